This design comes from an exercise in tuning for small area, a short achievable clock period and few clock cycles per item on the open sky130 flow, not from production work. Function was checked by simulation only, so behaviour that the tests miss may differ from the original. Order is by start time. A run may have started before the one above it ended, and the first run may already hold edits. Not every run is shown, and edits may drop behaviour that the tests do not exercise. Power is estimated from default activity; no workload was simulated.

## flow/config.mk

```make
export PLATFORM = sky130hd
export DESIGN_NAME = priority_deque_with_wait_tracking
export DESIGN_NICKNAME = priority_deque_with_wait_tracking
export VERILOG_FILES = /design/flow/design.v
export SDC_FILE = /design/flow/constraint.sdc
export NUM_CORES = 4
export LEC_CHECK = 0
export CAP_MARGIN = 20
export CORE_MARGIN = 2
export CORE_UTILIZATION = 40
export SLEW_MARGIN = 20
```

## flow/constraint.sdc

```tcl
create_clock -name core_clock -period 8.0 [get_ports {clk}]
set_input_delay 1.6000 -clock core_clock [delete_from_list [all_inputs] [get_ports {clk}]]
set_output_delay 1.6000 -clock core_clock [all_outputs]
set_load 0.01 [all_outputs]
```

## flow/design.v

```verilog
`timescale 1ns / 1ps
`default_nettype none
package pdq_pkg;
  localparam int NUM_QUEUES  = 4;
  localparam int QUEUE_DEPTH = 16;
  localparam int MODE_W = 2;
  localparam int QSEL_W = 2;
  localparam int KEY_W  = 16;
  localparam int TIME_W = 32;
  localparam int STAT_W = 2;
  localparam int OCC_W  = 5;
  localparam int QIDX_W = (NUM_QUEUES > 1) ? $clog2(NUM_QUEUES) : 1;
  localparam int PTR_W  = $clog2(QUEUE_DEPTH);
  localparam int CNT_W  = $clog2(QUEUE_DEPTH + 1);
  localparam int MEM_DEPTH = NUM_QUEUES * QUEUE_DEPTH;
  localparam int ADDR_W = $clog2(MEM_DEPTH);
  localparam logic [MODE_W-1:0] MODE_TAIL = 2'd0;
  localparam logic [MODE_W-1:0] MODE_HEAD = 2'd1;
  localparam logic [MODE_W-1:0] MODE_POP  = 2'd2;
  localparam logic [STAT_W-1:0] STATUS_DONE  = 2'd0;
  localparam logic [STAT_W-1:0] STATUS_FULL  = 2'd1;
  localparam logic [STAT_W-1:0] STATUS_EMPTY = 2'd2;
  typedef logic [QIDX_W-1:0] qidx_t;
  typedef logic [PTR_W-1:0]  ptr_t;
  typedef logic [CNT_W-1:0]  cnt_t;
  typedef logic [ADDR_W-1:0] addr_t;
  localparam logic [PTR_W-1:0] PTR_LAST = PTR_W'(QUEUE_DEPTH - 1);
  localparam logic [CNT_W-1:0] CNT_FULL = CNT_W'(QUEUE_DEPTH);
  typedef struct packed {
    logic [KEY_W-1:0]  key;
    logic [TIME_W-1:0] stamp;
  } entry_t;
  localparam int ENTRY_W = KEY_W + TIME_W;
  typedef struct packed {
    logic load;    
    logic exec;    
  } ctl_cmd_t;
  typedef struct packed {
    logic out_valid;
  } dp_stat_t;
  function automatic qidx_t q_map(input logic [QSEL_W-1:0] sel);
    q_map = sel[QIDX_W-1:0];
  endfunction
  function automatic ptr_t ring_next(input ptr_t p);
    ring_next = (p == PTR_LAST) ? '0 : p + 1'b1;
  endfunction
  function automatic ptr_t ring_prev(input ptr_t p);
    ring_prev = (p == '0) ? PTR_LAST : p - 1'b1;
  endfunction
  function automatic addr_t entry_addr(input qidx_t q, input ptr_t slot);
    entry_addr = {q, slot};
  endfunction
endpackage
`default_nettype wire
`timescale 1ns / 1ps
`default_nettype none
module pdq_ram #(
  parameter int WIDTH = 48,
  parameter int DEPTH = 64
) (
  input  wire logic                     clk,
  input  wire logic                     we,
  input  wire logic [$clog2(DEPTH)-1:0] waddr,
  input  wire logic [WIDTH-1:0]         wdata,
  input  wire logic                     re,
  input  wire logic [$clog2(DEPTH)-1:0] raddr,
  output logic      [WIDTH-1:0]         rdata
);
  logic [WIDTH-1:0] mem [DEPTH];
  always_ff @(posedge clk) begin
    if (we) begin
      mem[waddr] <= wdata;
    end
  end
  always_ff @(posedge clk) begin
    if (re) begin
      rdata <= mem[raddr];
    end
  end
endmodule
`default_nettype wire
`timescale 1ns / 1ps
`default_nettype none
module pdq_ctrl
(
  input  wire logic     clk,
  input  wire logic     rst,
  input  wire logic     in_valid,
  output logic          in_ready,
  input  wire logic     out_ready,
  input  pdq_pkg::dp_stat_t stat,
  output pdq_pkg::ctl_cmd_t cmd
);
  localparam logic ST_IDLE = 1'b0;
  localparam logic ST_EXEC = 1'b1;
  logic state;
  logic state_next;
  assign in_ready = (state == ST_IDLE);
  always_comb begin
    state_next = state;
    cmd        = '0;
    unique case (state)
      ST_IDLE: begin
        if (in_valid) begin
          cmd.load   = 1'b1;
          state_next = ST_EXEC;
        end
      end
      ST_EXEC: begin
        if (!stat.out_valid || out_ready) begin
          cmd.exec   = 1'b1;
          state_next = ST_IDLE;
        end
      end
      default: state_next = ST_IDLE;
    endcase
  end
  always_ff @(posedge clk) begin
    if (rst) begin
      state <= ST_IDLE;
    end else begin
      state <= state_next;
    end
  end
endmodule
`default_nettype wire
`timescale 1ns / 1ps
`default_nettype none
module pdq_dp
(
  input  wire logic              clk,
  input  wire logic              rst,
  input  pdq_pkg::ctl_cmd_t cmd,
  output pdq_pkg::dp_stat_t stat,
  input  wire logic [pdq_pkg::MODE_W-1:0] mode,
  input  wire logic [pdq_pkg::QSEL_W-1:0] queue_select,
  input  wire logic [pdq_pkg::KEY_W-1:0]  user_key,
  input  wire logic [pdq_pkg::TIME_W-1:0] current_time,
  input  wire logic              out_ready,
  output logic                   out_valid,
  output logic [pdq_pkg::STAT_W-1:0]      status,
  output logic [pdq_pkg::KEY_W-1:0]       removed_key,
  output logic [pdq_pkg::TIME_W-1:0]      removed_wait,
  output logic [pdq_pkg::TIME_W-1:0]      max_wait,
  output logic [pdq_pkg::OCC_W-1:0]       occupancy
);
  pdq_pkg::ptr_t              head [pdq_pkg::NUM_QUEUES];
  pdq_pkg::ptr_t              tail [pdq_pkg::NUM_QUEUES];
  pdq_pkg::cnt_t              count [pdq_pkg::NUM_QUEUES];
  logic [pdq_pkg::TIME_W-1:0] longest [pdq_pkg::NUM_QUEUES];
  logic [pdq_pkg::MODE_W-1:0] req_mode;
  pdq_pkg::qidx_t             req_q;
  logic [pdq_pkg::KEY_W-1:0]  req_key;
  logic [pdq_pkg::TIME_W-1:0] req_time;
  pdq_pkg::qidx_t  in_q;
  pdq_pkg::addr_t  rd_addr;
  pdq_pkg::entry_t rd_entry;
  logic   wr_en;
  pdq_pkg::addr_t  wr_addr;
  pdq_pkg::entry_t wr_entry;
  pdq_pkg::ptr_t              head_next;
  pdq_pkg::ptr_t              tail_next;
  pdq_pkg::cnt_t              count_next;
  logic [pdq_pkg::TIME_W-1:0] longest_next;
  pdq_pkg::ptr_t              slot;
  logic [pdq_pkg::TIME_W-1:0] wait_val;
  logic [pdq_pkg::STAT_W-1:0] res_status;
  logic [pdq_pkg::KEY_W-1:0]  res_key;
  logic [pdq_pkg::TIME_W-1:0] res_wait;
  assign in_q    = pdq_pkg::q_map(queue_select);
  assign rd_addr = pdq_pkg::entry_addr(in_q, head[in_q]);
  always_ff @(posedge clk) begin
    if (cmd.load) begin
      req_mode <= mode;
      req_q    <= in_q;
      req_key  <= user_key;
      req_time <= current_time;
    end
  end
  pdq_ram #(
    .WIDTH (pdq_pkg::ENTRY_W),
    .DEPTH (pdq_pkg::MEM_DEPTH)
  ) u_ram (
    .clk   (clk),
    .we    (wr_en),
    .waddr (wr_addr),
    .wdata (wr_entry),
    .re    (cmd.load),
    .raddr (rd_addr),
    .rdata (rd_entry)
  );
  assign wait_val = req_time - rd_entry.stamp;
  always_comb begin
    head_next    = head[req_q];
    tail_next    = tail[req_q];
    count_next   = count[req_q];
    longest_next = longest[req_q];
    slot         = tail[req_q];
    wr_en        = 1'b0;
    res_status   = pdq_pkg::STATUS_DONE;
    res_key      = '0;
    res_wait     = '0;
    priority if (req_mode == pdq_pkg::MODE_TAIL || req_mode == pdq_pkg::MODE_HEAD) begin
      if (count[req_q] >= pdq_pkg::CNT_FULL) begin
        res_status = pdq_pkg::STATUS_FULL;
      end else begin
        if (req_mode == pdq_pkg::MODE_TAIL) begin
          slot      = tail[req_q];
          tail_next = pdq_pkg::ring_next(tail[req_q]);
        end else begin
          slot      = pdq_pkg::ring_prev(head[req_q]);
          head_next = slot;
        end
        wr_en      = cmd.exec;
        count_next = count[req_q] + 1'b1;
      end
    end else if (req_mode == pdq_pkg::MODE_POP) begin
      if (count[req_q] == '0) begin
        res_status = pdq_pkg::STATUS_EMPTY;
      end else begin
        res_key    = rd_entry.key;
        res_wait   = wait_val;
        if (wait_val > longest[req_q]) longest_next = wait_val;
        head_next  = pdq_pkg::ring_next(head[req_q]);
        count_next = count[req_q] - 1'b1;
      end
    end else begin
      res_status = pdq_pkg::STATUS_DONE;
    end
  end
  assign wr_addr        = pdq_pkg::entry_addr(req_q, slot);
  assign wr_entry.key   = req_key;
  assign wr_entry.stamp = req_time;
  always_ff @(posedge clk) begin
    if (rst) begin
      for (int i = 0; i < pdq_pkg::NUM_QUEUES; i++) begin
        head[i]    <= '0;
        tail[i]    <= '0;
        count[i]   <= '0;
        longest[i] <= '0;
      end
    end else if (cmd.exec) begin
      head[req_q]    <= head_next;
      tail[req_q]    <= tail_next;
      count[req_q]   <= count_next;
      longest[req_q] <= longest_next;
    end
  end
  always_ff @(posedge clk) begin
    if (rst) begin
      out_valid <= 1'b0;
    end else if (cmd.exec) begin
      out_valid <= 1'b1;
    end else if (out_ready) begin
      out_valid <= 1'b0;
    end
  end
  always_ff @(posedge clk) begin
    if (cmd.exec) begin
      status       <= res_status;
      removed_key  <= res_key;
      removed_wait <= res_wait;
      max_wait     <= longest_next;
      occupancy    <= count_next;
    end
  end
  assign stat.out_valid = out_valid;
endmodule
`default_nettype wire
`timescale 1ns / 1ps
`default_nettype none
module priority_deque_with_wait_tracking
(
  input  wire logic              clk,
  input  wire logic              rst,
  input  wire logic              in_valid,
  output logic                   in_ready,
  input  wire logic [pdq_pkg::MODE_W-1:0] mode,
  input  wire logic [pdq_pkg::QSEL_W-1:0] queue_select,
  input  wire logic [pdq_pkg::KEY_W-1:0]  user_key,
  input  wire logic [pdq_pkg::TIME_W-1:0] current_time,
  output logic                   out_valid,
  input  wire logic              out_ready,
  output logic [pdq_pkg::STAT_W-1:0]      status,
  output logic [pdq_pkg::KEY_W-1:0]       removed_key,
  output logic [pdq_pkg::TIME_W-1:0]      removed_wait,
  output logic [pdq_pkg::TIME_W-1:0]      max_wait,
  output logic [pdq_pkg::OCC_W-1:0]       occupancy
);
  pdq_pkg::ctl_cmd_t cmd;
  pdq_pkg::dp_stat_t stat;
  pdq_ctrl u_ctrl (
    .clk       (clk),
    .rst       (rst),
    .in_valid  (in_valid),
    .in_ready  (in_ready),
    .out_ready (out_ready),
    .stat      (stat),
    .cmd       (cmd)
  );
  pdq_dp u_dp (
    .clk          (clk),
    .rst          (rst),
    .cmd          (cmd),
    .stat         (stat),
    .mode         (mode),
    .queue_select (queue_select),
    .user_key     (user_key),
    .current_time (current_time),
    .out_ready    (out_ready),
    .out_valid    (out_valid),
    .status       (status),
    .removed_key  (removed_key),
    .removed_wait (removed_wait),
    .max_wait     (max_wait),
    .occupancy    (occupancy)
  );
endmodule
`default_nettype wire
```

## flow/run.sh

```bash
#!/bin/bash
# synth_recipe.tcl (not shown) runs the flow's synth.tcl, then flattens the netlist and writes it again
# the make line also repeats each setting of config.mk as NAME=value (left out here)
make -C /OpenROAD-flow-scripts/flow DESIGN_CONFIG=/design/flow/config.mk WORK_HOME=/design/flow/orfs CLKGATE_MAP_FILE= SYNTH_SCRIPT=/design/flow/synth_recipe.tcl finish
```

==> summary.md, run 1 <==
| Metric | Value |
|---|---|
| Synth Net Count | `roughly 7.4k` |
| Routed Wire Length | `398 mm` |
| Critical Path End Type | `flip-flop` |
| WHS Endpoint | `u_dp.removed_key[8]` |
| IO Count | `around 150` |
| Number of library cell types mapped by synthesis | `66` |
| Setup CP Type | `reg -> reg` |
| Worst setup margin | `~1.5 ns` |
| Total grt overflow | `0` |
| Startpoint Class | `flip-flop` |
| Post-synthesis async set-or-reset flop share | `0` |
| YS warnings | `3` |
| Sw Share | `0.236` |
| Layout area overhead | `14.7%` |
| Initial antenna violation count | `20` |
| Pwr dens | `~260 nW/µm²` |
| Sequential Area | `103,000 µm²` |
| Compound-Gate Fraction of Synth Area | `0.0293` |
| R2r endpoint | `u_dp.longest[3][18]` |
| Maxcap violations | `0` |
| Cell area after synthesis | `between 100,000 and 150,000 µm²` |
| CP required | `a little under 9 ns` |
| Largest net degree at the start of global routing | `approximately 110` |
| Fin. Hold Viols | `0` |
| Multiplexer share of the synthesized area | `0.128` |
| Vias | `about 73k` |
| WL/cell | `around 32 µm` |
| Post-synthesis xor/xnor area fraction | `0.00175` |
| Peak supply drop | `between 0.00015 and 0.0002 V` |
| Leakage | `slightly above 50 nW` |
| Initial DRC Count | `~11k` |
| Mapped Cells | `7,277` |
| Multi-input gate area | `roughly 30,000 µm²` |
| Net Switching | `approximately 9.5 mW` |
| Pre-Repair DR Iteration Count | `6` |
| Slew HR | `0.107` |
| Total power after layout | `between 40 and 50 mW` |
| Share of layout cells above drive strength 1 | `0.188` |
| Worst min-delay path category | `reg -> reg` |
| Final period utilization | `0.814` |
| DIE AREA | `343,000 µm²` |
| Clock share of power | `0.404` |
| Setup violations, final | `0` |
| Sequential group share of total power | `0.505` |
| CTS tree | `done` |
| FF-to-FF path depth | `20` |
| Status | `timing/DRC/antenna clean` |
| Period minus WS final | `approximately 6.5 ns` |
| Avg Cell Area, Syn | `approximately 19 µm²` |
| CTS Hold Buffers Added | `0` |
| Drt via density | `about 5.9` |
| Clock slew at reported path FFs | `around 0.06 ns` |
| R2R setup slack | `1.49 ns` |
| Layout Cells excl Fill | `around 12k` |
| CTS max path bufs | `4` |
| Main area contributors after synthesis | `edfxtp_1, mux4_2, mux2i_1` |
| Placed insts | `roughly 12k` |
| Number of synthesized flops with an enable pin | `between 3k and 4k` |
| Sequential area share after synthesis | `0.763` |
| Nets | `7,765` |
| # resized after CTS | `0` |
| Initial Utilization | `0.402` |
| Int Pwr | `about 30 mW` |
| RSZ-0062 raised after global routing | `false` |
| Hold depth | `1` |
| Inserted Clock Buffers | `358` |
| Die width | `roughly 600 µm` |
| Combinational family with the most area after synthesis | `multiplexers` |
| Gate power share | `0.092` |
| Post-layout util | `0.461` |
| Achievable clock frequency | `154 MHz` |
| Adder-Cell Fraction of Synth Area | `0.00661` |
| Hold Startpoint | `u_dp.u_ram.rdata[40]` |
| Reg2reg start | `u_dp.u_ram.rdata[21]` |
| First-pass GRT wire length | `~550 mm` |
| Primary FF master, synth | `edfxtp_1` |
| Total track usage | `0.228` |
| CP Max Fanout | `22` |
| Vias in the first global route | `between 70k and 80k` |
| Core Footprint | `roughly 340,000 µm²` |
| Yosys reg bits | `about 3.4k` |
| ANT nets after route | `0` |
| Port Buffers | `around 140` |
| Die height | `just under 600 µm` |
| FP Rows | `between 200 and 250` |
| Post-Place Setup Slack | `between 1.5 and 2 ns` |
| Max-slew violation count | `0` |
| Skew-Pair Late Insertion Delay | `about 0.94 ns` |
| Setup TNS Final | `0 ns` |
| Top-area cell type share of the netlist area | `0.762` |
| Worst-margin pin slew | `about 1.3 ns` |
| Simple-gate share of the synthesized area | `0.0527` |
| WP data arrival | `7.15 ns` |
| Layout Skew | `about 0.073 ns` |
| GPL Wtd Cong | `roughly 0.87` |
| # DRC | `0` |
| Root buffer cell | `clkbuf_16` |
| Post-CTS setup buffers | `0` |
| H-tree depth | `5` |
| Sink Count | `between 3k and 4k` |
| Synth area leader | `edfxtp_1` |
| Final-layout fill cell count | `approximately 28k` |
| Dpl hpwl | `about 220 mm` |
-- worst max-delay path: stages, from the launching register on --
cell	delay [ns]
edfxtp_1	0.70
inv_1	0.13
ha_1	0.60
and3_1	0.37
nand4_1	0.15
nor2_1	0.21
o21ai_0	0.14
nand3_1	0.14
nor4b_1	0.07
a311oi_1	0.88
inv_1	0.12
ha_1	0.35
nand4_1	0.10
or2_2	0.32
nor2_1	0.16
nand3_1	0.10
nand2_1	0.12
a21o_2	0.55
buf_4	0.42
mux2i_1	0.44
nor2_1	0.11
-- per-layer routing --
layer | wire (µm) | vias to the layer above | part of all wire | global-route usage
met5 | 67 | - | 0.00017 | 0
met3 | 40400 | 629 | 0.10 | 0.0438
li1 | - | 29800 | - | -
met4 | 12000 | 10 | 0.030 | 0.0665
met1 | 162000 | 38800 | 0.41 | 0.329
met2 | 184000 | 4100 | 0.46 | 0.354
-- cells in the final DEF (no fill, tap or decap), drive strengths merged, types with 8 or more instances in the layout --
| master | n |
|---|---|
| o31ai | 10 |
| diode | 10 |
| a31oi | 100 |
| buf | 265 |
| and3 | 101 |
| nand2 | 822 |
| or2 | 9 |
| a21oi | 150 |
| ha | 70 |
| a211o | 48 |
| a22oi | 48 |
| clkinv | 166 |
| inv | 137 |
| nor4 | 55 |
| nand2b | 14 |
| xnor2 | 17 |
| clkinvlp | 9 |
| nor2b | 18 |
| a211oi | 17 |
| xor2 | 10 |
| o21ai | 37 |
| o22ai | 146 |
| edfxtp | 3439 |
| mux4 | 621 |
| mux2i | 324 |
| bufinv | 24 |
| o21a | 8 |
| nand4 | 14 |
| a21o | 13 |
| nand3 | 220 |
| clkbuf | 440 |
| mux2 | 14 |
| and2 | 43 |
| nor2 | 293 |
| nor3 | 17 |
| clkdlybuf4s50 | 143 |
-- state kept, by name (all words and copies together) (netlist names), named ones only --
name,flops
u_dp.u_ram.mem,3072
u_dp.longest,128
u_dp.u_ram.rdata,48
u_dp.max_wait,32
u_dp.removed_wait,32
u_dp.req_time,32
u_dp.count,20
u_dp.head,16
u_dp.removed_key,16
u_dp.req_key,16
u_dp.tail,16
u_dp.occupancy,5
u_dp.req_mode,2
u_dp.req_q,2
u_dp.status,2
u_ctrl.state,1
u_dp.out_valid,1
-- worst max path at each step --
| stage | startpoint | to | slack (ns) | cells after the start |
|---|---|---|---|---|
| after global routing | u_dp.u_ram.rdata[21] | u_dp.longest[0][18] | 1.29 | 19 |
| after CTS | u_dp.u_ram.rdata[21] | u_dp.longest[1][17] | 1.71 | 19 |
| after detailed placement | queue_select[0] | u_dp.u_ram.rdata[25] | 1.68 | 8 |
| after global placement | queue_select[0] | u_dp.u_ram.rdata[21] | 1.62 | 9 |
| final | u_dp.u_ram.rdata[21] | u_dp.longest[3][18] | 1.49 | 20 |
| after floorplan | in_valid | flip-flop | 1.16 | 2 |
-- power by group through the flow --
stage | clock network [mW] | registers (mW) | logic, mW
floorplan | 0 | 20.7 | 2.28
global placement | 0 | 20.6 | 3.61
detailed placement | 0 | 20.6 | 3.65
CTS | 16.4 | 20.2 | 3.66
global route | 17.0 | 20.2 | 3.94
finish | 16.2 | 20.2 | 3.68
-- Yosys cell counts (all sizes together), types with 18 or more instances --
cell type / instances
a211o: 48
a21oi: 150
a22oi: 48
a31oi: 100
and2: 43
and3: 101
buf: 189
clkbuf: 218
edfxtp: 3439
ha: 70
inv: 128
mux2i: 324
mux4: 621
nand2: 822
nand3: 220
nor2: 293
nor2b: 18
nor4: 55
o21ai: 37
o22ai: 146
-- cells by family (layout without fill, tap and decap cells) --
kind of cell,Yosys count,count (layout)
xor gates and xnor gates,27,27
adders and majority gates,71,71
DFF,3443,3443
AOI/OAI and AO/OA,616,616
buffers and inverters,535,1184
other,0,10
muxes,959,959
and+or+nand+nor,1626,1626
-- cell type report --
class / count / area share
diodes: 10 / 0.000161
clock buffers: 440 / 0.0604
clock inverters: 208 / 0.0123
inverters: 128 / 0.00311
multi-input cells: 3299 / 0.195
flip-flops and latches: 3443 / 0.665
well taps: 4515 / 0.0363
repair buffers: 408 / 0.0278
-- per-stage QoR --
step,instance area (µm²),hold slack (ns)
2_1_floorplan,135000,0.478
3_3_place_gp,144000,0.511
3_5_place_dp,144000,0.530
4_1_cts,155000,0.543
5_1_grt,155000,0.564
6_report,155000,0.538
Testbench counts, summed over its fixed seeds: cycles 32,008, items 16,000.
==> run 2: changes to the inputs <==
==> flow/design.v (replaced) <==
`timescale 1ns / 1ps
`default_nettype none
package pdq_pkg;
  localparam int NUM_QUEUES  = 4;
  localparam int QUEUE_DEPTH = 16;
  localparam int MODE_W = 2;
  localparam int QSEL_W = 2;
  localparam int KEY_W  = 16;
  localparam int TIME_W = 32;
  localparam int STAT_W = 2;
  localparam int OCC_W  = 5;
  localparam int PTR_W     = 4;
  localparam int CNT_W     = 5;
  localparam int MEM_DEPTH = NUM_QUEUES * QUEUE_DEPTH;
  localparam int ENTRY_W   = KEY_W + TIME_W;
  localparam int RES_W     = STAT_W + KEY_W + TIME_W + TIME_W + OCC_W;
  localparam logic [MODE_W-1:0] MODE_TAIL = 2'd0;
  localparam logic [MODE_W-1:0] MODE_HEAD = 2'd1;
  localparam logic [MODE_W-1:0] MODE_POP  = 2'd2;
  localparam logic [STAT_W-1:0] STATUS_DONE  = 2'd0;
  localparam logic [STAT_W-1:0] STATUS_FULL  = 2'd1;
  localparam logic [STAT_W-1:0] STATUS_EMPTY = 2'd2;
endpackage
`default_nettype wire
`timescale 1ns / 1ps
`default_nettype none
module pdq_ram #(
  parameter int WIDTH = 48,
  parameter int DEPTH = 64
) (
  input  wire logic                     clk,
  input  wire logic                     we,
  input  wire logic [$clog2(DEPTH)-1:0] waddr,
  input  wire logic [WIDTH-1:0]         wdata,
  input  wire logic [DEPTH-1:0]         rsel,     
  output logic      [WIDTH-1:0]         rdata
);
  logic [WIDTH-1:0] row [DEPTH];
  logic [WIDTH-1:0] term [DEPTH];
  genvar i;
  generate
    for (i = 0; i < DEPTH; i++) begin : g_row
      always_ff @(posedge clk) begin
        if (we && waddr == i) row[i] <= wdata;
      end
      assign term[i] = rsel[i] ? row[i] : '0;
    end
  endgenerate
  always_comb begin
    rdata = '0;
    for (int k = 0; k < DEPTH; k++) rdata = rdata | term[k];
  end
endmodule
`default_nettype wire
`timescale 1ns / 1ps
`default_nettype none
module pdq_ctrl
(
  input  wire logic                      clk,
  input  wire logic                      rst,
  input  wire logic                      dep,       
  input  wire logic [pdq_pkg::RES_W-1:0] res,
  input  wire logic                      out_ready,
  output logic                           out_valid,
  output logic [pdq_pkg::RES_W-1:0]      out_res,
  output logic                           adv        
);
  logic                      k_v;
  logic [pdq_pkg::RES_W-1:0] k_res;
  logic                      take;
  assign take = out_valid & out_ready;
  logic ov_next, kv_next;
  always_comb begin
    if (take) begin
      ov_next = k_v | dep;
      kv_next = k_v & dep;
    end else begin
      ov_next = out_valid | dep;
      kv_next = k_v | (out_valid & dep);
    end
  end
  always_ff @(posedge clk) begin
    if (rst) begin
      out_valid <= 1'b0;
      k_v       <= 1'b0;
      adv       <= 1'b1;
    end else begin
      out_valid <= ov_next;
      k_v       <= kv_next;
      adv       <= !(ov_next & kv_next);
    end
  end
  always_ff @(posedge clk) begin
    if (take || !out_valid) out_res <= k_v ? k_res : res;
  end
  always_ff @(posedge clk) begin
    if (take || !k_v) k_res <= res;
  end
endmodule
`default_nettype wire
`timescale 1ns / 1ps
`default_nettype none
module pdq_dp
(
  input  wire logic                          clk,
  input  wire logic                          rst,
  input  wire logic                          adv,
  input  wire logic                          in_valid,
  input  wire logic [pdq_pkg::MODE_W-1:0]    mode,
  input  wire logic [pdq_pkg::QSEL_W-1:0]    queue_select,
  input  wire logic [pdq_pkg::KEY_W-1:0]     user_key,
  input  wire logic [pdq_pkg::TIME_W-1:0]    current_time,
  output logic                               dep,
  output logic [pdq_pkg::RES_W-1:0]          res
);
  localparam int NQ = pdq_pkg::NUM_QUEUES;
  localparam int QD = pdq_pkg::QUEUE_DEPTH;
  logic                       a_v;
  logic [1:0]                 a_mode;
  logic [1:0]                 a_q;
  logic [pdq_pkg::KEY_W-1:0]  a_key;
  logic [pdq_pkg::TIME_W-1:0] a_time;
  always_ff @(posedge clk) begin
    if (rst)      a_v <= 1'b0;
    else if (adv) a_v <= in_valid;
  end
  always_ff @(posedge clk) begin
    if (adv) begin
      a_mode <= mode;
      a_q    <= queue_select;
      a_key  <= user_key;
      a_time <= current_time;
    end
  end
  logic [3:0] head  [NQ];
  logic [4:0] count [NQ];
  logic [3:0] hd;
  logic [4:0] cnt;
  logic       is_push, is_pop, full, empty, do_push, do_pop;
  logic [3:0] wslot;
  logic [3:0] head_nx;
  logic [4:0] cnt_nx;
  logic [1:0] st;
  assign hd      = head[a_q];
  assign cnt     = count[a_q];
  assign is_push = !a_mode[1];
  assign is_pop  = (a_mode == pdq_pkg::MODE_POP);
  assign full    = cnt[4];
  assign empty   = (cnt == 5'd0);
  assign do_push = a_v & is_push & !full;
  assign do_pop  = a_v & is_pop & !empty;
  assign wslot   = a_mode[0] ? (hd - 4'd1) : (hd + cnt[3:0]);
  always_comb begin
    head_nx = hd;
    cnt_nx  = cnt;
    if (do_push) begin
      cnt_nx = cnt + 5'd1;
      if (a_mode[0]) head_nx = hd - 4'd1;
    end else if (do_pop) begin
      cnt_nx  = cnt - 5'd1;
      head_nx = hd + 4'd1;
    end
  end
  always_comb begin
    st = pdq_pkg::STATUS_DONE;
    if (is_push && full)  st = pdq_pkg::STATUS_FULL;
    if (is_pop  && empty) st = pdq_pkg::STATUS_EMPTY;
  end
  always_ff @(posedge clk) begin
    if (rst) begin
      for (int j = 0; j < NQ; j++) begin
        head[j]  <= '0;
        count[j] <= '0;
      end
    end else if (adv && a_v) begin
      head[a_q]  <= head_nx;
      count[a_q] <= cnt_nx;
    end
  end
  logic [NQ*QD-1:0] rsel;
  always_comb begin
    for (int j = 0; j < NQ; j++)
      for (int i = 0; i < QD; i++)
        rsel[j*QD+i] = (a_q == j) && (head[j] == i);
  end
  logic [pdq_pkg::ENTRY_W-1:0] rd_entry;
  pdq_ram #(
    .WIDTH (pdq_pkg::ENTRY_W),
    .DEPTH (NQ*QD)
  ) u_ram (
    .clk   (clk),
    .we    (do_push & adv),
    .waddr ({a_q, wslot}),
    .wdata ({a_key, a_time}),
    .rsel  (rsel),
    .rdata (rd_entry)
  );
  logic                       b_v;
  logic [1:0]                 b_q;
  logic                       b_pop;
  logic [1:0]                 b_st;
  logic [4:0]                 b_occ;
  logic [pdq_pkg::TIME_W-1:0] b_time;
  logic [pdq_pkg::KEY_W-1:0]  b_key;
  logic [pdq_pkg::TIME_W-1:0] b_stamp;
  always_ff @(posedge clk) begin
    if (rst)      b_v <= 1'b0;
    else if (adv) b_v <= a_v;
  end
  always_ff @(posedge clk) begin
    if (adv) begin
      b_q     <= a_q;
      b_pop   <= do_pop;
      b_st    <= st;
      b_occ   <= cnt_nx;
      b_time  <= a_time;
      b_key   <= rd_entry[pdq_pkg::ENTRY_W-1:pdq_pkg::TIME_W];
      b_stamp <= rd_entry[pdq_pkg::TIME_W-1:0];
    end
  end
  logic [pdq_pkg::TIME_W-1:0] longest [NQ];
  logic [pdq_pkg::TIME_W-1:0] lg;
  logic [pdq_pkg::TIME_W-1:0] w;
  logic                       gt;
  logic [pdq_pkg::TIME_W-1:0] lg_nx;
  assign lg    = longest[b_q];
  assign w     = b_time - b_stamp;
  assign gt    = w > lg;
  assign lg_nx = (b_pop && gt) ? w : lg;
  always_ff @(posedge clk) begin
    if (rst) begin
      for (int j = 0; j < NQ; j++) longest[j] <= '0;
    end else if (adv && b_v && b_pop && gt) begin
      longest[b_q] <= w;
    end
  end
  assign dep = adv & b_v;
  assign res = {b_st,
                b_pop ? b_key : {pdq_pkg::KEY_W{1'b0}},
                b_pop ? w : {pdq_pkg::TIME_W{1'b0}},
                lg_nx,
                b_occ};
endmodule
`default_nettype wire
`timescale 1ns / 1ps
`default_nettype none
module priority_deque_with_wait_tracking
(
  input  wire logic              clk,
  input  wire logic              rst,
  input  wire logic              in_valid,
  output logic                   in_ready,
  input  wire logic [pdq_pkg::MODE_W-1:0] mode,
  input  wire logic [pdq_pkg::QSEL_W-1:0] queue_select,
  input  wire logic [pdq_pkg::KEY_W-1:0]  user_key,
  input  wire logic [pdq_pkg::TIME_W-1:0] current_time,
  output logic                   out_valid,
  input  wire logic              out_ready,
  output logic [pdq_pkg::STAT_W-1:0]      status,
  output logic [pdq_pkg::KEY_W-1:0]       removed_key,
  output logic [pdq_pkg::TIME_W-1:0]      removed_wait,
  output logic [pdq_pkg::TIME_W-1:0]      max_wait,
  output logic [pdq_pkg::OCC_W-1:0]       occupancy
);
  logic                      adv;
  logic                      dep;
  logic [pdq_pkg::RES_W-1:0] res;
  logic [pdq_pkg::RES_W-1:0] out_res;
  assign in_ready = adv;
  pdq_dp u_dp (
    .clk          (clk),
    .rst          (rst),
    .adv          (adv),
    .in_valid     (in_valid),
    .mode         (mode),
    .queue_select (queue_select),
    .user_key     (user_key),
    .current_time (current_time),
    .dep          (dep),
    .res          (res)
  );
  pdq_ctrl u_ctrl (
    .clk       (clk),
    .rst       (rst),
    .dep       (dep),
    .res       (res),
    .out_ready (out_ready),
    .out_valid (out_valid),
    .out_res   (out_res),
    .adv       (adv)
  );
  assign {status, removed_key, removed_wait, max_wait, occupancy} = out_res;
endmodule
`default_nettype wire
==> summary.md, run 2 <==
| Metric | Value |
|---|---|
| Share of layout cells above drive strength 1 | `0.134 (was 0.188)` |
| Status | `timing/DRC/antenna clean (unchanged)` |
| Sequential area share after synthesis | `0.814 (was 0.763)` |
| Drt via density | `6.93 (was 5.89)` |
| Crit-path cells | `inv_1 > ha_1 > inv_1 > fa_1 > a211oi_1 > o21ai_2 > o2111ai_2 > a21boi_2 > a31o_2 > a2111oi_4 > o21ba_2 > nor2_1 > ha_1 > nand3_1 > nor4_1 > and4b_1 > o31a_1 > nor4_1 > a2111o_1 > or3b_1 > buf_4 > nand2b_1 > buf_4 (was inv_1 > ha_1 > and3_1 > nand4_1 > nor2_1 > o21ai_0 > nand3_1 > nor4b_1 > a311oi_1 > inv_1 > ha_1 > nand4_1 > or2_2 > nor2_1 > nand3_1 > nand2_1 > a21o_2 > buf_4 > mux2i_1 > nor2_1)` |
| Leakage | `48.5 nW (was 50.5 nW)` |
| Cell area after synthesis | `131,000 µm² (was 135,000 µm²)` |
| Synth area leader | `edfxtp_1 (unchanged)` |
| Largest net degree at the start of global routing | `76 (was 105)` |
| Routed Wire Length | `536 mm (was 398 mm)` |
| CTS tree | `done (unchanged)` |
| H-tree depth | `5 (unchanged)` |
| YS warnings | `5 (was 3)` |
| CP Max Fanout | `33 (was 22)` |
| Most frequent cells in the layout | `edfxtp_1, a22oi_1, a22o_1, a221oi_1, clkbuf_16 (was edfxtp_1, nand2_1, mux4_2)` |
| WL/cell | `44.0 µm (was 32.0 µm)` |
| ANT nets after route | `0 (unchanged)` |
| Synth Net Count | `7,238 (was 7,404)` |
| Achievable clock frequency | `156 MHz (was 154 MHz)` |
| WP data arrival | `6.96 ns (was 7.15 ns)` |
| Root buffer cell | `clkbuf_16 (unchanged)` |
| Slew HR | `0.120 (was 0.107)` |
| Reg2reg start | `u_dp.b_time[0] (was u_dp.u_ram.rdata[21])` |
| CP max-delay cell | `a2111o_1 (was a311oi_1)` |
| Most frequent cell after synthesis | `edfxtp_1 (unchanged)` |
| DIE AREA | `333,000 µm² (was 343,000 µm²)` |
| Startpoint Class | `flip-flop (unchanged)` |
| Post-placement cell area | `141,000 µm² (was 144,000 µm²)` |
| Critical Path End Type | `flip-flop (unchanged)` |
| R2R setup slack | `1.57 ns (was 1.49 ns)` |
| Hold depth | `0 (was 1)` |
| Mapped Cells | `7,110 (was 7,277)` |
| Max-slew violation count | `0 (unchanged)` |
| IO Count | `145 (unchanged)` |
| Inserted Clock Buffers | `358 (unchanged)` |
| Sink Count | `3,561 (was 3,443)` |
| Post-synthesis async set-or-reset flop share | `0 (unchanged)` |
| Nets | `7,662 (was 7,765)` |
| Pre-Repair DR Iteration Count | `7 (was 6)` |
| Post-CTS setup buffers | `0 (unchanged)` |
| Top-area cell type share of the netlist area | `0.813 (was 0.762)` |
| Skew-Pair Late Insertion Delay | `0.94 ns (about the same)` |
| CTS max path bufs | `4 (unchanged)` |
| Final period utilization | `0.803 (was 0.814)` |
| GPL Wtd Cong | `0.863 (was 0.871)` |
| Most common cell after layout, fill and taps aside | `edfxtp_1 (unchanged)` |
| First-pass GRT wire length | `699 mm (was 554 mm)` |
| Port Buffers | `144 (unchanged)` |
| Total track usage | `0.314 (was 0.228)` |
| Buf+Inv Stages, Crit Path | `4 (was 3)` |
| Main area contributors after synthesis | `edfxtp_1, a22oi_1, a221oi_1 (was edfxtp_1, mux4_2, mux2i_1)` |
| Initial DRC Count | `18.7k (was 11.0k)` |
| Number of library cell types mapped by synthesis | `82 (was 66)` |
| Largest Register | `u_dp.u_ram.row (was u_dp.u_ram.mem)` |
| Number of synthesized flops with an enable pin | `3,552 (was 3,439)` |
| Worst min-delay path category | `reg -> reg (unchanged)` |
| Period minus WS final | `6.43 ns (was 6.51 ns)` |
| Largest registers | `u_dp.u_ram.row (3072), u_dp.longest (128) (was u_dp.u_ram.mem (3072), u_dp.longest (128), u_dp.u_ram.rdata (48))` |
| Dpl hpwl | `269 mm (was 220 mm)` |
| Core Footprint | `327,000 µm² (was 337,000 µm²)` |
| Most frequent cells after synthesis | `edfxtp_1, a22oi_1, a221oi_1, a22o_1, nor2_1 (was edfxtp_1, nand2_1, mux4_2)` |
| # resized after CTS | `0 (unchanged)` |
| Placed insts | `11.5k (was 11.8k)` |
| Pwr dens | `260 nW/µm² (was 258 nW/µm²)` |
| Die height | `577 µm (was 586 µm)` |
| Vias in the first global route | `76.0k (was 71.2k)` |
| Worst-margin pin slew | `1.32 ns (was 1.34 ns)` |
| Largest delay share family, worst path | `compound AO/OA/AOI/OAI gates (was simple AND/OR/NAND/NOR gates)` |
| Layout area overhead | `15.9% (was 14.7%)` |
| Max FFs per register | `3,072 (unchanged)` |
| Peak supply drop | `0.000185 V (was 0.000170 V)` |
| Maxcap violations | `0 (unchanged)` |
| # DRC | `0 (unchanged)` |
| Clock slew at reported path FFs | `0.06 ns (about the same)` |
| Initial Utilization | `0.401 (was 0.402)` |
| RSZ-0062 raised after global routing | `false (unchanged)` |
| Yosys reg bits | `3,561 (was 3,443)` |
| Total grt overflow | `0 (unchanged)` |
| FP Rows | `210 (was 213)` |
| Primary FF master, synth | `edfxtp_1 (unchanged)` |
| Setup CP Type | `reg -> reg (unchanged)` |
| CTS Hold Buffers Added | `0 (unchanged)` |
| Layout Cells excl Fill | `12.2k (was 12.5k)` |
| FF-to-FF path depth | `23 (was 20)` |
| Post-route cell area | `152,000 µm² (was 155,000 µm²)` |
| WHS Endpoint | `u_ctrl.k_res[0] (was u_dp.removed_key[8])` |
| Vias | `84.5k (was 73.3k)` |
| Hold Startpoint | `u_dp.b_occ[0] (was u_dp.u_ram.rdata[40])` |
| Setup TNS Final | `0 ns (unchanged)` |
| Die width | `577 µm (was 586 µm)` |
| Initial antenna violation count | `57 (was 20)` |
| Fin. Hold Viols | `0 (unchanged)` |
| R2r endpoint | `u_dp.longest[1][9] (was u_dp.longest[3][18])` |
| Worst stage delay on the critical path | `0.48 ns (was 0.88 ns)` |
| Setup violations, final | `0 (unchanged)` |
| Avg Cell Area, Syn | `18.5 µm² (was 18.6 µm²)` |
| Layout Skew | `0.112 ns (was 0.0728 ns)` |
| CP required | `8.53 ns (was 8.64 ns)` |
[run 2: cell types whose count changed after synthesis, sizes merged, moves of 297 or more]
cell	delta
mux2i	-297
a22oi	+596
a221oi	+448
nand2	-662
mux4	-588
a22o	+447
[run 2: final cells by class]
class,count,area (µm²)
Fill cell,27300,175000
Sequential cell,3561,107000
Multi-Input combinational cell,3036,23200
Clock buffer,436,9400
Tap cell,4346,5440
Timing Repair Buffer,461,4890
Clock inverter,200,1740
Inverter,116,435
Antenna cell,30,75.1
[run 2: report_power, final]
part | leakage [nW] | total [mW] | switching, mW | internal [mW]
combinational | 10.1 | 2.33 | 1.66 | 0.676
sequential | 32.9 | 20.9 | 0.0962 | 20.8
clock | 5.45 | 16.4 | 7.21 | 9.17
[run 2: how the worst max path moves through the flow]
stage                                  to  slack (ns)      startpoint  depth (start not counted)
finish                 u_dp.longest[1][9]        1.57  u_dp.b_time[0]                         23
global route           u_dp.longest[1][9]        1.20  u_dp.b_time[0]                         23
CTS                   u_dp.longest[1][16]        1.62  u_dp.b_time[0]                         23
detailed placement    u_dp.longest[1][25]        1.61  u_dp.b_time[0]                         23
global placement      u_dp.longest[2][30]        1.49  u_dp.b_time[0]                         22
floorplan           u_dp.u_ram.row[48][0]        1.06      u_ctrl.adv                          4
[run 2: logic make-up after synthesis]
group	Yosys count	share of synthesized area
adder cells (fa/ha/maj)	72	0.00698
buffers and inverters	513	0.0159
XOR/XNOR	28	0.00193
flip-flops	3561	0.814
AO/OA/AOI/OAI	1767	0.109
multiplexers	107	0.0119
AND/OR/NAND/NOR	1062	0.0400
[run 2: worst register-to-register path, delay by kind of cell, from the launching register on]
family / cells / cell delay, ns
buffers and inverters: 4 / 0.81
flip-flops: 1 / 0.37
AND/OR/NAND/NOR: 7 / 1.29
adder cells (fa/ha/maj): 3 / 0.93
AO/OA/AOI/OAI: 9 / 2.65
[run 2: stage by stage]
step / worst slack [ns] / power, mW / hold WS (ns) / util
2_1_floorplan: 1.06 / 22.4 / 0.422 / -
3_3_place_gp: 1.49 / 23.5 / 0.441 / 0.430
3_5_place_dp: 1.61 / 23.5 / 0.450 / 0.431
4_1_cts: 1.62 / 39.5 / 0.440 / 0.465
5_1_grt: 1.20 / 40.4 / 0.464 / 0.465
6_report: 1.57 / 39.6 / 0.431 / 0.465
[run 2: per-layer routing]
layer / track usage / up-vias / part of all wire
met4: 0.175 / 42 / 0.069
met3: 0.110 / 2097 / 0.17
met5: 0.00158 / - / 0.0011
met2: 0.466 / 9026 / 0.43
met1: 0.401 / 42700 / 0.33
li1: - / 30700 / -
Testbench counts for the RTL of run 2, summed over its fixed seeds: cycles 16,024, items 16,000.
==> run 3: changes to the inputs <==
--- a/flow/design.v
+++ b/flow/design.v
@@ -26,29 +26,31 @@
 `default_nettype none
 module pdq_ram #(
   parameter int WIDTH = 48,
-  parameter int DEPTH = 64
+  parameter int NQ    = 4,
+  parameter int QD    = 16
 ) (
-  input  wire logic                     clk,
-  input  wire logic                     we,
-  input  wire logic [$clog2(DEPTH)-1:0] waddr,
-  input  wire logic [WIDTH-1:0]         wdata,
-  input  wire logic [DEPTH-1:0]         rsel,     
-  output logic      [WIDTH-1:0]         rdata
+  input  wire logic                clk,
+  input  wire logic [NQ*QD-1:0]    wsel,     
+  input  wire logic [WIDTH-1:0]    wdata,
+  input  wire logic [NQ*QD-1:0]    rsel,     
+  output logic      [NQ*WIDTH-1:0] rdata     
 );
-  logic [WIDTH-1:0] row [DEPTH];
-  logic [WIDTH-1:0] term [DEPTH];
+  logic [WIDTH-1:0] row [NQ*QD];
+  logic [WIDTH-1:0] term [NQ*QD];
   genvar i;
   generate
-    for (i = 0; i < DEPTH; i++) begin : g_row
+    for (i = 0; i < NQ*QD; i++) begin : g_row
       always_ff @(posedge clk) begin
-        if (we && waddr == i) row[i] <= wdata;
+        if (wsel[i]) row[i] <= wdata;
       end
       assign term[i] = rsel[i] ? row[i] : '0;
     end
   endgenerate
   always_comb begin
     rdata = '0;
-    for (int k = 0; k < DEPTH; k++) rdata = rdata | term[k];
+    for (int j = 0; j < NQ; j++)
+      for (int k = 0; k < QD; k++)
+        rdata[j*WIDTH +: WIDTH] = rdata[j*WIDTH +: WIDTH] | term[j*QD+k];
   end
 endmodule
 `default_nettype wire
@@ -115,51 +117,34 @@
 );
   localparam int NQ = pdq_pkg::NUM_QUEUES;
   localparam int QD = pdq_pkg::QUEUE_DEPTH;
-  logic                       a_v;
-  logic [1:0]                 a_mode;
-  logic [1:0]                 a_q;
-  logic [pdq_pkg::KEY_W-1:0]  a_key;
-  logic [pdq_pkg::TIME_W-1:0] a_time;
-  always_ff @(posedge clk) begin
-    if (rst)      a_v <= 1'b0;
-    else if (adv) a_v <= in_valid;
-  end
-  always_ff @(posedge clk) begin
-    if (adv) begin
-      a_mode <= mode;
-      a_q    <= queue_select;
-      a_key  <= user_key;
-      a_time <= current_time;
-    end
-  end
+  localparam int TW = pdq_pkg::TIME_W;
+  localparam int KW = pdq_pkg::KEY_W;
+  localparam int EW = pdq_pkg::ENTRY_W;
   logic [3:0] head  [NQ];
+  logic [3:0] tail  [NQ];
   logic [4:0] count [NQ];
-  logic [3:0] hd;
-  logic [4:0] cnt;
-  logic       is_push, is_pop, full, empty, do_push, do_pop;
-  logic [3:0] wslot;
-  logic [3:0] head_nx;
-  logic [4:0] cnt_nx;
-  logic [1:0] st;
-  assign hd      = head[a_q];
-  assign cnt     = count[a_q];
-  assign is_push = !a_mode[1];
-  assign is_pop  = (a_mode == pdq_pkg::MODE_POP);
+  logic [NQ-1:0] qsel;
+  logic [3:0]    hd, tl;
+  logic [4:0]    cnt;
+  logic          is_push, is_pop, full, empty, do_push, do_pop;
+  logic [4:0]    cnt_nx;
+  logic [1:0]    st;
+  always_comb begin
+    for (int j = 0; j < NQ; j++) qsel[j] = (queue_select == j);
+  end
+  assign hd      = head[queue_select];
+  assign tl      = tail[queue_select];
+  assign cnt     = count[queue_select];
+  assign is_push = !mode[1];
+  assign is_pop  = (mode == pdq_pkg::MODE_POP);
   assign full    = cnt[4];
   assign empty   = (cnt == 5'd0);
-  assign do_push = a_v & is_push & !full;
-  assign do_pop  = a_v & is_pop & !empty;
-  assign wslot   = a_mode[0] ? (hd - 4'd1) : (hd + cnt[3:0]);
-  always_comb begin
-    head_nx = hd;
-    cnt_nx  = cnt;
-    if (do_push) begin
-      cnt_nx = cnt + 5'd1;
-      if (a_mode[0]) head_nx = hd - 4'd1;
-    end else if (do_pop) begin
-      cnt_nx  = cnt - 5'd1;
-      head_nx = hd + 4'd1;
-    end
+  assign do_push = in_valid & is_push & !full;
+  assign do_pop  = in_valid & is_pop & !empty;
+  always_comb begin
+    cnt_nx = cnt;
+    if (do_push)     cnt_nx = cnt + 5'd1;
+    else if (do_pop) cnt_nx = cnt - 5'd1;
   end
   always_comb begin
     st = pdq_pkg::STATUS_DONE;
@@ -170,76 +155,178 @@
     if (rst) begin
       for (int j = 0; j < NQ; j++) begin
         head[j]  <= '0;
+        tail[j]  <= '0;
         count[j] <= '0;
       end
-    end else if (adv && a_v) begin
-      head[a_q]  <= head_nx;
-      count[a_q] <= cnt_nx;
+    end else if (adv && in_valid) begin
+      count[queue_select] <= cnt_nx;
+      if (do_push && mode[0]) head[queue_select] <= hd - 4'd1;
+      if (do_pop)             head[queue_select] <= hd + 4'd1;
+      if (do_push && !mode[0]) tail[queue_select] <= tl + 4'd1;
     end
   end
+  logic [QD-1:0]    hdec [NQ];
+  logic [QD-1:0]    tdec [NQ];
   logic [NQ*QD-1:0] rsel;
+  logic [NQ*QD-1:0] wsel;
+  logic             wr;
+  assign wr = do_push & adv;
   always_comb begin
     for (int j = 0; j < NQ; j++)
-      for (int i = 0; i < QD; i++)
-        rsel[j*QD+i] = (a_q == j) && (head[j] == i);
+      for (int i = 0; i < QD; i++) begin
+        hdec[j][i] = (head[j] == i);
+        tdec[j][i] = (tail[j] == i);
+      end
+    for (int j = 0; j < NQ; j++)
+      for (int i = 0; i < QD; i++) begin
+        rsel[j*QD+i] = hdec[j][i];
+        wsel[j*QD+i] = wr & qsel[j] & (mode[0] ? hdec[j][(i+1)%QD] : tdec[j][i]);
+      end
   end
-  logic [pdq_pkg::ENTRY_W-1:0] rd_entry;
+  logic [NQ*EW-1:0] rd_q;
+  logic [EW-1:0]    rd_entry;
   pdq_ram #(
-    .WIDTH (pdq_pkg::ENTRY_W),
-    .DEPTH (NQ*QD)
+    .WIDTH (EW),
+    .NQ    (NQ),
+    .QD    (QD)
   ) u_ram (
     .clk   (clk),
-    .we    (do_push & adv),
-    .waddr ({a_q, wslot}),
-    .wdata ({a_key, a_time}),
+    .wsel  (wsel),
+    .wdata ({user_key, current_time}),
     .rsel  (rsel),
-    .rdata (rd_entry)
+    .rdata (rd_q)
   );
-  logic                       b_v;
-  logic [1:0]                 b_q;
-  logic                       b_pop;
-  logic [1:0]                 b_st;
-  logic [4:0]                 b_occ;
-  logic [pdq_pkg::TIME_W-1:0] b_time;
-  logic [pdq_pkg::KEY_W-1:0]  b_key;
-  logic [pdq_pkg::TIME_W-1:0] b_stamp;
+  assign rd_entry = rd_q[queue_select*EW +: EW];
+  logic          b_v;
+  logic [1:0]    b_q;
+  logic          b_pop;
+  logic [1:0]    b_st;
+  logic [4:0]    b_occ;
+  logic [TW-1:0] b_time;
+  logic [KW-1:0] b_key;
+  logic [TW-1:0] b_stamp;
   always_ff @(posedge clk) begin
     if (rst)      b_v <= 1'b0;
-    else if (adv) b_v <= a_v;
+    else if (adv) b_v <= in_valid;
   end
   always_ff @(posedge clk) begin
     if (adv) begin
-      b_q     <= a_q;
+      b_q     <= queue_select;
       b_pop   <= do_pop;
       b_st    <= st;
       b_occ   <= cnt_nx;
-      b_time  <= a_time;
-      b_key   <= rd_entry[pdq_pkg::ENTRY_W-1:pdq_pkg::TIME_W];
-      b_stamp <= rd_entry[pdq_pkg::TIME_W-1:0];
+      b_time  <= current_time;
+      b_key   <= rd_entry[EW-1:TW];
+      b_stamp <= rd_entry[TW-1:0];
+    end
+  end
+  logic [TW-1:0] w;
+  pdq_sub u_sub (
+    .a   (b_time),
+    .b   (b_stamp),
+    .d   (w)
+  );
+  logic          c_v;
+  logic [1:0]    c_q;
+  logic [1:0]    c_st;
+  logic [4:0]    c_occ;
+  logic [KW-1:0] c_key;
+  logic [TW-1:0] c_w;
+  logic [TW-1:0] c_lg;       
+  logic [TW-1:0] longest [NQ];
+  logic [TW-1:0] lg_nx;
+  always_ff @(posedge clk) begin
+    if (rst)      c_v <= 1'b0;
+    else if (adv) c_v <= b_v;
+  end
+  always_ff @(posedge clk) begin
+    if (adv) begin
+      c_q   <= b_q;
+      c_st  <= b_st;
+      c_occ <= b_occ;
+      c_key <= b_pop ? b_key : {KW{1'b0}};
+      c_w   <= b_pop ? w : {TW{1'b0}};
+      c_lg  <= (c_v && c_q == b_q) ? lg_nx : longest[b_q];
     end
   end
-  logic [pdq_pkg::TIME_W-1:0] longest [NQ];
-  logic [pdq_pkg::TIME_W-1:0] lg;
-  logic [pdq_pkg::TIME_W-1:0] w;
-  logic                       gt;
-  logic [pdq_pkg::TIME_W-1:0] lg_nx;
-  assign lg    = longest[b_q];
-  assign w     = b_time - b_stamp;
-  assign gt    = w > lg;
-  assign lg_nx = (b_pop && gt) ? w : lg;
+  logic gt;
+  pdq_gt u_gt (
+    .a  (c_w),
+    .b  (c_lg),
+    .gt (gt)
+  );
+  assign lg_nx = gt ? c_w : c_lg;
   always_ff @(posedge clk) begin
     if (rst) begin
       for (int j = 0; j < NQ; j++) longest[j] <= '0;
-    end else if (adv && b_v && b_pop && gt) begin
-      longest[b_q] <= w;
+    end else if (adv && c_v) begin
+      longest[c_q] <= lg_nx;
     end
   end
-  assign dep = adv & b_v;
-  assign res = {b_st,
-                b_pop ? b_key : {pdq_pkg::KEY_W{1'b0}},
-                b_pop ? w : {pdq_pkg::TIME_W{1'b0}},
-                lg_nx,
-                b_occ};
+  assign dep = adv & c_v;
+  assign res = {c_st, c_key, c_w, lg_nx, c_occ};
+endmodule
+module pdq_sub
+(
+  input  wire logic [31:0] a,
+  input  wire logic [31:0] b,
+  output logic      [31:0] d
+);
+  logic [32*6-1:0] g;
+  logic [32*6-1:0] p;
+  logic [31:0]     x;
+  assign x        = a ^ ~b;
+  assign g[31:0]  = {a[31:1] & ~b[31:1], a[0] | ~b[0]};
+  assign p[31:0]  = {a[31:1] | ~b[31:1], 1'b0};
+  genvar l, i;
+  generate
+    for (l = 0; l < 5; l++) begin : g_lvl
+      for (i = 0; i < 32; i++) begin : g_bit
+        if (((i >> l) & 1) == 1) begin : g_comb
+          assign g[32*(l+1)+i] = g[32*l+i] | (p[32*l+i] & g[32*l+((i >> l) << l)-1]);
+          assign p[32*(l+1)+i] = p[32*l+i] & p[32*l+((i >> l) << l)-1];
+        end else begin : g_pass
+          assign g[32*(l+1)+i] = g[32*l+i];
+          assign p[32*(l+1)+i] = p[32*l+i];
+        end
+      end
+    end
+  endgenerate
+  assign d = x ^ {g[32*5+30:32*5], 1'b1};
+endmodule
+module pdq_gt
+(
+  input  wire logic [31:0] a,
+  input  wire logic [31:0] b,
+  output logic             gt
+);
+  logic [31:0] g0, p0;
+  logic [15:0] g1, p1;
+  logic [7:0]  g2, p2;
+  logic [3:0]  g3, p3;
+  logic [1:0]  g4, p4;
+  assign g0 = a & ~b;
+  assign p0 = a | ~b;
+  genvar k;
+  generate
+    for (k = 0; k < 16; k++) begin : g_l1
+      assign g1[k] = g0[2*k+1] | (p0[2*k+1] & g0[2*k]);
+      assign p1[k] = p0[2*k+1] & p0[2*k];
+    end
+    for (k = 0; k < 8; k++) begin : g_l2
+      assign g2[k] = g1[2*k+1] | (p1[2*k+1] & g1[2*k]);
+      assign p2[k] = p1[2*k+1] & p1[2*k];
+    end
+    for (k = 0; k < 4; k++) begin : g_l3
+      assign g3[k] = g2[2*k+1] | (p2[2*k+1] & g2[2*k]);
+      assign p3[k] = p2[2*k+1] & p2[2*k];
+    end
+    for (k = 0; k < 2; k++) begin : g_l4
+      assign g4[k] = g3[2*k+1] | (p3[2*k+1] & g3[2*k]);
+      assign p4[k] = p3[2*k+1] & p3[2*k];
+    end
+  endgenerate
+  assign gt = g4[1] | (p4[1] & g4[0]);
 endmodule
 `default_nettype wire
 `timescale 1ns / 1ps
--- a/flow/config.mk
+++ b/flow/config.mk
@@ -8,4 +8,5 @@
 export CAP_MARGIN = 20
 export CORE_MARGIN = 2
 export CORE_UTILIZATION = 40
+export SETUP_SLACK_MARGIN = 5
 export SLEW_MARGIN = 20
==> summary.md, run 3 <==
| Metric | Value |
|---|---|
| Routed Wire Length | `571 mm (was 536 mm)` |
| Peak supply drop | `0.000191 V (was 0.000185 V)` |
| Setup violations, final | `0 (unchanged)` |
| Sequential area share after synthesis | `0.806 (was 0.814)` |
| Synth area leader | `edfxtp_1 (unchanged)` |
| Root buffer cell | `clkbuf_16 (unchanged)` |
| DIE AREA | `341,000 µm² (was 333,000 µm²)` |
| CP required | `8.69 ns (was 8.53 ns)` |
| Main area contributors after synthesis | `edfxtp_1, a22o_1, a221oi_1 (was edfxtp_1, a22oi_1, a221oi_1)` |
| Largest delay share family, worst path | `compound AO/OA/AOI/OAI gates (unchanged)` |
| Initial antenna violation count | `83 (was 57)` |
| Total grt overflow | `0 (unchanged)` |
| Skew-Pair Late Insertion Delay | `1.01 ns (was 0.94 ns)` |
| CP max-delay cell | `a221oi_1 (was a2111o_1)` |
| Max-slew violation count | `0 (unchanged)` |
| Yosys reg bits | `3,612 (was 3,561)` |
| Post-synthesis async set-or-reset flop share | `0 (unchanged)` |
| Layout area overhead | `37.2% (was 15.9%)` |
| Total track usage | `0.306 (was 0.314)` |
| Sink Count | `3,612 (was 3,561)` |
| Drt via density | `6.83 (was 6.93)` |
| Mapped Cells | `7,131 (was 7,110)` |
| Number of synthesized flops with an enable pin | `3,605 (was 3,552)` |
| Synth Net Count | `7,257 (was 7,238)` |
| Leakage | `62.4 nW (was 48.5 nW)` |
| Largest net degree at the start of global routing | `88 (was 76)` |
| Share of layout cells above drive strength 1 | `0.342 (was 0.134)` |
| WL/cell | `42.0 µm (was 44.0 µm)` |
| Clock slew at reported path FFs | `0.06 ns (about the same)` |
| Worst stage delay on the critical path | `1.08 ns (was 0.48 ns)` |
| IO Count | `145 (unchanged)` |
| Largest registers | `u_dp.u_ram.row (3072), u_dp.longest (128) (unchanged)` |
| Primary FF master, synth | `edfxtp_1 (unchanged)` |
| Period minus WS final | `4.37 ns (was 6.43 ns)` |
| Number of library cell types mapped by synthesis | `65 (was 82)` |
| Achievable clock frequency | `229 MHz (was 156 MHz)` |
| YS warnings | `7 (was 5)` |
| Final period utilization | `0.546 (was 0.803)` |
| Worst min-delay path category | `reg -> reg (unchanged)` |
| Avg Cell Area, Syn | `18.9 µm² (was 18.5 µm²)` |
| H-tree depth | `5 (unchanged)` |
| Vias | `92.8k (was 84.5k)` |
| Most frequent cells after synthesis | `edfxtp_1, a22o_1, a221oi_1 (was edfxtp_1, a22oi_1, a221oi_1, a22o_1, nor2_1)` |
| Dpl hpwl | `241 mm (was 269 mm)` |
| RSZ-0062 raised after global routing | `true (was false)` |
| Pwr dens | `228 nW/µm² (was 260 nW/µm²)` |
| CTS tree | `done (unchanged)` |
| Slew HR | `0.0595 (was 0.120)` |
| Initial DRC Count | `19.2k (was 18.7k)` |
| Setup TNS Final | `0 ns (unchanged)` |
| Maxcap violations | `0 (unchanged)` |
| Status | `timing/DRC/antenna clean (unchanged)` |
| Die height | `584 µm (was 577 µm)` |
| CTS Hold Buffers Added | `0 (unchanged)` |
| CP Max Fanout | `11 (was 33)` |
| Nets | `8,995 (was 7,662)` |
| Inserted Clock Buffers | `370 (was 358)` |
| Startpoint Class | `flip-flop (unchanged)` |
| Vias in the first global route | `83.2k (was 76.0k)` |
| First-pass GRT wire length | `715 mm (was 699 mm)` |
| Buf+Inv Stages, Crit Path | `3 (was 4)` |
| Pre-Repair DR Iteration Count | `9 (was 7)` |
| Cell area after synthesis | `135,000 µm² (was 131,000 µm²)` |
| Crit-path cells | `buf_6 > nand2b_4 > buf_12 > nor2_4 > buf_4 > a22o_1 > a221oi_1 > nand4_1 > mux4_2 (was inv_1 > ha_1 > inv_1 > fa_1 > a211oi_1 > o21ai_2 > o2111ai_2 > a21boi_2 > a31o_2 > a2111oi_4 > o21ba_2 > nor2_1 > ha_1 > nand3_1 > nor4_1 > and4b_1 > o31a_1 > nor4_1 > a2111o_1 > or3b_1 > buf_4 > nand2b_1 > buf_4)` |
| CTS max path bufs | `4 (unchanged)` |
| Most frequent cells in the layout | `edfxtp_1, a22o_1, clkbuf_16 (was edfxtp_1, a22oi_1, a22o_1, a221oi_1, clkbuf_16)` |
| ANT nets after route | `0 (unchanged)` |
| GPL Wtd Cong | `0.890 (was 0.863)` |
| Top-area cell type share of the netlist area | `0.805 (was 0.813)` |
| FP Rows | `212 (was 210)` |
| Core Footprint | `334,000 µm² (was 327,000 µm²)` |
| Most common cell after layout, fill and taps aside | `edfxtp_1 (unchanged)` |
| Fin. Hold Viols | `0 (unchanged)` |
| Most frequent cell after synthesis | `edfxtp_1 (unchanged)` |
| Worst-margin pin slew | `1.41 ns (was 1.32 ns)` |
| Critical Path End Type | `flip-flop (unchanged)` |
| Max FFs per register | `3,072 (unchanged)` |
| Setup CP Type | `reg -> reg (unchanged)` |
| Die width | `584 µm (was 577 µm)` |
| Largest Register | `u_dp.u_ram.row (unchanged)` |
| Final hold slack | `0.457 ns (was 0.431 ns)` |
| Port Buffers | `144 (unchanged)` |
| # DRC | `0 (unchanged)` |
| Initial Utilization | `0.403 (was 0.401)` |
| WP data arrival | `5.06 ns (was 6.96 ns)` |
| Layout Skew | `0.104 ns (was 0.112 ns)` |
==> run 3: changes by cell type after synthesis, moves of 36 or more <==
cell      before   now
a22oi_1      643    64
a22o_1       447   739
a221oi_1     447   738
clkbuf_1     243   382
nand3_1      104    12
buf_2         82     0
inv_1        113   182
nand2_1      160    97
mux4_2        28    90
edfxtp_1    3552  3605
nor2_1       351   300
buf_1         62    26
==> run 3: logic make-up (layout without fill, tap and decap cells) <==
kind of cell / Yosys count / count (layout) / share of synthesized area
buffers and inverters: 594 / 2607 / 0.0170
adders and majority gates: 85 / 85 / 0.00802
DFF: 3612 / 3612 / 0.806
other: 0 / 35 / 0
AOI/OAI and AO/OA: 1752 / 1752 / 0.109
muxes: 197 / 197 / 0.0261
xor gates and xnor gates: 31 / 31 / 0.00202
and+or+nand+nor: 860 / 889 / 0.0321
==> run 3: what timing repair did <==
item,CTS,global route
resized for setup,2002,494
setup buffers,722,200
cloned,358,90
pin swaps,335,230
setup endpoints to repair,3604,3569
==> run 3: path summary, 6_finish.rpt <==
check                                startpoint                to  slack [ns]  cells past startpoint
worst max register to register  u_dp.head[1][1]   u_dp.b_stamp[1]        3.63                      9
worst max-delay path            u_dp.head[1][1]   u_dp.b_stamp[1]        3.63                      9
worst min register to register    u_dp.c_key[3]  u_ctrl.k_res[72]        0.46                      0
worst min-delay path              u_dp.c_key[3]  u_ctrl.k_res[72]        0.46                      0
==> run 3: metrics by stage <==
| step | utilization | setup slack, ns | cells | total power [mW] | area [µm²] |
|---|---|---|---|---|---|
| after CTS | 0.533 | 4.45 | 13300 | 41.5 | 178000 |
| final | 0.552 | 3.63 | 13600 | 42.1 | 185000 |
| after global routing | 0.552 | 3.92 | 13600 | 42.8 | 185000 |
| after floorplan | - | 3.18 | 7131 | 22.6 | 135000 |
| after detailed placement | 0.427 | 2.11 | 11500 | 23.9 | 143000 |
| after global placement | 0.427 | 2.17 | 11500 | 23.8 | 143000 |
==> run 3: final cells by class <==
| cell class | instances | area (µm²) |
|---|---|---|
| fill | 23700 | 150000 |
| multi-input combinational | 2954 | 28800 |
| clock buffer | 437 | 9570 |
| antenna | 35 | 87.6 |
| inverter | 182 | 692 |
| sequential | 3612 | 108000 |
| clock inverter | 239 | 2720 |
| tap | 4387 | 5490 |
| timing repair buffer | 1749 | 28900 |
==> run 3: per-layer routing <==
layer | vias up | global-route usage | share of wire
li1 | 33900 | - | -
met1 | 46100 | 0.382 | 0.32
met2 | 10000 | 0.451 | 0.42
met3 | 2765 | 0.102 | 0.16
met4 | 67 | 0.212 | 0.099
met5 | - | 0 | 0.00099
==> run 3: report_power, final <==
group	switching, mW	internal, mW
clock	7.78	10.1
sequential	0.202	21.1
combinational	1.92	1.02
Testbench counts for the RTL of run 3, summed over its fixed seeds: cycles 16,024, items 16,000.
==> run 4: changes to the inputs <==
--- a/flow/design.v
+++ b/flow/design.v
@@ -124,28 +124,29 @@
   logic [3:0] tail  [NQ];
   logic [4:0] count [NQ];
   logic [NQ-1:0] qsel;
-  logic [3:0]    hd, tl;
-  logic [4:0]    cnt;
+  logic [NQ-1:0] full_q, empty_q, push_q, pop_q;
   logic          is_push, is_pop, full, empty, do_push, do_pop;
+  logic [4:0]    cnt_nx_q [NQ];
   logic [4:0]    cnt_nx;
   logic [1:0]    st;
-  always_comb begin
-    for (int j = 0; j < NQ; j++) qsel[j] = (queue_select == j);
-  end
-  assign hd      = head[queue_select];
-  assign tl      = tail[queue_select];
-  assign cnt     = count[queue_select];
   assign is_push = !mode[1];
   assign is_pop  = (mode == pdq_pkg::MODE_POP);
-  assign full    = cnt[4];
-  assign empty   = (cnt == 5'd0);
-  assign do_push = in_valid & is_push & !full;
-  assign do_pop  = in_valid & is_pop & !empty;
   always_comb begin
-    cnt_nx = cnt;
-    if (do_push)     cnt_nx = cnt + 5'd1;
-    else if (do_pop) cnt_nx = cnt - 5'd1;
+    for (int j = 0; j < NQ; j++) begin
+      qsel[j]     = (queue_select == j);
+      full_q[j]   = count[j][4];
+      empty_q[j]  = (count[j] == 5'd0);
+      push_q[j]   = in_valid & qsel[j] & is_push & !full_q[j];
+      pop_q[j]    = in_valid & qsel[j] & is_pop & !empty_q[j];
+      cnt_nx_q[j] = is_push ? (full_q[j] ? count[j] : count[j] + 5'd1)
+                            : (is_pop && !empty_q[j]) ? count[j] - 5'd1 : count[j];
+    end
   end
+  assign full    = full_q[queue_select];
+  assign empty   = empty_q[queue_select];
+  assign do_push = |push_q;
+  assign do_pop  = |pop_q;
+  assign cnt_nx  = cnt_nx_q[queue_select];
   always_comb begin
     st = pdq_pkg::STATUS_DONE;
     if (is_push && full)  st = pdq_pkg::STATUS_FULL;
@@ -158,19 +159,19 @@
         tail[j]  <= '0;
         count[j] <= '0;
       end
-    end else if (adv && in_valid) begin
-      count[queue_select] <= cnt_nx;
-      if (do_push && mode[0]) head[queue_select] <= hd - 4'd1;
-      if (do_pop)             head[queue_select] <= hd + 4'd1;
-      if (do_push && !mode[0]) tail[queue_select] <= tl + 4'd1;
+    end else if (adv) begin
+      for (int j = 0; j < NQ; j++) begin
+        if (push_q[j] || pop_q[j]) count[j] <= cnt_nx_q[j];
+        if (push_q[j] && mode[0])  head[j] <= head[j] - 4'd1;
+        if (pop_q[j])              head[j] <= head[j] + 4'd1;
+        if (push_q[j] && !mode[0]) tail[j] <= tail[j] + 4'd1;
+      end
     end
   end
   logic [QD-1:0]    hdec [NQ];
   logic [QD-1:0]    tdec [NQ];
   logic [NQ*QD-1:0] rsel;
   logic [NQ*QD-1:0] wsel;
-  logic             wr;
-  assign wr = do_push & adv;
   always_comb begin
     for (int j = 0; j < NQ; j++)
       for (int i = 0; i < QD; i++) begin
@@ -180,7 +181,7 @@
     for (int j = 0; j < NQ; j++)
       for (int i = 0; i < QD; i++) begin
         rsel[j*QD+i] = hdec[j][i];
-        wsel[j*QD+i] = wr & qsel[j] & (mode[0] ? hdec[j][(i+1)%QD] : tdec[j][i]);
+        wsel[j*QD+i] = adv & push_q[j] & (mode[0] ? hdec[j][(i+1)%QD] : tdec[j][i]);
       end
   end
   logic [NQ*EW-1:0] rd_q;
--- a/flow/config.mk
+++ b/flow/config.mk
@@ -8,5 +8,8 @@
 export CAP_MARGIN = 20
 export CORE_MARGIN = 2
 export CORE_UTILIZATION = 40
-export SETUP_SLACK_MARGIN = 5
+export CTS_CLUSTER_DIAMETER = 90
+export CTS_CLUSTER_SIZE = 20
+export SETUP_SLACK_MARGIN = 4.4
 export SLEW_MARGIN = 20
+export TNS_END_PERCENT = 5
==> summary.md, run 4 <==
| Metric | Value |
|---|---|
| Status | `timing/DRC/antenna clean (unchanged)` |
| Share of layout cells above drive strength 1 | `0.138 (was 0.342)` |
| Die width | `586 µm (was 584 µm)` |
| Avg Cell Area, Syn | `18.4 µm² (was 18.9 µm²)` |
| Buf+Inv Stages, Crit Path | `3 (unchanged)` |
| Most frequent cell after synthesis | `edfxtp_1 (unchanged)` |
| Cell count along the critical path | `9 (unchanged)` |
| Worst Setup SP | `u_dp.head[3][0] (was u_dp.head[1][1])` |
| Setup TNS Final | `0 ns (unchanged)` |
| WP data arrival | `4.43 ns (was 5.06 ns)` |
| Largest registers | `u_dp.u_ram.row (3072), u_dp.longest (128) (unchanged)` |
| R2r endpoint | `u_dp.b_key[10] (was u_dp.b_stamp[1])` |
| CP Max Fanout | `13 (was 11)` |
| Crit-path cells | `clkinvlp_4 > ha_4 > and2_4 > buf_8 > buf_16 > a22o_1 > a221oi_1 > nand4_1 > mux4_2 (was buf_6 > nand2b_4 > buf_12 > nor2_4 > buf_4 > a22o_1 > a221oi_1 > nand4_1 > mux4_2)` |
| Layout Skew | `0.104 ns (about the same)` |
| Pwr dens | `223 nW/µm² (was 228 nW/µm²)` |
| Nets | `7,795 (was 8,995)` |
| Initial Utilization | `0.403 (about the same)` |
| Combinational family with the most area after synthesis | `compound AO/OA/AOI/OAI gates (unchanged)` |
| Synth Net Count | `7,529 (was 7,257)` |
| FF-to-FF path depth | `9 (unchanged)` |
| Post-route cell area | `153,000 µm² (was 185,000 µm²)` |
| Adder-Cell Fraction of Synth Area | `0.0108 (was 0.00802)` |
| Vias | `78.5k (was 92.8k)` |
| Post-synthesis xor/xnor area fraction | `0.00458 (was 0.00202)` |
| Largest delay share family, worst path | `simple AND/OR/NAND/NOR gates (was compound AO/OA/AOI/OAI gates)` |
| Main area contributors after synthesis | `edfxtp_1, a22o_1, a221oi_1 (unchanged)` |
| Cell area after synthesis | `136,000 µm² (was 135,000 µm²)` |
| WL/cell | `36.1 µm (was 42.0 µm)` |
| Setup violations, final | `0 (unchanged)` |
| Worst min-delay path category | `reg -> reg (unchanged)` |
| Routed Wire Length | `443 mm (was 571 mm)` |
| CP required | `8.63 ns (was 8.69 ns)` |
| Startpoint Class | `flip-flop (unchanged)` |
| FP Rows | `213 (was 212)` |
| CTS tree | `done (unchanged)` |
| Multi-input gate area | `27,200 µm² (was 28,800 µm²)` |
| Layout area overhead | `12.7% (was 37.2%)` |
| Worst stage delay on the critical path | `0.80 ns (was 1.08 ns)` |
| Setup CP Type | `reg -> reg (unchanged)` |
| YS warnings | `11 (was 7)` |
| IO Count | `145 (unchanged)` |
| Number of library cell types mapped by synthesis | `69 (was 65)` |
| Post-synthesis async set-or-reset flop share | `0 (unchanged)` |
| Max-slew violation count | `0 (unchanged)` |
| Most frequent cells after synthesis | `edfxtp_1, a22o_1, a221oi_1 (unchanged)` |
| CP max-delay cell | `mux4_2 (was a221oi_1)` |
| Sequential area share after synthesis | `0.795 (was 0.806)` |
| Drt via density | `6.40 (was 6.83)` |
| Largest Register | `u_dp.u_ram.row (unchanged)` |
| Total track usage | `0.244 (was 0.306)` |
| GPL Wtd Cong | `0.888 (was 0.890)` |
| Final hold slack | `0.430 ns (was 0.457 ns)` |
| H-tree depth | `4 (was 5)` |
| R2R setup slack | `4.19 ns (was 3.63 ns)` |
| Port Buffers | `144 (unchanged)` |
| Total grt overflow | `0 (unchanged)` |
| RSZ-0062 raised after global routing | `true (unchanged)` |
| CTS max path bufs | `4 (unchanged)` |
| Primary FF master, synth | `edfxtp_1 (unchanged)` |
| Initial DRC Count | `12.8k (was 19.2k)` |
| Top-area cell type share of the netlist area | `0.786 (was 0.805)` |
| Post-placement cell area | `144,000 µm² (was 143,000 µm²)` |
| Yosys reg bits | `3,612 (unchanged)` |
| Inserted Clock Buffers | `207 (was 370)` |
| Sink Count | `3,612 (unchanged)` |
| First-pass GRT wire length | `588 mm (was 715 mm)` |
| Reg2reg start | `u_dp.head[3][0] (was u_dp.head[1][1])` |
| CTS Hold Buffers Added | `0 (unchanged)` |
| Worst-margin pin slew | `1.19 ns (was 1.41 ns)` |
| Worst Setup EP | `u_dp.b_key[10] (was u_dp.b_stamp[1])` |
| Dpl hpwl | `247 mm (was 241 mm)` |
| Skew-Pair Late Insertion Delay | `0.99 ns (was 1.01 ns)` |
| Leakage | `48.1 nW (was 62.4 nW)` |
| Number of synthesized flops with an enable pin | `3,553 (was 3,605)` |
| Pre-Repair DR Iteration Count | `6 (was 9)` |
| Slew HR | `0.207 (was 0.0595)` |
| DIE AREA | `344,000 µm² (was 341,000 µm²)` |
| Compound-Gate Fraction of Synth Area | `0.120 (was 0.109)` |
| Synth area leader | `edfxtp_1 (unchanged)` |
| Final-layout fill cell count | `28.3k (was 23.7k)` |
| Initial antenna violation count | `64 (was 83)` |
| Maxcap violations | `0 (unchanged)` |
| Most common cell after layout, fill and taps aside | `edfxtp_1 (unchanged)` |
| Mapped Cells | `7,365 (was 7,131)` |
| Root buffer cell | `clkbuf_16 (unchanged)` |
| Critical Path End Type | `flip-flop (unchanged)` |
| Simple-gate share of the synthesized area | `0.0297 (was 0.0321)` |
| # DRC | `0 (unchanged)` |
| Peak supply drop | `0.000188 V (was 0.000191 V)` |
| Final period utilization | `0.476 (was 0.546)` |
| Largest net degree at the start of global routing | `82 (was 88)` |
| ANT nets after route | `0 (unchanged)` |
| Max FFs per register | `3,072 (unchanged)` |
| Achievable clock frequency | `263 MHz (was 229 MHz)` |
| Most frequent cells in the layout | `edfxtp_1, a22o_1, a221oi_1 (was edfxtp_1, a22o_1, clkbuf_16)` |
| Sequential Area | `108,000 µm² (about the same)` |
| Die height | `586 µm (was 584 µm)` |
| Core Footprint | `337,000 µm² (was 334,000 µm²)` |
| Multiplexer share of the synthesized area | `0.0214 (was 0.0261)` |
| Vias in the first global route | `72.3k (was 83.2k)` |
| Period minus WS final | `3.81 ns (was 4.37 ns)` |
| Clock slew at reported path FFs | `0.09 ns (was 0.06 ns)` |
| Fin. Hold Viols | `0 (unchanged)` |
-- run 4: stage by stage --
step	total power, mW	setup slack, ns	instances	utilization
2_1_floorplan	22.3	3.77	7365	-
3_3_place_gp	23.4	2.28	11800	0.425
3_5_place_dp	23.4	2.22	11800	0.426
4_1_cts	34.0	4.01	12100	0.446
5_1_grt	34.8	4.17	12200	0.454
6_report	34.1	4.19	12300	0.454
-- run 4: final cells by class --
| cell class | instances | area share |
|---|---|---|
| Inverter | 199 | 0.00494 |
| Clock inverter | 24 | 0.00258 |
| Antenna cell | 29 | 0.000474 |
| Sequential cell | 3612 | 0.706 |
| Multi-Input combinational cell | 3091 | 0.178 |
| Clock buffer | 271 | 0.0356 |
| Tap cell | 4515 | 0.0369 |
| Timing Repair Buffer | 520 | 0.0358 |
-- run 4: where the power goes --
| group | leakage [nW] | internal, mW | total, mW | switching, mW |
|---|---|---|---|---|
| Sequential | 33.5 | 21.0 | 21.1 | 0.151 |
| Combinational | 11.8 | 0.560 | 1.94 | 1.38 |
| Clock | 2.81 | 4.89 | 11.0 | 6.10 |
| Total | 48.1 | 26.4 | 34.1 | 7.63 |
-- run 4: how the worst min path moves through the flow --
| stage | startpoint | end | slack, ns | cells after the start |
|---|---|---|---|---|
| after floorplan | u_dp.b_occ[0] | u_dp.c_occ[0] | 0.40 | 0 |
| after global placement | u_dp.b_st[1] | u_dp.c_st[1] | 0.41 | 0 |
| after detailed placement | u_dp.b_occ[4] | u_dp.c_occ[4] | 0.41 | 0 |
| after CTS | u_dp.b_occ[4] | u_dp.c_occ[4] | 0.43 | 0 |
| after global routing | u_dp.b_occ[4] | u_dp.c_occ[4] | 0.44 | 0 |
| final | u_dp.b_occ[4] | u_dp.c_occ[4] | 0.43 | 0 |
-- run 4: repair_timing --
item	4_1_cts	5_1_grt
resized for setup	96	321
setup endpoints to repair	3272	2434
pin swaps	66	62
gates cloned	10	27
setup buffers	63	77
hold endpoints to repair	0	0
-- run 4: routing by layer --
layer	up-vias	share of wire	GRT usage
li1	31300	-	-
met3	716	0.12	0.0442
met5	-	0.00045	0
met2	5508	0.46	0.378
met1	40900	0.39	0.345
met4	28	0.042	0.0901
-- run 4: cell families after synthesis --
kind of cell / count (synthesis)
flops: 3612
compound gates: 1957
simple gates: 748
buf+inv: 679
mux: 182
fa+ha+maj: 116
xor+xnor: 71
Testbench counts for the RTL of run 4, summed over its fixed seeds: cycles 16,024, items 16,000.
==> run 5: changes to the inputs <==
--- a/flow/design.v
+++ b/flow/design.v
@@ -26,20 +26,19 @@
 `default_nettype none
 module pdq_ram #(
   parameter int WIDTH = 48,
-  parameter int NQ    = 4,
-  parameter int QD    = 16
+  parameter int DEPTH = 64
 ) (
-  input  wire logic                clk,
-  input  wire logic [NQ*QD-1:0]    wsel,     
-  input  wire logic [WIDTH-1:0]    wdata,
-  input  wire logic [NQ*QD-1:0]    rsel,     
-  output logic      [NQ*WIDTH-1:0] rdata     
+  input  wire logic             clk,
+  input  wire logic [DEPTH-1:0] wsel,     
+  input  wire logic [WIDTH-1:0] wdata,
+  input  wire logic [DEPTH-1:0] rsel,     
+  output logic      [WIDTH-1:0] rdata
 );
-  logic [WIDTH-1:0] row [NQ*QD];
-  logic [WIDTH-1:0] term [NQ*QD];
+  logic [WIDTH-1:0] row [DEPTH];
+  logic [WIDTH-1:0] term [DEPTH];
   genvar i;
   generate
-    for (i = 0; i < NQ*QD; i++) begin : g_row
+    for (i = 0; i < DEPTH; i++) begin : g_row
       always_ff @(posedge clk) begin
         if (wsel[i]) row[i] <= wdata;
       end
@@ -48,9 +47,7 @@
   endgenerate
   always_comb begin
     rdata = '0;
-    for (int j = 0; j < NQ; j++)
-      for (int k = 0; k < QD; k++)
-        rdata[j*WIDTH +: WIDTH] = rdata[j*WIDTH +: WIDTH] | term[j*QD+k];
+    for (int k = 0; k < DEPTH; k++) rdata = rdata | term[k];
   end
 endmodule
 `default_nettype wire
@@ -184,20 +181,40 @@
         wsel[j*QD+i] = adv & push_q[j] & (mode[0] ? hdec[j][(i+1)%QD] : tdec[j][i]);
       end
   end
-  logic [NQ*EW-1:0] rd_q;
-  logic [EW-1:0]    rd_entry;
+  logic             a_v;
+  logic [1:0]       a_q;
+  logic             a_pop;
+  logic [1:0]       a_st;
+  logic [4:0]       a_occ;
+  logic [TW-1:0]    a_time;
+  logic [NQ*QD-1:0] a_rsel;
+  always_ff @(posedge clk) begin
+    if (rst)      a_v <= 1'b0;
+    else if (adv) a_v <= in_valid;
+  end
+  always_ff @(posedge clk) begin
+    if (adv) begin
+      a_q    <= queue_select;
+      a_pop  <= do_pop;
+      a_st   <= st;
+      a_occ  <= cnt_nx;
+      a_time <= current_time;
+      for (int j = 0; j < NQ; j++)
+        for (int i = 0; i < QD; i++)
+          a_rsel[j*QD+i] <= pop_q[j] & rsel[j*QD+i];
+    end
+  end
+  logic [EW-1:0] rd_entry;
   pdq_ram #(
     .WIDTH (EW),
-    .NQ    (NQ),
-    .QD    (QD)
+    .DEPTH (NQ*QD)
   ) u_ram (
     .clk   (clk),
     .wsel  (wsel),
     .wdata ({user_key, current_time}),
-    .rsel  (rsel),
-    .rdata (rd_q)
+    .rsel  (a_rsel),
+    .rdata (rd_entry)
   );
-  assign rd_entry = rd_q[queue_select*EW +: EW];
   logic          b_v;
   logic [1:0]    b_q;
   logic          b_pop;
@@ -208,15 +225,15 @@
   logic [TW-1:0] b_stamp;
   always_ff @(posedge clk) begin
     if (rst)      b_v <= 1'b0;
-    else if (adv) b_v <= in_valid;
+    else if (adv) b_v <= a_v;
   end
   always_ff @(posedge clk) begin
     if (adv) begin
-      b_q     <= queue_select;
-      b_pop   <= do_pop;
-      b_st    <= st;
-      b_occ   <= cnt_nx;
-      b_time  <= current_time;
+      b_q     <= a_q;
+      b_pop   <= a_pop;
+      b_st    <= a_st;
+      b_occ   <= a_occ;
+      b_time  <= a_time;
       b_key   <= rd_entry[EW-1:TW];
       b_stamp <= rd_entry[TW-1:0];
     end
@@ -245,7 +262,7 @@
       c_q   <= b_q;
       c_st  <= b_st;
       c_occ <= b_occ;
-      c_key <= b_pop ? b_key : {KW{1'b0}};
+      c_key <= b_key;
       c_w   <= b_pop ? w : {TW{1'b0}};
       c_lg  <= (c_v && c_q == b_q) ? lg_nx : longest[b_q];
     end
==> summary.md, run 5 <==
| Metric | Value |
|---|---|
| Mapped Cells | `7,311 (was 7,365)` |
| Nets | `7,891 (was 7,795)` |
| Critical Path End Type | `flip-flop (unchanged)` |
| Die height | `590 µm (was 586 µm)` |
| Setup violations, final | `0 (unchanged)` |
| WP data arrival | `4.54 ns (was 4.43 ns)` |
| Leakage | `49.9 nW (was 48.1 nW)` |
| FP Rows | `215 (was 213)` |
| DIE AREA | `348,000 µm² (was 344,000 µm²)` |
| # DRC | `0 (unchanged)` |
| ANT nets after route | `0 (unchanged)` |
| Clock slew at reported path FFs | `0.09 ns (about the same)` |
| Most common cell after layout, fill and taps aside | `edfxtp_1 (unchanged)` |
| Worst stage delay on the critical path | `1.03 ns (was 0.80 ns)` |
| Initial antenna violation count | `71 (was 64)` |
| Number of synthesized flops with an enable pin | `3,659 (was 3,553)` |
| Largest registers | `u_dp.u_ram.row (3072), u_dp.longest (128) (unchanged)` |
| Worst-margin pin slew | `1.32 ns (was 1.19 ns)` |
| GPL Wtd Cong | `0.896 (was 0.888)` |
| Port Buffers | `144 (unchanged)` |
| Routed Wire Length | `582 mm (was 443 mm)` |
| CTS max path bufs | `4 (unchanged)` |
| Synth area leader | `edfxtp_1 (unchanged)` |
| Share of layout cells above drive strength 1 | `0.130 (was 0.138)` |
| Status | `timing/DRC/antenna clean (unchanged)` |
| Synth Net Count | `7,475 (was 7,529)` |
| IO Count | `145 (unchanged)` |
| Cell area after synthesis | `137,000 µm² (was 136,000 µm²)` |
| Pwr dens | `219 nW/µm² (was 223 nW/µm²)` |
| Avg Cell Area, Syn | `18.8 µm² (was 18.4 µm²)` |
| Vias in the first global route | `79.6k (was 72.3k)` |
| Setup TNS Final | `0 ns (unchanged)` |
| Yosys reg bits | `3,719 (was 3,612)` |
| H-tree depth | `4 (unchanged)` |
| Final period utilization | `0.504 (was 0.476)` |
| CP required | `8.51 ns (was 8.63 ns)` |
| Total grt overflow | `0 (unchanged)` |
| Largest Register | `u_dp.u_ram.row (unchanged)` |
| YS warnings | `11 (unchanged)` |
| Inserted Clock Buffers | `215 (was 207)` |
| Sink Count | `3,719 (was 3,612)` |
| Most frequent cells in the layout | `edfxtp_1, a221oi_1, a22o_1 (was edfxtp_1, a22o_1, a221oi_1)` |
| Post-placement cell area | `146,000 µm² (was 144,000 µm²)` |
| Root buffer cell | `clkbuf_16 (unchanged)` |
| Setup CP Type | `reg -> reg (unchanged)` |
| CP dominant cell by count | `buf_4` |
| Drt via density | `7.20 (was 6.40)` |
| Worst min-delay path category | `reg -> reg (unchanged)` |
| Most frequent cells after synthesis | `edfxtp_1, a221oi_1, a22o_1 (was edfxtp_1, a22o_1, a221oi_1)` |
| Skew-Pair Late Insertion Delay | `1.00 ns (was 0.99 ns)` |
| Buf+Inv Stages, Crit Path | `2 (was 3)` |
| Max-slew violation count | `0 (unchanged)` |
| CTS tree | `done (unchanged)` |
| Most frequent cell after synthesis | `edfxtp_1 (unchanged)` |
| Achievable clock frequency | `248 MHz (was 263 MHz)` |
| Largest net degree at the start of global routing | `80 (was 82)` |
| Post-synthesis async set-or-reset flop share | `0 (unchanged)` |
| Sequential area share after synthesis | `0.808 (was 0.795)` |
| RSZ-0062 raised after global routing | `true (unchanged)` |
| Largest delay share family, worst path | `simple AND/OR/NAND/NOR gates (unchanged)` |
| Layout area overhead | `13.1% (was 12.7%)` |
| Maxcap violations | `0 (unchanged)` |
| Crit-path cells | `buf_4 > buf_4 > a221oi_2 > nand4_1 > or4_1 (was clkinvlp_4 > ha_4 > and2_4 > buf_8 > buf_16 > a22o_1 > a221oi_1 > nand4_1 > mux4_2)` |
| CP Max Fanout | `29 (was 13)` |
| Vias | `89.1k (was 78.5k)` |
| Top-area cell type share of the netlist area | `0.800 (was 0.786)` |
| Pre-Repair DR Iteration Count | `11 (was 6)` |
| Max FFs per register | `3,072 (unchanged)` |
| WL/cell | `47.0 µm (was 36.1 µm)` |
| Initial DRC Count | `20.2k (was 12.8k)` |
| CP max-delay cell | `or4_1 (was mux4_2)` |
| Dpl hpwl | `287 mm (was 247 mm)` |
| Placed insts | `11.9k (was 11.8k)` |
| Startpoint Class | `flip-flop (unchanged)` |
| Primary FF master, synth | `edfxtp_1 (unchanged)` |
| Initial Utilization | `0.401 (was 0.403)` |
| Fin. Hold Viols | `0 (unchanged)` |
| Layout Cells excl Fill | `12.4k (was 12.3k)` |
| Period minus WS final | `4.03 ns (was 3.81 ns)` |
| Layout Skew | `0.112 ns (was 0.104 ns)` |
| Main area contributors after synthesis | `edfxtp_1, a221oi_1, a22o_1 (was edfxtp_1, a22o_1, a221oi_1)` |
| Final-layout fill cell count | `28.7k (was 28.3k)` |
| Post-route cell area | `155,000 µm² (was 153,000 µm²)` |
| Die width | `590 µm (was 586 µm)` |
| Number of library cell types mapped by synthesis | `70 (was 69)` |
| Total track usage | `0.323 (was 0.244)` |
| First-pass GRT wire length | `749 mm (was 588 mm)` |
| Slew HR | `0.122 (was 0.207)` |
| Peak supply drop | `0.000206 V (was 0.000188 V)` |
| Core Footprint | `342,000 µm² (was 337,000 µm²)` |
==> run 5: cell count changes after synthesis, sizes merged, moves of 36 or more <==
cell / before / now
nand3: 61 / 7
o21ai: 156 / 109
a32o: 0 / 36
edfxtp: 3553 / 3659
and2: 89 / 29
or4: 1 / 52
clkbuf: 386 / 333
o2bb2ai: 93 / 1
a22oi: 47 / 4
mux4: 84 / 37
nor2: 104 / 279
==> run 5: final timing paths <==
path / slack (ns) / to / cells after the start / start
setup / recovery: 3.97 / u_dp.b_stamp[12] / 5 / u_dp.a_rsel[23]
hold / removal: 0.42 / u_dp.c_key[15] / 0 / u_dp.b_key[15]
setup reg to reg: 3.97 / u_dp.b_stamp[12] / 5 / u_dp.a_rsel[23]
hold reg to reg: 0.42 / u_dp.c_key[15] / 0 / u_dp.b_key[15]
==> run 5: metrics by stage <==
stage	total power, mW	hold slack, ns	util	worst slack [ns]
after floorplan	22.5	0.400	-	2.89
after global placement	23.1	0.401	0.427	1.84
after detailed placement	23.1	0.405	0.428	1.95
after CTS	34.0	0.421	0.451	3.91
after global routing	34.7	0.413	0.453	4.05
final	34.1	0.417	0.454	3.97
==> run 5: power by group <==
part | switching (mW) | total [mW] | internal, mW
sequential | 0.117 | 21.7 | 21.6
combinational | 0.757 | 1.05 | 0.296
clock | 6.42 | 11.4 | 4.94
total | 7.29 | 34.1 | 26.8
==> run 5: metal layers <==
layer	vias to the layer above	track usage	share of wire
met4	50	0.223	0.087
met5	-	0.00520	0.0014
met3	2522	0.137	0.18
met1	45000	0.396	0.32
li1	31400	-	-
met2	10100	0.460	0.41
==> run 5: worst reg2reg max path: cells and delay by family (launching register included) <==
family                 cells  cell delay (ns)
AO/OA/AOI/OAI              1             0.74
buffers and inverters      2             0.95
flip-flops                 1             0.37
AND/OR/NAND/NOR            2             1.46
==> run 5: what timing repair did <==
action | 4_1_cts | 5_1_grt
setup buffers | 112 | 43
endpoints found under the setup margin | 3437 | 3123
gates resized for setup | 96 | 40
gates cloned | 33 | 3
pin swaps | 40 | 7
hold buffers | 0 | 0
==> run 5: layout make-up <==
| type | instances | area, µm² | area share |
|---|---|---|---|
| Tap cell | 4557 | 5700 | 0.0367 |
| Inverter | 198 | 746 | 0.00480 |
| Clock inverter | 24 | 290 | 0.00187 |
| Antenna cell | 58 | 145 | 0.000934 |
| Clock buffer | 234 | 5520 | 0.0355 |
| Multi-Input combinational cell | 3019 | 25600 | 0.165 |
| Sequential cell | 3719 | 111000 | 0.715 |
| Timing Repair Buffer | 574 | 6260 | 0.0403 |
==> run 5: cell families (layout without fill, tap and decap cells) <==
| kind of cell | after synthesis | after routing | synth area share |
|---|---|---|---|
| AOI/OAI and AO/OA | 1817 | 1845 | 0.112 |
| xor gates and xnor gates | 74 | 74 | 0.00472 |
| adders and majority gates | 119 | 119 | 0.0110 |
| buffers and inverters | 601 | 1030 | 0.0168 |
| DFF | 3719 | 3719 | 0.808 |
| muxes | 145 | 145 | 0.0170 |
| other | 0 | 58 | 0 |
| and+or+nand+nor | 836 | 836 | 0.0306 |
Testbench counts for the RTL of run 5, summed over its fixed seeds: cycles 16,032, items 16,000.
==> run 6: changes to the inputs <==
--- a/flow/design.v
+++ b/flow/design.v
@@ -26,19 +26,20 @@
 `default_nettype none
 module pdq_ram #(
   parameter int WIDTH = 48,
-  parameter int DEPTH = 64
+  parameter int NQ    = 4,
+  parameter int QD    = 16
 ) (
-  input  wire logic             clk,
-  input  wire logic [DEPTH-1:0] wsel,     
-  input  wire logic [WIDTH-1:0] wdata,
-  input  wire logic [DEPTH-1:0] rsel,     
-  output logic      [WIDTH-1:0] rdata
+  input  wire logic                clk,
+  input  wire logic [NQ*QD-1:0]    wsel,     
+  input  wire logic [WIDTH-1:0]    wdata,
+  input  wire logic [NQ*QD-1:0]    rsel,     
+  output logic      [NQ*WIDTH-1:0] rdata     
 );
-  logic [WIDTH-1:0] row [DEPTH];
-  logic [WIDTH-1:0] term [DEPTH];
+  logic [WIDTH-1:0] row [NQ*QD];
+  logic [WIDTH-1:0] term [NQ*QD];
   genvar i;
   generate
-    for (i = 0; i < DEPTH; i++) begin : g_row
+    for (i = 0; i < NQ*QD; i++) begin : g_row
       always_ff @(posedge clk) begin
         if (wsel[i]) row[i] <= wdata;
       end
@@ -47,7 +48,9 @@
   endgenerate
   always_comb begin
     rdata = '0;
-    for (int k = 0; k < DEPTH; k++) rdata = rdata | term[k];
+    for (int j = 0; j < NQ; j++)
+      for (int k = 0; k < QD; k++)
+        rdata[j*WIDTH +: WIDTH] = rdata[j*WIDTH +: WIDTH] | term[j*QD+k];
   end
 endmodule
 `default_nettype wire
@@ -62,8 +65,11 @@
   input  wire logic                      out_ready,
   output logic                           out_valid,
   output logic [pdq_pkg::RES_W-1:0]      out_res,
-  output logic                           adv        
+  output logic                           adv,       
+  output logic                           in_ready   
 );
+  logic full_q;
+  assign in_ready = !full_q;
   logic                      k_v;
   logic [pdq_pkg::RES_W-1:0] k_res;
   logic                      take;
@@ -83,10 +89,12 @@
       out_valid <= 1'b0;
       k_v       <= 1'b0;
       adv       <= 1'b1;
+      full_q    <= 1'b0;
     end else begin
       out_valid <= ov_next;
       k_v       <= kv_next;
       adv       <= !(ov_next & kv_next);
+      full_q    <= ov_next & kv_next;
     end
   end
   always_ff @(posedge clk) begin
@@ -181,40 +189,20 @@
         wsel[j*QD+i] = adv & push_q[j] & (mode[0] ? hdec[j][(i+1)%QD] : tdec[j][i]);
       end
   end
-  logic             a_v;
-  logic [1:0]       a_q;
-  logic             a_pop;
-  logic [1:0]       a_st;
-  logic [4:0]       a_occ;
-  logic [TW-1:0]    a_time;
-  logic [NQ*QD-1:0] a_rsel;
-  always_ff @(posedge clk) begin
-    if (rst)      a_v <= 1'b0;
-    else if (adv) a_v <= in_valid;
-  end
-  always_ff @(posedge clk) begin
-    if (adv) begin
-      a_q    <= queue_select;
-      a_pop  <= do_pop;
-      a_st   <= st;
-      a_occ  <= cnt_nx;
-      a_time <= current_time;
-      for (int j = 0; j < NQ; j++)
-        for (int i = 0; i < QD; i++)
-          a_rsel[j*QD+i] <= pop_q[j] & rsel[j*QD+i];
-    end
-  end
-  logic [EW-1:0] rd_entry;
+  logic [NQ*EW-1:0] rd_q;
+  logic [EW-1:0]    rd_entry;
   pdq_ram #(
     .WIDTH (EW),
-    .DEPTH (NQ*QD)
+    .NQ    (NQ),
+    .QD    (QD)
   ) u_ram (
     .clk   (clk),
     .wsel  (wsel),
     .wdata ({user_key, current_time}),
-    .rsel  (a_rsel),
-    .rdata (rd_entry)
+    .rsel  (rsel),
+    .rdata (rd_q)
   );
+  assign rd_entry = rd_q[queue_select*EW +: EW];
   logic          b_v;
   logic [1:0]    b_q;
   logic          b_pop;
@@ -225,15 +213,15 @@
   logic [TW-1:0] b_stamp;
   always_ff @(posedge clk) begin
     if (rst)      b_v <= 1'b0;
-    else if (adv) b_v <= a_v;
+    else if (adv) b_v <= in_valid;
   end
   always_ff @(posedge clk) begin
     if (adv) begin
-      b_q     <= a_q;
-      b_pop   <= a_pop;
-      b_st    <= a_st;
-      b_occ   <= a_occ;
-      b_time  <= a_time;
+      b_q     <= queue_select;
+      b_pop   <= do_pop;
+      b_st    <= st;
+      b_occ   <= cnt_nx;
+      b_time  <= current_time;
       b_key   <= rd_entry[EW-1:TW];
       b_stamp <= rd_entry[TW-1:0];
     end
@@ -262,7 +250,7 @@
       c_q   <= b_q;
       c_st  <= b_st;
       c_occ <= b_occ;
-      c_key <= b_key;
+      c_key <= b_pop ? b_key : {KW{1'b0}};
       c_w   <= b_pop ? w : {TW{1'b0}};
       c_lg  <= (c_v && c_q == b_q) ? lg_nx : longest[b_q];
     end
@@ -371,7 +359,6 @@
   logic                      dep;
   logic [pdq_pkg::RES_W-1:0] res;
   logic [pdq_pkg::RES_W-1:0] out_res;
-  assign in_ready = adv;
   pdq_dp u_dp (
     .clk          (clk),
     .rst          (rst),
@@ -392,7 +379,8 @@
     .out_ready (out_ready),
     .out_valid (out_valid),
     .out_res   (out_res),
-    .adv       (adv)
+    .adv       (adv),
+    .in_ready  (in_ready)
   );
   assign {status, removed_key, removed_wait, max_wait, occupancy} = out_res;
 endmodule
--- a/flow/config.mk
+++ b/flow/config.mk
@@ -10,6 +10,6 @@
 export CORE_UTILIZATION = 40
 export CTS_CLUSTER_DIAMETER = 90
 export CTS_CLUSTER_SIZE = 20
-export SETUP_SLACK_MARGIN = 4.4
+export SETUP_SLACK_MARGIN = 4.7
 export SLEW_MARGIN = 20
-export TNS_END_PERCENT = 5
+export TNS_END_PERCENT = 10
==> summary.md, run 6 <==
| Metric | Value |
|---|---|
| Initial antenna violation count | `64 (was 71)` |
| Total grt overflow | `0 (unchanged)` |
| Critical Path End Type | `flip-flop (unchanged)` |
| First-pass GRT wire length | `594 mm (was 749 mm)` |
| Total track usage | `0.248 (was 0.323)` |
| CTS tree | `done (unchanged)` |
| Inserted Clock Buffers | `209 (was 215)` |
| FP Rows | `213 (was 215)` |
| Max FFs per register | `3,072 (unchanged)` |
| Leakage | `49.0 nW (was 49.9 nW)` |
| Routed Wire Length | `452 mm (was 582 mm)` |
| Adder-Cell Fraction of Synth Area | `0.0114 (was 0.0110)` |
| Compound-Gate Fraction of Synth Area | `0.111 (was 0.112)` |
| Cell area after synthesis | `135,000 µm² (was 137,000 µm²)` |
| Core Footprint | `337,000 µm² (was 342,000 µm²)` |
| Initial Utilization | `0.402 (was 0.401)` |
| Status | `timing/DRC/antenna clean (unchanged)` |
| IO Count | `145 (unchanged)` |
| Number of library cell types mapped by synthesis | `72 (was 70)` |
| Clock slew at reported path FFs | `0.09 ns (about the same)` |
| Post-synthesis xor/xnor area fraction | `0.00453 (was 0.00472)` |
| RSZ-0062 raised after global routing | `true (unchanged)` |
| Maxcap violations | `0 (unchanged)` |
| Worst stage delay on the critical path | `0.68 ns (was 1.03 ns)` |
| Peak supply drop | `0.000178 V (was 0.000206 V)` |
| Most frequent cells after synthesis | `edfxtp_1, a22o_1, a221oi_1 (was edfxtp_1, a221oi_1, a22o_1)` |
| Most frequent cells in the layout | `edfxtp_1, a22o_1, a221oi_1 (was edfxtp_1, a221oi_1, a22o_1)` |
| Vias in the first global route | `72.9k (was 79.6k)` |
| Largest delay share family, worst path | `simple AND/OR/NAND/NOR gates (unchanged)` |
| Reg2reg start | `u_dp.head[2][0] (was u_dp.a_rsel[23])` |
| Layout Skew | `0.106 ns (was 0.112 ns)` |
| Dpl hpwl | `232 mm (was 287 mm)` |
| Synth Net Count | `7,431 (was 7,475)` |
| Drt via density | `6.41 (was 7.20)` |
| Setup violations, final | `0 (unchanged)` |
| Combinational family with the most area after synthesis | `compound AO/OA/AOI/OAI gates (unchanged)` |
| Most common cell after layout, fill and taps aside | `edfxtp_1 (unchanged)` |
| Hold depth | `0 (unchanged)` |
| Slew HR | `0.255 (was 0.122)` |
| Share of layout cells above drive strength 1 | `0.160 (was 0.130)` |
| Synth area leader | `edfxtp_1 (unchanged)` |
| Setup TNS Final | `0 ns (unchanged)` |
| Largest net degree at the start of global routing | `88 (was 80)` |
| Sequential area share after synthesis | `0.798 (was 0.808)` |
| Number of synthesized flops with an enable pin | `3,553 (was 3,659)` |
| Setup CP Type | `reg -> reg (unchanged)` |
| Most frequent cell after synthesis | `edfxtp_1 (unchanged)` |
| Yosys reg bits | `3,613 (was 3,719)` |
| Die width | `585 µm (was 590 µm)` |
| Worst-margin pin slew | `1.12 ns (was 1.32 ns)` |
| # DRC | `0 (unchanged)` |
| CTS max path bufs | `4 (unchanged)` |
| Main area contributors after synthesis | `edfxtp_1, a22o_1, a221oi_1 (was edfxtp_1, a221oi_1, a22o_1)` |
| Buf+Inv Stages, Crit Path | `3 (was 2)` |
| Post-synthesis async set-or-reset flop share | `0 (unchanged)` |
| FF-to-FF path depth | `9 (was 5)` |
| Vias | `78.8k (was 89.1k)` |
| Sink Count | `3,613 (was 3,719)` |
| CP required | `8.60 ns (was 8.51 ns)` |
| WP data arrival | `4.24 ns (was 4.54 ns)` |
| Achievable clock frequency | `275 MHz (was 248 MHz)` |
| Layout area overhead | `14.5% (was 13.1%)` |
| GPL Wtd Cong | `0.903 (was 0.896)` |
| Period minus WS final | `3.64 ns (was 4.03 ns)` |
| Hold Startpoint | `u_dp.b_occ[0] (was u_dp.b_key[15])` |
| Simple-gate share of the synthesized area | `0.0314 (was 0.0306)` |
| Pwr dens | `217 nW/µm² (was 219 nW/µm²)` |
| Skew-Pair Late Insertion Delay | `0.95 ns (was 1.00 ns)` |
| Fin. Hold Viols | `0 (unchanged)` |
| WHS Endpoint | `u_dp.c_occ[0] (was u_dp.c_key[15])` |
| ANT nets after route | `0 (unchanged)` |
| Startpoint Class | `flip-flop (unchanged)` |
| Port Buffers | `144 (unchanged)` |
| H-tree depth | `4 (unchanged)` |
| Largest Register | `u_dp.u_ram.row (unchanged)` |
| CP max-delay cell | `nand4_1 (was or4_1)` |
| R2r endpoint | `u_dp.b_key[13] (was u_dp.b_stamp[12])` |
| YS warnings | `11 (unchanged)` |
| Top-area cell type share of the netlist area | `0.789 (was 0.800)` |
| Multiplexer share of the synthesized area | `0.0258 (was 0.0170)` |
| Crit-path cells | `buf_6 > ha_4 > and3_4 > buf_12 > buf_12 > a22o_1 > a221oi_1 > nand4_1 > mux4_2 (was buf_4 > buf_4 > a221oi_2 > nand4_1 > or4_1)` |
| CP Max Fanout | `6 (was 29)` |
| Initial DRC Count | `13.1k (was 20.2k)` |
| Avg Cell Area, Syn | `18.6 µm² (was 18.8 µm²)` |
| Primary FF master, synth | `edfxtp_1 (unchanged)` |
| Nets | `7,855 (was 7,891)` |
| Mapped Cells | `7,267 (was 7,311)` |
| DIE AREA | `343,000 µm² (was 348,000 µm²)` |
| Die height | `585 µm (was 590 µm)` |
| CP dominant cell by count | `buf_12 (was buf_4)` |
| WL/cell | `36.8 µm (was 47.0 µm)` |
| Largest registers | `u_dp.u_ram.row (3072), u_dp.longest (128) (unchanged)` |
| Root buffer cell | `clkbuf_16 (unchanged)` |
| Worst min-delay path category | `reg -> reg (unchanged)` |
| Post-layout util | `0.460 (was 0.454)` |
| R2R setup slack | `4.36 ns (was 3.97 ns)` |
| Final period utilization | `0.455 (was 0.504)` |
| Pre-Repair DR Iteration Count | `6 (was 11)` |
| Max-slew violation count | `0 (unchanged)` |
## run 6: cell count changes after synthesis, moves of 13 or more
cell      previous run  this run
o21ai_0             76        56
clkbuf_1           332       358
or4_1               52         5
nand3_1              7        20
edfxtp_1          3659      3553
and2_1              29        67
a32o_1              36         0
o22ai_1             22        62
mux4_2              37        84
## run 6: metrics by stage
stage	cells	hold slack (ns)	total power, mW	instance area [µm²]	worst slack (ns)
2_1_floorplan	7267	0.400	22.1	136000	3.72
6_report	12300	0.443	33.6	155000	4.36
3_3_place_gp	11700	0.407	23.1	143000	2.03
5_1_grt	12300	0.460	34.4	155000	4.42
4_1_cts	12100	0.452	33.6	152000	4.44
3_5_place_dp	11700	0.427	23.1	143000	2.02
## run 6: worst reg2reg max path, delay by kind of cell (launching register included)
kind                       cells  cell delay, ns
and+or+nand+nor                2            0.92
AOI/OAI and AO/OA              2            0.70
muxes                          1            0.68
buffers and inverters          3            0.44
DFF                            1            0.39
adders and majority gates      1            0.18
## run 6: layout make-up
type,instances,area (µm²)
multi-input cells,3072,27600
fillers,28000,182000
diodes,18,45.0
inverters,196,756
clock buffers,266,5530
repair buffers,599,7080
clock inverters,12,168
flip-flops and latches,3613,108000
well taps,4515,5650
## run 6: worst max-delay path by stage
| stage | from | cells past startpoint | endpoint |
|---|---|---|---|
| 6_report | u_dp.head[2][0] | 9 | u_dp.b_key[13] |
| 2_1_floorplan | u_ctrl.adv | 6 | u_dp.u_ram.row[48][0] |
| 4_1_cts | u_dp.head[1][0] | 8 | u_dp.b_stamp[10] |
| 3_3_place_gp | mode[1] | 6 | u_dp.u_ram.row[18][11] |
| 5_1_grt | u_dp.c_lg[0] | 10 | u_ctrl.out_res[11] |
| 3_5_place_dp | mode[1] | 6 | u_dp.u_ram.row[18][11] |
## run 6: logic make-up (layout without fill, tap and decap cells)
| logic type | after synthesis | after routing |
|---|---|---|
| DFF | 3613 | 3613 |
| xor gates and xnor gates | 70 | 70 |
| other | 0 | 18 |
| and+or+nand+nor | 852 | 867 |
| buffers and inverters | 616 | 1073 |
| AOI/OAI and AO/OA | 1794 | 1813 |
| adders and majority gates | 123 | 123 |
| muxes | 199 | 199 |
## run 6: timing repair
item	CTS	global route
gates resized for setup	341	294
cloned	36	41
hold buffers	0	0
setup buffers	90	115
hold endpoints to repair	0	0
endpoints found under the setup margin	3541	2982
pin swaps	91	76
## run 6: metal layers
metal,track usage,up-vias,share of wire
met4,0.103,44,0.048
met5,0,-,0.00064
met1,0.335,41000,0.37
li1,-,31200,-
met2,0.385,5654,0.45
met3,0.0591,904,0.12
## run 6: power by group
group          total, mW  internal [mW]  switching, mW
sequential          21.1           20.9          0.121
combinational       1.73          0.504           1.22
clock               10.8           4.86           5.98
total               33.6           26.3           7.32
Testbench counts for the RTL of run 6, summed over its fixed seeds: cycles 16,024, items 16,000.
==> run 7: changes to the inputs <==
--- a/flow/config.mk
+++ b/flow/config.mk
@@ -7,9 +7,9 @@
 export LEC_CHECK = 0
 export CAP_MARGIN = 20
 export CORE_MARGIN = 2
-export CORE_UTILIZATION = 40
+export CORE_UTILIZATION = 50
 export CTS_CLUSTER_DIAMETER = 90
 export CTS_CLUSTER_SIZE = 20
-export SETUP_SLACK_MARGIN = 4.7
+export SETUP_SLACK_MARGIN = 4.5
 export SLEW_MARGIN = 20
-export TNS_END_PERCENT = 10
+export TNS_END_PERCENT = 5
==> summary.md, run 7 <==
| Metric | Value |
|---|---|
| Total power after layout | `33.6 mW (about the same)` |
| Primary FF master, synth | `edfxtp_1 (unchanged)` |
| Pwr dens | `224 nW/µm² (was 217 nW/µm²)` |
| Layout Skew | `0.0429 ns (was 0.106 ns)` |
| WHS Endpoint | `u_dp.c_occ[4] (was u_dp.c_occ[0])` |
| Max FFs per register | `3,072 (unchanged)` |
| Hold Startpoint | `u_dp.b_occ[4] (was u_dp.b_occ[0])` |
| H-tree depth | `4 (unchanged)` |
| YS warnings | `11 (unchanged)` |
| Clock slew at reported path FFs | `0.09 ns (about the same)` |
| First-pass GRT wire length | `580 mm (was 594 mm)` |
| Final hold slack | `0.431 ns (was 0.443 ns)` |
| Startpoint Class | `flip-flop (unchanged)` |
| Leakage | `47.4 nW (was 49.0 nW)` |
| Post-synthesis async set-or-reset flop share | `0 (unchanged)` |
| Sink Count | `3,613 (unchanged)` |
| Die width | `524 µm (was 585 µm)` |
| Sequential area share after synthesis | `0.798 (unchanged)` |
| Number of synthesized flops with an enable pin | `3,553 (unchanged)` |
| ANT nets after route | `0 (unchanged)` |
| Achievable clock frequency | `271 MHz (was 275 MHz)` |
| Maxcap violations | `0 (unchanged)` |
| Main area contributors after synthesis | `edfxtp_1, a22o_1, a221oi_1 (unchanged)` |
| Total track usage | `0.304 (was 0.248)` |
| Largest Register | `u_dp.u_ram.row (unchanged)` |
| Die height | `524 µm (was 585 µm)` |
| CP Max Fanout | `26 (was 6)` |
| Largest registers | `u_dp.u_ram.row (3072), u_dp.longest (128) (unchanged)` |
| R2R setup slack | `4.31 ns (was 4.36 ns)` |
| Slew HR | `0.242 (was 0.255)` |
| Layout Cells excl Fill | `11.2k (was 12.3k)` |
| GPL Wtd Cong | `0.906 (was 0.903)` |
| CTS max path bufs | `4 (unchanged)` |
| Initial antenna violation count | `48 (was 64)` |
| Largest net degree at the start of global routing | `142 (was 88)` |
| Skew-Pair Late Insertion Delay | `0.92 ns (was 0.95 ns)` |
| DIE AREA | `275,000 µm² (was 343,000 µm²)` |
| Post-Place Setup Slack | `1.79 ns (was 2.02 ns)` |
| Hold depth | `0 (unchanged)` |
| IO Count | `145 (unchanged)` |
| Port Buffers | `144 (unchanged)` |
| Vias | `76.1k (was 78.8k)` |
| Reg2reg start | `u_dp.head[2][2] (was u_dp.head[2][0])` |
| Yosys reg bits | `3,613 (unchanged)` |
| Placed insts | `10.8k (was 11.7k)` |
| Status | `timing/DRC/antenna clean (unchanged)` |
| Avg Cell Area, Syn | `18.6 µm² (unchanged)` |
| Synth Net Count | `7,431 (unchanged)` |
| Cell area after synthesis | `135,000 µm² (unchanged)` |
| FF-to-FF path depth | `8 (was 9)` |
| Initial DRC Count | `11.7k (was 13.1k)` |
| Most frequent cell after synthesis | `edfxtp_1 (unchanged)` |
| Worst-margin pin slew | `1.14 ns (was 1.12 ns)` |
| Initial Utilization | `0.504 (was 0.402)` |
| CTS tree | `done (unchanged)` |
| CP required | `8.65 ns (was 8.60 ns)` |
| Max-slew violation count | `0 (unchanged)` |
| RSZ-0062 raised after global routing | `true (unchanged)` |
| Core Footprint | `268,000 µm² (was 337,000 µm²)` |
| Setup TNS Final | `0 ns (unchanged)` |
| Most common cell after layout, fill and taps aside | `edfxtp_1 (unchanged)` |
| Root buffer cell | `clkbuf_16 (unchanged)` |
| FP Rows | `190 (was 213)` |
| Pre-Repair DR Iteration Count | `6 (unchanged)` |
| Fin. Hold Viols | `0 (unchanged)` |
| Post-placement cell area | `142,000 µm² (was 143,000 µm²)` |
| Final period utilization | `0.461 (was 0.455)` |
| Period minus WS final | `3.69 ns (was 3.64 ns)` |
| Peak supply drop | `0.000188 V (was 0.000178 V)` |
| Total grt overflow | `0 (unchanged)` |
| Worst setup margin | `4.31 ns (was 4.36 ns)` |
| Dpl hpwl | `232 mm (about the same)` |
| R2r endpoint | `u_dp.b_key[13] (unchanged)` |
| Synth area leader | `edfxtp_1 (unchanged)` |
| Drt via density | `6.82 (was 6.41)` |
| Number of library cell types mapped by synthesis | `72 (unchanged)` |
| Top-area cell type share of the netlist area | `0.789 (unchanged)` |
| Setup violations, final | `0 (unchanged)` |
| # DRC | `0 (unchanged)` |
| WL/cell | `38.0 µm (was 36.8 µm)` |
| Layout area overhead | `11.0% (was 14.5%)` |
| Post-layout util | `0.559 (was 0.460)` |
| Vias in the first global route | `71.3k (was 72.9k)` |
| Critical Path End Type | `flip-flop (unchanged)` |
| Share of layout cells above drive strength 1 | `0.128 (was 0.160)` |
| Most frequent cells after synthesis | `edfxtp_1, a22o_1, a221oi_1 (unchanged)` |
| Mapped Cells | `7,267 (unchanged)` |
| Worst min-delay path category | `reg -> reg (unchanged)` |
| Post-route cell area | `150,000 µm² (was 155,000 µm²)` |
| Routed Wire Length | `424 mm (was 452 mm)` |
| WP data arrival | `4.34 ns (was 4.24 ns)` |
| Setup CP Type | `reg -> reg (unchanged)` |
| Nets | `7,667 (was 7,855)` |
| Most frequent cells in the layout | `edfxtp_1, a22o_1, a221oi_1 (unchanged)` |
| Inserted Clock Buffers | `205 (was 209)` |
## run 7: cell count changes in the layout (fill, tap and decap cells not counted), moves of 33 or more
cell / previous run / this run
buf_4: 252 / 169
a221oi_1: 687 / 745
a221oi_2: 73 / 24
clkbuf_16: 245 / 211
buf_12: 81 / 48
## run 7: how the worst max path moves through the flow
stage	from	end	slack, ns	cells past startpoint
2_1_floorplan	u_ctrl.adv	u_dp.u_ram.row[48][0]	3.72	6
3_3_place_gp	mode[1]	u_dp.u_ram.row[2][8]	1.91	7
3_5_place_dp	mode[1]	u_dp.u_ram.row[8][41]	1.79	7
4_1_cts	u_dp.head[1][0]	u_dp.b_stamp[7]	4.27	8
5_1_grt	mode[0]	u_dp.head[1][2]	4.30	8
6_report	u_dp.head[2][2]	u_dp.b_key[13]	4.31	8
## run 7: timing repair
action                                   CTS  global route
setup buffers                             61             9
resized for setup                        219           127
pin swaps                                 72            27
hold buffers                               0             0
hold endpoints to repair                   0             0
endpoints found under the setup margin  3485          1372
cloned                                    16             6
## run 7: kinds of logic (layout without fill, tap and decap cells)
logic type	after synthesis	count (layout)	synth area share
buffers and inverters	616	919	0.0176
other	0	19	0
multiplexers	199	199	0.0258
XOR/XNOR	70	70	0.00453
adder cells (fa/ha/maj)	123	123	0.0114
AO/OA/AOI/OAI	1794	1807	0.111
flip-flops	3613	3613	0.798
AND/OR/NAND/NOR	852	857	0.0314
## run 7: critical path, cell delays in order (launching register included)
cell	delay, ns
dfxtp_4	0.45
nor2_1	0.17
and2_2	0.31
buf_4	0.26
buf_6	0.27
a22o_1	0.22
a221oi_1	0.29
nand4_1	0.66
mux4_2	0.73
## run 7: layout make-up
type / count / area [µm²]
clock inverters: 15 / 189
fillers: 20100 / 118000
clock buffers: 277 / 5470
repair buffers: 431 / 4490
flip-flops and latches: 3613 / 108000
inverters: 196 / 741
multi-input cells: 3056 / 26700
well taps: 3552 / 4440
diodes: 19 / 47.5
## run 7: report_power, final
group / internal, mW / switching, mW
combinational: 0.467 / 1.22
sequential: 20.9 / 0.110
clock: 4.80 / 6.01
## run 7: metal layers
metal  GRT usage  share of wire  up-vias
met2       0.476           0.46     4655
met1       0.428           0.39    40000
met3      0.0557           0.10      685
li1            -              -    30800
met4       0.111          0.042       46
met5           0         0.0011        -
==> run 8: changes to the inputs <==
--- a/flow/config.mk
+++ b/flow/config.mk
@@ -7,9 +7,9 @@
 export LEC_CHECK = 0
 export CAP_MARGIN = 20
 export CORE_MARGIN = 2
-export CORE_UTILIZATION = 50
+export CORE_UTILIZATION = 40
 export CTS_CLUSTER_DIAMETER = 90
 export CTS_CLUSTER_SIZE = 20
-export SETUP_SLACK_MARGIN = 4.5
+export SETUP_SLACK_MARGIN = 5
 export SLEW_MARGIN = 20
-export TNS_END_PERCENT = 5
+export TNS_END_PERCENT = 15
==> summary.md, run 8 <==
| Metric | Value |
|---|---|
| Status | `timing/DRC/antenna clean (unchanged)` |
| Top-area cell type share of the netlist area | `0.789 (unchanged)` |
| CTS tree | `done (unchanged)` |
| Initial DRC Count | `13.9k (was 11.7k)` |
| Leakage | `50.5 nW (was 47.4 nW)` |
| Worst-margin pin slew | `1.17 ns (was 1.14 ns)` |
| Number of synthesized flops with an enable pin | `3,553 (unchanged)` |
| Final period utilization | `0.438 (was 0.461)` |
| R2r endpoint | `u_dp.b_stamp[20] (was u_dp.b_key[13])` |
| Max FFs per register | `3,072 (unchanged)` |
| Vias | `80.4k (was 76.1k)` |
| Layout area overhead | `17.1% (was 11.0%)` |
| CP Max Fanout | `7 (was 26)` |
| Port Buffers | `144 (unchanged)` |
| RSZ-0062 raised after global routing | `true (unchanged)` |
| R2R setup slack | `4.49 ns (was 4.31 ns)` |
| Critical Path End Type | `flip-flop (unchanged)` |
| Fin. Hold Viols | `0 (unchanged)` |
| Vias in the first global route | `73.1k (was 71.3k)` |
| Compound-Gate Fraction of Synth Area | `0.111 (unchanged)` |
| Most frequent cell after synthesis | `edfxtp_1 (unchanged)` |
| Total track usage | `0.250 (was 0.304)` |
| Startpoint Class | `flip-flop (unchanged)` |
| FF-to-FF path depth | `10 (was 8)` |
| Most frequent cells in the layout | `edfxtp_1, a22o_1, a221oi_1 (unchanged)` |
| Root buffer cell | `clkbuf_16 (unchanged)` |
| Achievable clock frequency | `285 MHz (was 271 MHz)` |
| Post-route cell area | `158,000 µm² (was 150,000 µm²)` |
| Primary FF master, synth | `edfxtp_1 (unchanged)` |
| Yosys reg bits | `3,613 (unchanged)` |
| Simple-gate share of the synthesized area | `0.0314 (unchanged)` |
| Clock slew at reported path FFs | `0.09 ns (about the same)` |
| YS warnings | `11 (unchanged)` |
| Initial antenna violation count | `57 (was 48)` |
| Most frequent cells after synthesis | `edfxtp_1, a22o_1, a221oi_1 (unchanged)` |
| Cell area after synthesis | `135,000 µm² (unchanged)` |
| Largest Register | `u_dp.u_ram.row (unchanged)` |
| Hold depth | `0 (unchanged)` |
| Post-synthesis async set-or-reset flop share | `0 (unchanged)` |
| WL/cell | `37.9 µm (was 38.0 µm)` |
| Routed Wire Length | `471 mm (was 424 mm)` |
| Pwr dens | `213 nW/µm² (was 224 nW/µm²)` |
| Main area contributors after synthesis | `edfxtp_1, a22o_1, a221oi_1 (unchanged)` |
| Hold Startpoint | `u_dp.b_occ[0] (was u_dp.b_occ[4])` |
| CP required | `8.63 ns (was 8.65 ns)` |
| Synth Net Count | `7,431 (unchanged)` |
| Period minus WS final | `3.51 ns (was 3.69 ns)` |
| Max-slew violation count | `0 (unchanged)` |
| Post-synthesis xor/xnor area fraction | `0.00453 (unchanged)` |
| H-tree depth | `4 (unchanged)` |
| WP data arrival | `4.13 ns (was 4.34 ns)` |
| Most common cell after layout, fill and taps aside | `edfxtp_1 (unchanged)` |
| Total grt overflow | `0 (unchanged)` |
| Setup TNS Final | `0 ns (unchanged)` |
| Dpl hpwl | `232 mm (about the same)` |
| Die width | `585 µm (was 524 µm)` |
| IO Count | `145 (unchanged)` |
| Multiplexer share of the synthesized area | `0.0258 (unchanged)` |
| Largest registers | `u_dp.u_ram.row (3072), u_dp.longest (128) (unchanged)` |
| Synth area leader | `edfxtp_1 (unchanged)` |
| Slew HR | `0.222 (was 0.242)` |
| Largest net degree at the start of global routing | `88 (was 142)` |
| # DRC | `0 (unchanged)` |
| Layout Skew | `0.108 ns (was 0.0429 ns)` |
| Pre-Repair DR Iteration Count | `6 (unchanged)` |
| Reg2reg start | `u_dp.head[2][1] (was u_dp.head[2][2])` |
| WHS Endpoint | `u_dp.c_occ[0] (was u_dp.c_occ[4])` |
| Number of library cell types mapped by synthesis | `72 (unchanged)` |
| Core Footprint | `337,000 µm² (was 268,000 µm²)` |
| Adder-Cell Fraction of Synth Area | `0.0114 (unchanged)` |
| Peak supply drop | `0.000176 V (was 0.000188 V)` |
| Share of layout cells above drive strength 1 | `0.199 (was 0.128)` |
| Initial Utilization | `0.402 (was 0.504)` |
| Skew-Pair Late Insertion Delay | `0.95 ns (was 0.92 ns)` |
| Worst min-delay path category | `reg -> reg (unchanged)` |
| CTS max path bufs | `4 (unchanged)` |
| Inserted Clock Buffers | `209 (was 205)` |
| Maxcap violations | `0 (unchanged)` |
| Avg Cell Area, Syn | `18.6 µm² (unchanged)` |
| DIE AREA | `343,000 µm² (was 275,000 µm²)` |
| Sink Count | `3,613 (unchanged)` |
| Nets | `7,994 (was 7,667)` |
| GPL Wtd Cong | `0.903 (was 0.906)` |
| Sequential area share after synthesis | `0.798 (unchanged)` |
| Combinational family with the most area after synthesis | `compound AO/OA/AOI/OAI gates (unchanged)` |
| Setup CP Type | `reg -> reg (unchanged)` |
| FP Rows | `213 (was 190)` |
| First-pass GRT wire length | `597 mm (was 580 mm)` |
| Die height | `585 µm (was 524 µm)` |
| Mapped Cells | `7,267 (unchanged)` |
| Drt via density | `6.46 (was 6.82)` |
| ANT nets after route | `0 (unchanged)` |
| Setup violations, final | `0 (unchanged)` |
| Post-placement cell area | `143,000 µm² (was 142,000 µm²)` |
run 8: kinds of logic (layout without fill, tap and decap cells):
group,Yosys count,after routing
other,0,27
AO/OA/AOI/OAI,1794,1813
multiplexers,199,199
AND/OR/NAND/NOR,852,871
buffers and inverters,616,1208
XOR/XNOR,70,70
adder cells (fa/ha/maj),123,123
flip-flops,3613,3613
run 8: final cells by class:
type,count,area (µm²)
antenna,27,67.6
clock buffer,266,5530
clock inverter,12,168
fill,27600,178000
inverter,196,769
multi-input combinational,3076,28900
sequential,3613,108000
tap,4515,5650
timing repair buffer,734,9370
run 8: per-layer routing:
layer | routed length [µm] | global-route usage
met5 | 401 | 0
met4 | 25600 | 0.109
met3 | 61000 | 0.0576
met1 | 173000 | 0.338
met2 | 211000 | 0.386
run 8: worst max-delay path by stage:
stage / slack [ns] / endpoint / from
6_report: 4.49 / u_dp.b_stamp[20] / u_dp.head[2][1]
4_1_cts: 4.56 / removed_key[6] / u_ctrl.out_res[75]
3_3_place_gp: 2.03 / u_dp.u_ram.row[18][11] / mode[1]
5_1_grt: 4.48 / u_ctrl.out_res[11] / u_dp.c_w[23]
2_1_floorplan: 3.72 / u_dp.u_ram.row[48][0] / u_ctrl.adv
3_5_place_dp: 2.02 / u_dp.u_ram.row[18][11] / mode[1]
run 8: report_power, final:
part	internal (mW)	leakage (nW)	total, mW	switching (mW)
registers	20.9	33.5	21.1	0.123
clock network	4.86	2.77	10.9	6.01
logic	0.573	14.2	1.86	1.29
run 8: worst max-delay path, stage by stage, from the launching register on:
cell      delay, ns
dfxtp_4        0.42
inv_6          0.06
ha_4           0.20
and2_4         0.16
buf_12         0.13
buf_12         0.14
buf_12         0.14
a22o_1         0.19
a221oi_2       0.28
nand4_1        0.75
mux4_2         0.72
run 8: stage by stage:
stage	util	power (mW)	std cells	worst slack (ns)	hold WS (ns)
final	0.471	33.8	12400	4.49	0.443
after global routing	0.470	34.5	12400	4.48	0.459
after CTS	0.453	33.6	12100	4.56	0.452
after detailed placement	0.425	23.1	11700	2.02	0.427
after global placement	0.425	23.1	11700	2.03	0.407
after floorplan	-	22.1	7267	3.72	0.400
run 8: repair_timing:
action,4_1_cts,5_1_grt
pin swaps,99,245
hold buffers,0,0
gates cloned,46,77
setup buffers,111,187
resized for setup,465,573
setup endpoints to repair,3589,3377

## separate check: timing with driven ports
The flow's constraints put no driver on any port. The routed layouts listed below were extracted and timed again, unchanged, in two steps. Step 1 assumes that a clkbuf_16 drives the clock port and a buf_2 every other input. Step 2 adds t to the input delays and takes it off the output delays; t is the mean of the earliest and latest rising clock arrival at the registers after step 1. Input paths then give back, and output paths get back, about the clock's delay inside the block. Three values: no drivers, after step 1, after step 2; two values: the first two.
run | shift t [ns] | setup slack, ns | cell pins on the clock port's net
run 1 | 1.004 | 1.486 / 1.486 / 1.486 | 1
run 2 | 0.996 | 1.575 / 1.575 / 1.575 | 1
run 3 | 1.058 | 3.629 / 3.629 / 3.077 | 1
run 4 | 1.042 | 4.195 / 4.194 / 3.161 | 1
run 5 | 1.053 | 3.971 / 3.971 / 3.072 | 1
run 6 | 0.996 | 4.360 / 4.360 / 3.500 | 1
run 7 | 1.008 | 4.309 / 4.223 / 3.402 | 1
run 8 | 0.991 | 4.492 / 4.471 / 3.603 | 1
After both steps setup and hold are still met in every run listed. The setup slack of run 4, which loses most, moves by -0.001 ns with the drivers and by -1.034 ns with both steps.
